Background: an optimization exercise with open tools, aiming at small area, a short achievable clock period and few clock cycles per item. Do not read the settings as production practice. RTL that was checked went through simulation tests only; none was proved equivalent to the original. The runs stand in the order in which they began. Some may have run side by side, so a run need not build on the results above it, and the first need not be the original design. The series may have gaps, and a smaller design here may also do less where the tests do not look. The RTL of runs 3 to 7 was laid out without a check of its function. No activity file was given, so power comes from the tool's default toggle rates.

[config.mk]
export PLATFORM = sky130hd
export DESIGN_NAME = four_neighbor_mean_filter
export DESIGN_NICKNAME = four_neighbor_mean_filter
export VERILOG_FILES = /design/flow/design.v
export SDC_FILE = /design/flow/constraint.sdc
export NUM_CORES = 4
export LEC_CHECK = 0
export CAP_MARGIN = 20
export CORE_MARGIN = 2
export CORE_UTILIZATION = 40
export SLEW_MARGIN = 20
[constraint.sdc]
create_clock -name core_clock -period 8.0 [get_ports {clk}]
set_input_delay 1.6000 -clock core_clock [delete_from_list [all_inputs] [get_ports {clk}]]
set_output_delay 1.6000 -clock core_clock [all_outputs]
set_load 0.01 [all_outputs]
[design.v]
`default_nettype none
package fnmf_pkg;
  localparam int unsigned DEF_MAX_SIDE     = 64;
  localparam int unsigned DEF_SAMPLE_WIDTH = 16;
  localparam int unsigned DEF_FRAC_BITS    = 8;
  localparam int unsigned CFG_W      = 7;
  localparam int unsigned IDX_W      = 6;
  localparam int unsigned MEAN_W     = 24;
  localparam int unsigned RESET_SIDE = 4;
  localparam int unsigned DIV_BITS   = 8;
  localparam int unsigned CNT_W      = 3;
  localparam logic [MEAN_W-1:0] MEAN_MAX = {1'b0, {(MEAN_W-1){1'b1}}};
  localparam logic [MEAN_W-1:0] MEAN_MIN = {1'b1, {(MEAN_W-1){1'b0}}};
  typedef logic [1:0] slot_t;
  typedef enum logic [2:0] {
    ST_IDLE,
    ST_PICK,
    ST_READ,
    ST_DIV,
    ST_OUT
  } state_t;
  typedef struct packed {
    logic accept;
    logic cfg_wr;
    logic pick;
    logic read;
    logic div_load;
    logic div_step;
    logic out_load;
  } cmd_t;
  typedef struct packed {
    logic pend_any;
    logic nb_left;
    logic rd_pend;
    logic div_done;
    logic out_free;
  } status_t;
endpackage
`default_nettype wire
`default_nettype none
import fnmf_pkg::*;
module fnmf_div #(
  parameter int unsigned NUM_W = 26
) (
  input  logic                      clk,
  input  logic                      rst_n,
  input  logic                      load,
  input  logic                      step,
  input  logic [NUM_W-1:0]          num,
  input  logic [fnmf_pkg::CNT_W-1:0] den,
  output logic [NUM_W-1:0]          quot,
  output logic                      done
);
  localparam int unsigned STEPS = (NUM_W + DIV_BITS - 1) / DIV_BITS;
  localparam int unsigned PAD_W = STEPS * DIV_BITS;
  localparam int unsigned SC_W  = $clog2(STEPS + 1);
  logic [PAD_W-1:0] work_r, work_nxt;
  logic [1:0]       rem_r, rem_nxt;
  logic [CNT_W-1:0] den_r;
  logic [SC_W-1:0]  left_r;
  always_comb begin
    logic [PAD_W-1:0] w;
    logic [2:0]       t;
    logic [1:0]       rm;
    w  = work_r;
    rm = rem_r;
    for (int i = 0; i < DIV_BITS; i++) begin
      t = {rm, w[PAD_W-1]};
      w = {w[PAD_W-2:0], 1'b0};
      if (t >= den_r) begin
        t    = t - den_r;
        w[0] = 1'b1;
      end
      rm = t[1:0];
    end
    work_nxt = w;
    rem_nxt  = rm;
  end
  always_ff @(posedge clk) begin
    if (!rst_n) begin
      left_r <= '0;
    end else if (load) begin
      left_r <= SC_W'(STEPS);
    end else if (step) begin
      left_r <= left_r - SC_W'(1);
    end
  end
  always_ff @(posedge clk) begin
    if (load) begin
      work_r <= PAD_W'(num);
      rem_r  <= '0;
      den_r  <= den;
    end else if (step) begin
      work_r <= work_nxt;
      rem_r  <= rem_nxt;
    end
  end
  assign quot = work_r[NUM_W-1:0];
  assign done = (left_r == '0);
endmodule
`default_nettype wire
`default_nettype none
import fnmf_pkg::*;
module fnmf_dpath #(
  parameter int unsigned MAX_SIDE      = fnmf_pkg::DEF_MAX_SIDE,
  parameter int unsigned SAMPLE_WIDTH  = fnmf_pkg::DEF_SAMPLE_WIDTH,
  parameter int unsigned FRACTION_BITS = fnmf_pkg::DEF_FRAC_BITS
) (
  input  logic                              clk,
  input  logic                              rst_n,
  input  fnmf_pkg::cmd_t                    cmd,
  output fnmf_pkg::status_t                 status,
  input  logic signed [SAMPLE_WIDTH-1:0]    in_sample,
  input  logic [fnmf_pkg::CFG_W-1:0]        cfg_matrix_side,
  input  logic                              out_stall,
  output logic                              out_valid,
  output logic [fnmf_pkg::IDX_W-1:0]        out_row,
  output logic [fnmf_pkg::IDX_W-1:0]        out_col,
  output logic signed [fnmf_pkg::MEAN_W-1:0] out_neighbor_mean,
  output logic                              out_last_of_matrix
);
  localparam int unsigned POS_W     = $clog2(MAX_SIDE);
  localparam int unsigned SUM_W     = SAMPLE_WIDTH + 2;
  localparam int unsigned NUM_W     = SUM_W + FRACTION_BITS;
  localparam int unsigned RESET_EFF = (RESET_SIDE > MAX_SIDE) ? MAX_SIDE : RESET_SIDE;
  localparam logic [POS_W-1:0] RESET_LAST = POS_W'(RESET_EFF - 1);
  localparam int unsigned NB_UP    = 0;
  localparam int unsigned NB_DOWN  = 1;
  localparam int unsigned NB_LEFT  = 2;
  localparam int unsigned NB_RIGHT = 3;
  localparam int unsigned NB_SELF  = 4;
  localparam int unsigned NB_N     = 5;
  localparam int unsigned RES_ABOVE  = 0;
  localparam int unsigned RES_LEFT   = 1;
  localparam int unsigned RES_CORNER = 2;
  localparam int unsigned RES_N      = 3;
  function automatic logic [1:0] slot_inc(input logic [1:0] s);
    if (s == 2'd2) slot_inc = 2'd0;
    else slot_inc = s + 2'd1;
  endfunction
  function automatic logic [1:0] slot_dec(input logic [1:0] s);
    if (s == 2'd0) slot_dec = 2'd2;
    else slot_dec = s - 2'd1;
  endfunction
  logic [POS_W-1:0] side_last_r, side_last_nxt;
  logic [POS_W-1:0] row_r, col_r;
  fnmf_pkg::slot_t            slot_r;
  logic [POS_W-1:0] cur_row, cur_col;
  fnmf_pkg::slot_t            cur_slot;
  logic             at_last_row, at_last_col;
  logic [RES_N-1:0] pend_r, pend_new, pend_sel;
  logic [POS_W-1:0] item_row_r, item_col_r;
  fnmf_pkg::slot_t            item_slot_r;
  logic [POS_W-1:0] tgt_row_r, tgt_col_r, tgt_row_nxt, tgt_col_nxt;
  fnmf_pkg::slot_t            tgt_slot_r, tgt_slot_nxt;
  logic             tgt_last_r, tgt_last_nxt;
  logic [NB_N-1:0]  nbm_r, nbm_nxt;
  logic [CNT_W-1:0] cnt_r, cnt_nxt;
  logic [SAMPLE_WIDTH-1:0] row_store_r [3][MAX_SIDE];
  fnmf_pkg::slot_t                   rd_slot;
  logic [POS_W-1:0]        rd_col;
  logic                    rd_issue;
  logic [SAMPLE_WIDTH-1:0] rd_data_r;
  logic                    rd_pend_r;
  logic [SUM_W-1:0]        acc_r;
  logic             neg_r;
  logic [SUM_W-1:0] mag;
  logic [NUM_W-1:0] num, quot;
  logic             div_done, big;
  logic [MEAN_W-1:0] low, mean;
  logic              out_valid_r;
  logic [IDX_W-1:0]  out_row_r, out_col_r;
  logic [MEAN_W-1:0] out_mean_r;
  logic              out_last_r;
  always_comb begin
    logic [31:0] v;
    v = 32'(cfg_matrix_side);
    if (v == 32'd0) begin
      side_last_nxt = '0;
    end else if (v > 32'(MAX_SIDE)) begin
      side_last_nxt = POS_W'(MAX_SIDE - 1);
    end else begin
      side_last_nxt = POS_W'(v - 32'd1);
    end
  end
  always_comb begin
    logic pos_ok;
    pos_ok   = (row_r <= side_last_r) && (col_r <= side_last_r);
    cur_row  = pos_ok ? row_r : '0;
    cur_col  = pos_ok ? col_r : '0;
    cur_slot = pos_ok ? slot_r : 2'd0;
    at_last_row = (cur_row == side_last_r);
    at_last_col = (cur_col == side_last_r);
    pend_new[RES_ABOVE]  = (cur_row != '0);
    pend_new[RES_LEFT]   = at_last_row && (cur_col != '0);
    pend_new[RES_CORNER] = at_last_row && at_last_col;
  end
  always_ff @(posedge clk) begin
    if (!rst_n) begin
      side_last_r <= RESET_LAST;
      row_r       <= '0;
      col_r       <= '0;
      slot_r      <= 2'd0;
    end else if (cmd.cfg_wr) begin
      side_last_r <= side_last_nxt;
      row_r       <= '0;
      col_r       <= '0;
      slot_r      <= 2'd0;
    end else if (cmd.accept) begin
      if (at_last_col) begin
        col_r <= '0;
        if (at_last_row) begin
          row_r  <= '0;
          slot_r <= 2'd0;
        end else begin
          row_r  <= cur_row + POS_W'(1);
          slot_r <= slot_inc(cur_slot);
        end
      end else begin
        row_r  <= cur_row;
        col_r  <= cur_col + POS_W'(1);
        slot_r <= cur_slot;
      end
    end
  end
  always_comb begin
    logic up, down, left, right;
    pend_sel     = '0;
    tgt_row_nxt  = item_row_r;
    tgt_col_nxt  = item_col_r;
    tgt_slot_nxt = item_slot_r;
    tgt_last_nxt = 1'b0;
    if (pend_r[RES_ABOVE]) begin
      pend_sel[RES_ABOVE] = 1'b1;
      tgt_row_nxt  = item_row_r - POS_W'(1);
      tgt_slot_nxt = slot_dec(item_slot_r);
    end else if (pend_r[RES_LEFT]) begin
      pend_sel[RES_LEFT] = 1'b1;
      tgt_col_nxt = item_col_r - POS_W'(1);
    end else begin
      pend_sel[RES_CORNER] = 1'b1;
      tgt_last_nxt = 1'b1;
    end
    up    = (tgt_row_nxt != '0);
    down  = (tgt_row_nxt != side_last_r);
    left  = (tgt_col_nxt != '0);
    right = (tgt_col_nxt != side_last_r);
    nbm_nxt[NB_UP]    = up;
    nbm_nxt[NB_DOWN]  = down;
    nbm_nxt[NB_LEFT]  = left;
    nbm_nxt[NB_RIGHT] = right;
    nbm_nxt[NB_SELF]  = !(up || down || left || right);
    cnt_nxt = CNT_W'(up) + CNT_W'(down) + CNT_W'(left) + CNT_W'(right);
    if (cnt_nxt == '0) begin
      cnt_nxt = CNT_W'(1);
    end
  end
  always_comb begin
    rd_slot = tgt_slot_r;
    rd_col  = tgt_col_r;
    if (nbm_r[NB_UP]) begin
      rd_slot = slot_dec(tgt_slot_r);
    end else if (nbm_r[NB_DOWN]) begin
      rd_slot = slot_inc(tgt_slot_r);
    end else if (nbm_r[NB_LEFT]) begin
      rd_col = tgt_col_r - POS_W'(1);
    end else if (nbm_r[NB_RIGHT]) begin
      rd_col = tgt_col_r + POS_W'(1);
    end
    rd_issue = cmd.read && (nbm_r != '0);
  end
  always_ff @(posedge clk) begin
    if (!rst_n) begin
      pend_r    <= '0;
      nbm_r     <= '0;
      rd_pend_r <= 1'b0;
    end else begin
      rd_pend_r <= rd_issue;
      if (cmd.accept) begin
        pend_r <= pend_new;
      end else if (cmd.pick) begin
        pend_r <= pend_r & ~pend_sel;
      end
      if (cmd.pick) begin
        nbm_r <= nbm_nxt;
      end else if (rd_issue) begin
        nbm_r <= nbm_r & (nbm_r - NB_N'(1));
      end
    end
  end
  always_ff @(posedge clk) begin
    if (cmd.accept) begin
      item_row_r  <= cur_row;
      item_col_r  <= cur_col;
      item_slot_r <= cur_slot;
    end
    if (cmd.pick) begin
      tgt_row_r  <= tgt_row_nxt;
      tgt_col_r  <= tgt_col_nxt;
      tgt_slot_r <= tgt_slot_nxt;
      tgt_last_r <= tgt_last_nxt;
      cnt_r      <= cnt_nxt;
      acc_r      <= '0;
    end else if (cmd.read && rd_pend_r) begin
      acc_r <= acc_r + {{2{rd_data_r[SAMPLE_WIDTH-1]}}, rd_data_r};
    end
    if (cmd.div_load) begin
      neg_r <= acc_r[SUM_W-1];
    end
  end
  always_ff @(posedge clk) begin
    if (cmd.accept) begin
      row_store_r[cur_slot][cur_col] <= in_sample;
    end
  end
  always_ff @(posedge clk) begin
    if (rd_issue) begin
      rd_data_r <= row_store_r[rd_slot][rd_col];
    end
  end
  always_comb begin
    mag = acc_r[SUM_W-1] ? SUM_W'(-acc_r) : acc_r;
    num = (NUM_W'(mag) << FRACTION_BITS) + NUM_W'(cnt_r >> 1);
  end
  fnmf_div #(
    .NUM_W (NUM_W)
  ) u_div (
    .clk   (clk),
    .rst_n (rst_n),
    .load  (cmd.div_load),
    .step  (cmd.div_step),
    .num   (num),
    .den   (cnt_r),
    .quot  (quot),
    .done  (div_done)
  );
  always_comb begin
    big = ((quot >> (MEAN_W - 1)) != '0);
    low = MEAN_W'(quot);
    if (neg_r) begin
      mean = big ? MEAN_MIN : MEAN_W'(-low);
    end else begin
      mean = big ? MEAN_MAX : low;
    end
  end
  always_ff @(posedge clk) begin
    if (!rst_n) begin
      out_valid_r <= 1'b0;
    end else if (cmd.out_load) begin
      out_valid_r <= 1'b1;
    end else if (!out_stall) begin
      out_valid_r <= 1'b0;
    end
  end
  always_ff @(posedge clk) begin
    if (cmd.out_load) begin
      out_row_r  <= IDX_W'(tgt_row_r);
      out_col_r  <= IDX_W'(tgt_col_r);
      out_mean_r <= mean;
      out_last_r <= tgt_last_r;
    end
  end
  assign status.pend_any = (pend_r != '0);
  assign status.nb_left  = (nbm_r != '0);
  assign status.rd_pend  = rd_pend_r;
  assign status.div_done = div_done;
  assign status.out_free = !out_valid_r || !out_stall;
  assign out_valid          = out_valid_r;
  assign out_row            = out_row_r;
  assign out_col            = out_col_r;
  assign out_neighbor_mean  = out_mean_r;
  assign out_last_of_matrix = out_last_r;
endmodule
`default_nettype wire
`default_nettype none
import fnmf_pkg::*;
module fnmf_ctrl (
  input  logic              clk,
  input  logic              rst_n,
  input  logic              in_valid,
  input  logic              cfg_valid,
  input  fnmf_pkg::status_t status,
  output fnmf_pkg::cmd_t    cmd,
  output logic              in_stall,
  output logic              cfg_ready
);
  fnmf_pkg::state_t state_r, state_nxt;
  always_ff @(posedge clk) begin
    if (!rst_n) begin
      state_r <= ST_IDLE;
    end else begin
      state_r <= state_nxt;
    end
  end
  always_comb begin
    state_nxt = state_r;
    unique case (state_r)
      ST_IDLE: begin
        if (in_valid && !cfg_valid) state_nxt = ST_PICK;
      end
      ST_PICK: begin
        state_nxt = status.pend_any ? ST_READ : ST_IDLE;
      end
      ST_READ: begin
        if (!(status.nb_left || status.rd_pend)) state_nxt = ST_DIV;
      end
      ST_DIV: begin
        if (status.div_done) state_nxt = ST_OUT;
      end
      ST_OUT: begin
        if (status.out_free) state_nxt = ST_PICK;
      end
      default: state_nxt = ST_IDLE;
    endcase
  end
  always_comb begin
    cmd       = '0;
    in_stall  = 1'b1;
    cfg_ready = 1'b0;
    unique case (state_r)
      ST_IDLE: begin
        in_stall   = cfg_valid;
        cfg_ready  = 1'b1;
        cmd.accept = in_valid && !cfg_valid;
        cmd.cfg_wr = cfg_valid;
      end
      ST_PICK: begin
        cmd.pick = status.pend_any;
      end
      ST_READ: begin
        cmd.read     = status.nb_left || status.rd_pend;
        cmd.div_load = !(status.nb_left || status.rd_pend);
      end
      ST_DIV: begin
        cmd.div_step = !status.div_done;
      end
      ST_OUT: begin
        cmd.out_load = status.out_free;
      end
      default: ;
    endcase
  end
endmodule
`default_nettype wire
`default_nettype none
import fnmf_pkg::*;
module four_neighbor_mean_filter #(
  parameter int unsigned MAX_SIDE      = fnmf_pkg::DEF_MAX_SIDE,
  parameter int unsigned SAMPLE_WIDTH  = fnmf_pkg::DEF_SAMPLE_WIDTH,
  parameter int unsigned FRACTION_BITS = fnmf_pkg::DEF_FRAC_BITS
) (
  input  logic                               clk,
  input  logic                               rst_n,
  input  logic                               in_valid,
  output logic                               in_stall,
  input  logic signed [SAMPLE_WIDTH-1:0]     in_sample,
  output logic                               out_valid,
  input  logic                               out_stall,
  output logic [fnmf_pkg::IDX_W-1:0]         out_row,
  output logic [fnmf_pkg::IDX_W-1:0]         out_col,
  output logic signed [fnmf_pkg::MEAN_W-1:0] out_neighbor_mean,
  output logic                               out_last_of_matrix,
  input  logic                               cfg_valid,
  output logic                               cfg_ready,
  input  logic [fnmf_pkg::CFG_W-1:0]         cfg_matrix_side
);
  fnmf_pkg::cmd_t    cmd;
  fnmf_pkg::status_t status;
  fnmf_ctrl u_ctrl (
    .clk       (clk),
    .rst_n     (rst_n),
    .in_valid  (in_valid),
    .cfg_valid (cfg_valid),
    .status    (status),
    .cmd       (cmd),
    .in_stall  (in_stall),
    .cfg_ready (cfg_ready)
  );
  fnmf_dpath #(
    .MAX_SIDE      (MAX_SIDE),
    .SAMPLE_WIDTH  (SAMPLE_WIDTH),
    .FRACTION_BITS (FRACTION_BITS)
  ) u_dpath (
    .clk                (clk),
    .rst_n              (rst_n),
    .cmd                (cmd),
    .status             (status),
    .in_sample          (in_sample),
    .cfg_matrix_side    (cfg_matrix_side),
    .out_stall          (out_stall),
    .out_valid          (out_valid),
    .out_row            (out_row),
    .out_col            (out_col),
    .out_neighbor_mean  (out_neighbor_mean),
    .out_last_of_matrix (out_last_of_matrix)
  );
endmodule
`default_nettype wire
[run.sh]
#!/bin/bash
# synth_recipe.tcl (not shown) runs the flow's synth.tcl, then flattens the netlist and writes it again
# the make line also repeats each setting of config.mk as NAME=value (left out here)
make -C /OpenROAD-flow-scripts/flow DESIGN_CONFIG=/design/flow/config.mk WORK_HOME=/design/flow/orfs CLKGATE_MAP_FILE= SYNTH_SCRIPT=/design/flow/synth_recipe.tcl finish
==> flow_summary.toml, run 1 <==
[run_status]
status = "timing/DRC/antenna clean"

[flow_run]
cap_violations = 0

[detailed_routing]
routed-via-count = 67682
vias_per_cell = 5.81
route.detailed.drc = 0
wl_per_cell_um = 30.2
ant_nets = 0
dr.pass1.iters = 8
dr.first_iter.drc_count = 8813
drt-total-wl_um = 352000

[clock_network]
tritoncts = "built"
htreeDepth = 5
clk_pin_slew_worst_paths_ns = 0.06
root_buffer = "clkbuf_16"
clockBufferDepth = 4
cts_buffers = 343
clkLatencyLatePin_ns = 0.94
clock-sinks = 3249

[worst_setup_path]
slowest_stage = "edfxtp_1"
critPathBufInv = 0
timing.rr.start = "u_dpath.u_div.den_r[0]"
crit_arrival_ns = 8.26
cpMostUsedCell = "a21o_1"
crit_required_ns = 8.78
cp_slowest_stage_delay_ns = 0.42
path_class = "reg -> reg"
end_kind = "flop"
crit_fanout = 5
critical_path.startpoint = "u_dpath.u_div.den_r[0]"
start_kind = "flop"
critPathTopFamily = "compound AO/OA/AOI/OAI gates"

[place]
place_area_sq_mm = 0.136
portBuffers = 67
dp_hpwl_um = 217000
placed_cells = 11006
routabilityCongestion = 0.881

[power]
power.density_mw_per_mm2 = 244
pwr-share-comb = 0.039
p_sw_mw = 7.57
p_leak_nw = 46.9
ir_drop_v = 0.000182
pwr-share-clk = 0.440
switching_share = 0.210
p_int_mw = 28.4
seqPwrFrac = 0.521

[hold_path]
hold_start = "u_dpath.tgt_row_r[1]"
hp-class = "reg -> reg"

[layout]
syn_to_final_growth_pct = 14.9
multiInputGateArea_sq_mm = 0.0299
final_common_cell = "edfxtp_1"
final_layout_size_suffix_gt1_frac = 0.229
stdcell_count = 11657
regArea_sq_mm = 0.0969
final_area_sq_mm = 0.148
layout_common_cells = "edfxtp_1, mux4_2, nand2_1"
fillers = 26546
nets = 7160

[global_routing]
grt_max_degree = 134
grt_pass1_vias = 66395
grt_overflow = 0
grt_pass1_wl_um = 500000
antenna_found_initial = 15
grt_usage = 0.214

[yosys]
synthCells = 6638
synthArstFlopShare = 0
yosys_register_bits = 3249
ys_seq_area_frac = 0.755
syn-cell-area_sq_mm = 0.128
ys.warnings.count = 3
syn_nets = 6744
ys_types = 87
synth_top_flop_cell = "edfxtp_1"
synth_area_per_cell_sq_um = 19.4
synth-edff-count = 3187

[sta]
fin_crit_sh = 0.936
hold_ws_ns = 0.414
slew_viol_final = 0
skew_ns = 0.0718
slew_headroom = 0.138
setup_viol = 0
hold_violations = 0
tns_ns = 0
worst_slew_pin_slew_ns = 1.29
min_period_ns = 7.49
fmaxAchievable_mhz = 134

[die]
initial_core_util = 0.401
rows = 208
dieWidth_um = 571
die_area_sq_mm = 0.326
ioPinCount = 68
die_y_um = 571
core_sq_mm = 0.320
==> layout make-up <==
cell class / count / area share
multi-input combinational: 2955 / 0.203
sequential: 3249 / 0.657
tap: 4305 / 0.0365
antenna: 15 / 0.000254
clock buffer: 424 / 0.0612
inverter: 70 / 0.00178
clock inverter: 204 / 0.0148
timing repair buffer: 435 / 0.0258
==> path summary, 6_finish.rpt <==
path | endpoint | slack, ns | cells after the start
setup / recovery | u_dpath.u_div.rem_r[1] | 0.51 | 42
hold / removal | u_dpath.out_row_r[1] | 0.41 | 0
setup reg to reg | u_dpath.u_div.rem_r[1] | 0.51 | 42
hold reg to reg | u_dpath.out_row_r[1] | 0.41 | 0
==> power groups by stage <==
stage	clock network (mW)	registers [mW]	logic, mW
floorplan	0	19.1	0.729
global placement	0	19.1	1.31
detailed placement	0	19.1	1.32
CTS	16.1	18.7	1.33
global route	16.8	18.7	1.51
finish	15.8	18.7	1.39
==> flip-flops by register name, indices dropped and copies added, names as in the netlist, 16 cells and up <==
| register | count |
|---|---|
| u_dpath.acc_r | 18 |
| u_dpath.u_div.work_r | 32 |
| u_dpath.rd_data_r | 16 |
| u_dpath.row_store_r | 3072 |
| u_dpath.out_mean_r | 24 |
==> per-stage QoR <==
stage               power, mW  worst slack, ns  utilization
global route             37.0         -0.00179        0.461
CTS                      36.2           0.0664        0.460
floorplan                19.8            0.624            -
detailed placement       20.4         -0.00393        0.425
global placement         20.4          -0.0848        0.425
finish                   36.0            0.513        0.461
==> logic make-up (layout without fill, tap and decap cells) <==
kind of cell             Yosys count  count (layout)  synth area share
flip-flops                      3249            3249             0.755
AND/OR/NAND/NOR                 1227            1227            0.0426
multiplexers                     877             877             0.139
AO/OA/AOI/OAI                    692             692            0.0348
buffers and inverters            434            1133            0.0156
XOR/XNOR                          81              81           0.00558
adder cells (fa/ha/maj)           78              78           0.00771
other                              0              15                 0
==> metal layers <==
metal	vias up	part of all wire	global-route usage
li1	28027	-	-
met1	35909	0.40	0.300
met2	3180	0.46	0.326
met3	562	0.093	0.0459
met4	4	0.042	0.0851
met5	-	0.000077	0
==> synth_stat cells (all sizes together) (20+ instances only) <==
cell type / instances / area [sq um]
xor2: 39 / 349
nor3: 53 / 265
o211ai: 21 / 158
inv: 69 / 259
or3: 29 / 181
nor2b: 20 / 125
nor2: 335 / 1260
nand2: 470 / 1760
nor4: 25 / 156
a31oi: 37 / 231
buf: 140 / 906
nand3: 167 / 836
edfxtp: 3187 / 95700
nand4: 27 / 169
a21o: 28 / 210
mux4: 726 / 16400
mux2i: 145 / 1450
ha: 76 / 951
a211oi: 27 / 208
dfxtp: 62 / 1240
and3: 21 / 131
a21oi: 144 / 721
xnor2: 42 / 368
clkbuf: 224 / 841
o21ai: 134 / 671
o22ai: 134 / 838
==> what timing repair did <==
action                                  CTS  global route
setup buffers                             0             5
endpoints found under the setup margin    1             3
hold buffers                              0             0
pin swaps                                 0             7
gates resized for setup                   1            14
Testbench counts, summed over its fixed seeds: cycles 794,342, items 53,234.
==> run 2, diff against run 1 <==
==> design.v (replaced) <==
`default_nettype none
package fnmf_pkg;
  localparam int unsigned DEF_MAX_SIDE     = 64;
  localparam int unsigned DEF_SAMPLE_WIDTH = 16;
  localparam int unsigned DEF_FRAC_BITS    = 8;
  localparam int unsigned CFG_W      = 7;
  localparam int unsigned IDX_W      = 6;
  localparam int unsigned MEAN_W     = 24;
  localparam int unsigned RESET_SIDE = 4;
endpackage
`default_nettype wire
`default_nettype none
module fnmf_div (
  input  logic [17:0] sum,     
  input  logic [1:0]  ncode,   
  output logic [23:0] mean
);
  function automatic logic [2:0] add3(input logic [2:0] a, input logic [2:0] b);
    add3[0] = (a[0] & b[0]) | (a[1] & b[2]) | (a[2] & b[1]);
    add3[1] = (a[0] & b[1]) | (a[1] & b[0]) | (a[2] & b[2]);
    add3[2] = (a[0] & b[2]) | (a[2] & b[0]) | (a[1] & b[1]);
  endfunction
  logic [53:0] t [6];
  logic [2:0]  v [17];    
  logic [15:0] q;
  logic [7:0]  frac;
  for (genvar i = 0; i < 18; i++) begin : g_e
    localparam int K = 17 - i;
    if (K == 17 || (K % 2) == 0) begin : g_pos
      assign t[0][3*i +: 3] = sum[K] ? 3'b010 : 3'b001;
    end else begin : g_neg
      assign t[0][3*i +: 3] = sum[K] ? 3'b100 : 3'b001;
    end
  end
  for (genvar l = 0; l < 5; l++) begin : g_lvl
    for (genvar i = 0; i < 18; i++) begin : g_i
      if (((i >> l) & 1) == 1) begin : g_add
        assign t[l+1][3*i +: 3] = add3(t[l][3*i +: 3], t[l][3*(((i >> l) << l) - 1) +: 3]);
      end else begin : g_pass
        assign t[l+1][3*i +: 3] = t[l][3*i +: 3];
      end
    end
  end
  for (genvar j = 0; j < 17; j++) begin : g_v
    if ((j % 2) == 0) begin : g_even
      assign v[j] = t[5][3*(17-j) +: 3];
    end else begin : g_odd
      assign v[j] = {t[5][3*(17-j) + 1], t[5][3*(17-j) + 2], t[5][3*(17-j)]};
    end
  end
  for (genvar i = 0; i < 16; i++) begin : g_q
    assign q[i] = v[i + 1][2] | (v[i + 1][1] & sum[i]);
  end
  assign frac = v[0][1] ? 8'd85 : v[0][2] ? 8'd171 : 8'd0;
  always_comb begin
    unique case (ncode)
      2'd0:    mean = {sum[15:0], 8'd0};
      2'd1:    mean = {sum[16:0], 7'd0};
      2'd2:    mean = {q, frac};
      default: mean = {sum[17:0], 6'd0};
    endcase
  end
endmodule
`default_nettype wire
`default_nettype none
module fnmf_vdelay #(
  parameter int unsigned W    = 16,
  parameter int unsigned NSEG = 6
) (
  input  logic            clk,
  input  logic            en,
  input  logic [NSEG-1:0] sel,    
  input  logic [W-1:0]    din,
  output logic [W-1:0]    dout    
);
  logic [W-1:0] seg_in [NSEG+1];
  assign seg_in[0] = din;
  for (genvar i = 0; i < NSEG; i++) begin : g_seg
    localparam int unsigned LEN = 1 << i;
    logic [LEN*W-1:0] sr;
    always_ff @(posedge clk) begin
      if (en) begin
        if (LEN == 1) sr <= seg_in[i];
        else          sr <= {sr[(LEN-1)*W-1:0], seg_in[i]};
      end
    end
    assign seg_in[i+1] = sel[i] ? sr[LEN*W-1 -: W] : seg_in[i];
  end
  assign dout = seg_in[NSEG];
endmodule
module fnmf_dpath #(
  parameter int unsigned W = 16
) (
  input  logic         clk,
  input  logic         shift,
  input  logic [W-1:0] din,
  input  logic [5:0]   sel_r,      
  input  logic         r_from_cur,  
  input  logic         r_from_d1,   
  input  logic [5:0]   sel_u,      
  output logic [W-1:0] cur,
  output logic [W-1:0] d1,
  output logic [W-1:0] d2,
  output logic [W-1:0] r,
  output logic [W-1:0] m,
  output logic [W-1:0] l,
  output logic [W-1:0] u
);
  logic [W-1:0] v1_out, v2_out, r_nxt;
  fnmf_vdelay #(.W(W), .NSEG(6)) u_v1 (
    .clk (clk), .en (shift), .sel (sel_r), .din (d2), .dout (v1_out)
  );
  fnmf_vdelay #(.W(W), .NSEG(6)) u_v2 (
    .clk (clk), .en (shift), .sel (sel_u), .din (m), .dout (v2_out)
  );
  assign r_nxt = r_from_cur ? cur : r_from_d1 ? d1 : v1_out;
  always_ff @(posedge clk) begin
    if (shift) begin
      cur <= din;
      d1  <= cur;
      d2  <= d1;
      r   <= r_nxt;
      m   <= r;
      l   <= m;
      u   <= v2_out;
    end
  end
endmodule
`default_nettype wire
`default_nettype none
module fnmf_ctrl (
  input  logic       clk,
  input  logic       rst_n,
  input  logic       cfg_take,
  input  logic [6:0] cfg_side,
  input  logic       take,
  output logic [5:0] side_last,   
  output logic [5:0] row,
  output logic [5:0] col
);
  logic [5:0] side_nxt;
  always_comb begin
    if (cfg_side == 7'd0)     side_nxt = 6'd0;
    else if (cfg_side[6])     side_nxt = 6'd63;
    else                      side_nxt = 6'(cfg_side - 7'd1);
  end
  always_ff @(posedge clk) begin
    if (!rst_n) begin
      side_last <= 6'd3;
      row       <= '0;
      col       <= '0;
    end else if (cfg_take) begin
      side_last <= side_nxt;
      row       <= '0;
      col       <= '0;
    end else if (take) begin
      if (col == side_last) begin
        col <= '0;
        row <= (row == side_last) ? 6'd0 : row + 6'd1;
      end else begin
        col <= col + 6'd1;
      end
    end
  end
endmodule
`default_nettype wire
`default_nettype none
import fnmf_pkg::*;
module four_neighbor_mean_filter #(
  parameter int unsigned MAX_SIDE      = fnmf_pkg::DEF_MAX_SIDE,
  parameter int unsigned SAMPLE_WIDTH  = fnmf_pkg::DEF_SAMPLE_WIDTH,
  parameter int unsigned FRACTION_BITS = fnmf_pkg::DEF_FRAC_BITS
) (
  input  logic                               clk,
  input  logic                               rst_n,
  input  logic                               in_valid,
  output logic                               in_stall,
  input  logic signed [SAMPLE_WIDTH-1:0]     in_sample,
  output logic                               out_valid,
  input  logic                               out_stall,
  output logic [fnmf_pkg::IDX_W-1:0]         out_row,
  output logic [fnmf_pkg::IDX_W-1:0]         out_col,
  output logic signed [fnmf_pkg::MEAN_W-1:0] out_neighbor_mean,
  output logic                               out_last_of_matrix,
  input  logic                               cfg_valid,
  output logic                               cfg_ready,
  input  logic [fnmf_pkg::CFG_W-1:0]         cfg_matrix_side
);
  localparam int unsigned W = SAMPLE_WIDTH;
  logic       in_stall_r, cfg_ready_r;
  logic       take, cfg_take;
  logic [5:0] side_last, pos_row, pos_col;
  assign take     = in_valid && !in_stall_r;
  assign cfg_take = cfg_valid && cfg_ready_r;
  fnmf_ctrl u_ctrl (
    .clk       (clk),
    .rst_n     (rst_n),
    .cfg_take  (cfg_take),
    .cfg_side  (cfg_matrix_side),
    .take      (take),
    .side_last (side_last),
    .row       (pos_row),
    .col       (pos_col)
  );
  logic [5:0] sel_r, sel_u;
  logic       r_from_cur, r_from_d1, self1;
  always_ff @(posedge clk) begin
    sel_r      <= side_last - 6'd3;
    sel_u      <= side_last;
    r_from_cur <= (side_last == 6'd1);
    r_from_d1  <= (side_last == 6'd2);
  end
  logic         in_v;
  logic [W-1:0] in_x;
  logic [5:0]   in_r, in_c;
  always_ff @(posedge clk) begin
    if (!in_stall_r) begin
      in_x <= in_sample;
      in_r <= pos_row;
      in_c <= pos_col;
    end
  end
  logic [2:0] pend;                          
  logic [5:0] cur_r, cur_c;
  logic       up_a, left_a, right_a, left_b;
  logic       k_v, s_v, o_v;
  logic       issue, move, s_block;
  logic [2:0] pend_after, pend_new;
  logic       sel_a, sel_b, sel_c;
  assign sel_a = pend[0];
  assign sel_b = !pend[0] && pend[1];
  assign sel_c = !pend[0] && !pend[1] && pend[2];
  assign issue      = (pend != 3'b000) && !k_v;
  assign pend_after = issue ? {pend[2] && (pend[1:0] != 2'b00), pend[1] && pend[0], 1'b0} : pend;
  assign move       = in_v && (pend_after == 3'b000);
  assign s_block    = s_v && o_v && out_stall;
  logic in_lastrow;
  assign in_lastrow  = (in_r == side_last);
  assign pend_new[0] = (in_r != 6'd0);
  assign pend_new[1] = in_lastrow && (in_c != 6'd0);
  assign pend_new[2] = in_lastrow && (in_c == side_last);
  always_ff @(posedge clk) begin
    if (move) begin
      cur_r   <= in_r;
      cur_c   <= in_c;
      up_a    <= (in_r[5:1] != 5'd0);
      left_a  <= (in_c != 6'd0);
      right_a <= (in_c != side_last);
      left_b  <= (in_c[5:1] != 5'd0);
      self1   <= (side_last == 6'd0);
    end
  end
  logic [W-1:0] cur, d1, d2, tap_r, tap_m, tap_l, tap_u;
  fnmf_dpath #(.W(W)) u_dpath (
    .clk        (clk),
    .shift      (move),
    .din        (in_x),
    .sel_r      (sel_r),
    .r_from_cur (r_from_cur),
    .r_from_d1  (r_from_d1),
    .sel_u      (sel_u),
    .cur        (cur),
    .d1         (d1),
    .d2         (d2),
    .r          (tap_r),
    .m          (tap_m),
    .l          (tap_l),
    .u          (tap_u)
  );
  logic [W-1:0] op0, op1, op2, op3;
  logic [17:0]  f_sum;
  logic [1:0]   f_n;
  logic [5:0]   f_row, f_col;
  logic         f_last;
  always_comb begin
    op0 = (sel_c && !self1) ? tap_m : cur;
    op1 = sel_a ? (up_a ? tap_u : '0) : sel_b ? tap_l : (self1 ? '0 : d1);
    op2 = sel_a ? (left_a ? tap_l : '0) : (sel_b && left_b) ? d2 : '0;
    op3 = (sel_a && right_a) ? tap_r : '0;
    f_sum = {{2{op0[W-1]}}, op0} + {{2{op1[W-1]}}, op1} + {{2{op2[W-1]}}, op2} + {{2{op3[W-1]}}, op3};
    if (sel_a)      f_n = 2'(up_a) + 2'(left_a) + 2'(right_a);
    else if (sel_b) f_n = left_b ? 2'd2 : 2'd1;
    else            f_n = self1 ? 2'd0 : 2'd1;
    f_row  = sel_a ? cur_r - 6'd1 : cur_r;
    f_col  = sel_b ? cur_c - 6'd1 : cur_c;
    f_last = sel_c;
  end
  logic [17:0] k_sum, s_sum;
  logic [1:0]  k_n, s_n;
  logic [5:0]  k_row, k_col, s_row, s_col;
  logic        k_last, s_last;
  logic [23:0] s_mean;
  always_ff @(posedge clk) begin
    if (!k_v && issue && s_block) begin
      k_sum  <= f_sum;
      k_n    <= f_n;
      k_row  <= f_row;
      k_col  <= f_col;
      k_last <= f_last;
    end
    if (!s_block) begin
      if (k_v) begin
        s_sum  <= k_sum;
        s_n    <= k_n;
        s_row  <= k_row;
        s_col  <= k_col;
        s_last <= k_last;
      end else begin
        s_sum  <= f_sum;
        s_n    <= f_n;
        s_row  <= f_row;
        s_col  <= f_col;
        s_last <= f_last;
      end
    end
  end
  fnmf_div u_div (
    .sum   (s_sum),
    .ncode (s_n),
    .mean  (s_mean)
  );
  logic [5:0]  o_row, o_col;
  logic [23:0] o_mean;
  logic        o_last;
  always_ff @(posedge clk) begin
    if (!(o_v && out_stall)) begin
      o_row  <= s_row;
      o_col  <= s_col;
      o_mean <= s_mean;
      o_last <= s_last;
    end
  end
  logic       in_v_n, k_v_n, s_v_n, o_v_n;
  logic [2:0] pend_n;
  logic       issue_n, move_n;
  logic [2:0] pend_after_n;
  always_comb begin
    in_v_n = take || (in_v && !move);
    pend_n = move ? pend_new : pend_after;
    k_v_n  = k_v ? s_block : (issue && s_block);
    s_v_n  = s_block ? 1'b1 : (k_v || issue);
    o_v_n  = (o_v && out_stall) ? 1'b1 : s_v;
    issue_n      = (pend_n != 3'b000) && !k_v_n;
    pend_after_n = issue_n ? {pend_n[2] && (pend_n[1:0] != 2'b00), pend_n[1] && pend_n[0], 1'b0}
                           : pend_n;
    move_n       = in_v_n && (pend_after_n == 3'b000);
  end
  always_ff @(posedge clk) begin
    if (!rst_n) begin
      in_v        <= 1'b0;
      pend        <= 3'b000;
      k_v         <= 1'b0;
      s_v         <= 1'b0;
      o_v         <= 1'b0;
      in_stall_r  <= 1'b0;
      cfg_ready_r <= 1'b1;
    end else begin
      in_v        <= in_v_n;
      pend        <= pend_n;
      k_v         <= k_v_n;
      s_v         <= s_v_n;
      o_v         <= o_v_n;
      in_stall_r  <= in_v_n && !move_n;
      cfg_ready_r <= !(in_v_n && !move_n);
    end
  end
  assign in_stall           = in_stall_r;
  assign cfg_ready          = cfg_ready_r;
  assign out_valid          = o_v;
  assign out_row            = o_row;
  assign out_col            = o_col;
  assign out_neighbor_mean  = o_mean;
  assign out_last_of_matrix = o_last;
endmodule
`default_nettype wire
==> run 2 against run 1 <==
Against the previous run: sequential power decreased by 25%; design area shrank 40%; count of clock-buffer cells in the layout down 137.
==> flow_summary.toml, run 2 <==
[run_status]
status = "timing/DRC/antenna clean"

[worst_setup_path]
end_kind = "flop"
crit_arrival_ns = 6.29
crit_required_ns = 8.55
crit_fanout = 27
path_class = "reg -> reg"
start_kind = "flop"

[global_routing]
grt_usage = 0.121
grt_pass1_vias = 29703
antenna_found_initial = 5
grt_max_degree = 203
grt_pass1_wl_um = 181000
grt_overflow = 0

[yosys]
yosys.area.top_type = "edfxtp_1"
yosys_register_bits = 2298
synth_common_cells = "edfxtp_1, mux2_2, nand2_1"
synth_area_leaders = "edfxtp_1, mux2_2, dfxtp_1"
ys.warnings.count = 8
syn_nets = 3560
synth_top_flop_cell = "edfxtp_1"
synthArstFlopShare = 0
ys_types = 67
ys_seq_area_frac = 0.891
synth-edff-count = 2257
synth_top_area_frac = 0.880
synth_area_per_cell_sq_um = 22.3
synth_most_common_cell = "edfxtp_1"
syn-cell-area_sq_mm = 0.0770
synthCells = 3454

[place]
portBuffers = 67
dp_hpwl_um = 68900
place_area_sq_mm = 0.0809
place_ws_ns = 2.38
routabilityCongestion = 0.825

[power]
p_leak_nw = 29.0
power.density_mw_per_mm2 = 288
p_total_mw = 25.4
ir_drop_v = 0.000199

[die]
rows = 161
initial_core_util = 0.401
die_area_sq_mm = 0.196
core_sq_mm = 0.192
die_y_um = 443
ioPinCount = 68
dieWidth_um = 443

[clock_network]
cts_resized = 0
clk_pin_slew_worst_paths_ns = 0.06
clock-sinks = 2298
cts_buffers = 220
cts-hold-fix-buffers = 0
clockBufferDepth = 3
root_buffer = "clkbuf_16"
post_cts_buffers = 0
clkLatencyLatePin_ns = 0.82
tritoncts = "built"
htreeDepth = 4

[sta]
setup_viol = 0
slew_viol_final = 0
skew_ns = 0.0391
fin_ws_ns = 2.25
hold_ws_ns = 0.392
fin_crit_sh = 0.718
hold_violations = 0
tns_ns = 0
slew_headroom = 0.194
min_period_ns = 5.75
worst_slew_pin_slew_ns = 1.21
rsz0062_at_grt = "no"
fmaxAchievable_mhz = 174

[hold_path]
hp-class = "reg -> reg"

[layout]
largest_reg_flops = 1008
top_regs = "u_dpath.u_v1.g_seg.sr: 1008 flops, u_dpath.u_v2.g_seg.sr: 992 flops, o_mean: 21 flops"
nets = 3802
regMostFlops = "u_dpath.u_v1.g_seg.sr"
final_area_sq_mm = 0.0882
final_common_cell = "edfxtp_1"
layout_common_cells = "edfxtp_1, clkbuf_16, mux2_2"
final_layout_size_suffix_gt1_frac = 0.152
syn_to_final_growth_pct = 14.5

[detailed_routing]
route.detailed.drc = 0
dr.first_iter.drc_count = 2837
wl_per_cell_um = 18.9
drt-total-wl_um = 121000
ant_nets = 0
vias_per_cell = 4.78
routed-via-count = 30665
dr.pass1.iters = 7

[flow_run]
cap_violations = 0
==> run 2: cell types whose count changed after synthesis, moves of 99 or more <==
cell      delta
nor2_1     -258
mux2_2     +208
a21oi_1     -99
mux4_2     -725
nand2_1    -325
nand3_1    -152
clkbuf_1   -162
edfxtp_1   -930
o22ai_1    -113
mux2i_1    -120
==> run 2: cells by family after synthesis <==
family | after synthesis | synth area share
XOR/XNOR | 60 | 0.00682
AND/OR/NAND/NOR | 313 | 0.0179
flip-flops | 2298 | 0.891
AO/OA/AOI/OAI | 269 | 0.0239
multiplexers | 240 | 0.0348
adder cells (fa/ha/maj) | 80 | 0.0162
buffers and inverters | 194 | 0.00963
==> run 2: worst paths after layout <==
path	start	endpoint	slack [ns]	cells past startpoint
min reg2reg	u_dpath.u_v2.g_seg[4].sr[114]	u_dpath.u_v2.g_seg[4].sr[130]	0.39	0
min	u_dpath.u_v2.g_seg[4].sr[114]	u_dpath.u_v2.g_seg[4].sr[130]	0.39	0
max	pend[1]	k_sum[17]	2.25	19
max reg2reg	pend[1]	k_sum[17]	2.25	19
==> run 2: final cells by class <==
cell class	count	area [sq um]
Clock buffer	287	5930
Antenna cell	1	2.50
Timing Repair Buffer	106	1100
Sequential cell	2298	68600
Clock inverter	123	1300
Tap cell	2526	3160
Inverter	108	409
Fill cell	15764	104000
Multi-Input combinational cell	962	7690
==> run 2: per-stage QoR <==
step | util | cells
final | 0.459 | 6411
after detailed placement | 0.421 | 5996
after global placement | 0.421 | 5996
after CTS | 0.459 | 6406
after floorplan | - | 3454
after global routing | 0.459 | 6411
==> run 2: worst max-delay path, cell delays in order (launching register included) <==
cell and delay (ns):
dfxtp_1 1.02, nor2_1 0.09, nand2_1 0.15, nor2_1 0.05, buf_4 0.22, mux2_2 0.32
fa_1 0.53, inv_1 0.06, fa_1 0.46, inv_1 0.07, ha_1 0.16, inv_1 0.06
fa_1 0.39, nand2b_1 0.18, a21oi_1 0.20, o21ai_0 0.16, a211oi_1 0.53, o2111ai_1 0.37
a31o_2 0.32, and3_1 0.14
==> run 2: power by group <==
group          switching (mW)  internal (mW)
clock network            4.33           5.86
registers               0.236           13.8
logic                   0.763          0.412
==> run 2: routing by layer <==
metal / share of wire / GRT usage / up-vias / wire length (um)
li1: - / - / 14113 / -
met5: 0 / 0 / - / 0
met3: 0.045 / 0.0262 / 224 / 5440
met4: 0.034 / 0.0499 / 0 / 4060
met1: 0.49 / 0.180 / 15724 / 59200
met2: 0.43 / 0.171 / 604 / 52200
Testbench counts for the RTL of run 2, summed over its fixed seeds: cycles 54,324, items 53,234.
==> run 3, diff against run 2 <==
--- a/design.v
+++ b/design.v
@@ -66,5 +66,7 @@
 module fnmf_vdelay #(
   parameter int unsigned W    = 16,
-  parameter int unsigned NSEG = 6
+  parameter int unsigned NSEG = 6,
+  parameter int unsigned L4   = 15,   
+  parameter int unsigned L5   = 30    
 ) (
   input  logic            clk,
@@ -77,5 +79,5 @@
   assign seg_in[0] = din;
   for (genvar i = 0; i < NSEG; i++) begin : g_seg
-    localparam int unsigned LEN = 1 << i;
+    localparam int unsigned LEN = (i == 4) ? L4 : (i == 5) ? L5 : (1 << i);
     logic [LEN*W-1:0] sr;
     always_ff @(posedge clk) begin
@@ -108,9 +110,9 @@
 );
   logic [W-1:0] v1_out, v2_out, r_nxt;
-  fnmf_vdelay #(.W(W), .NSEG(6)) u_v1 (
+  fnmf_vdelay #(.W(W), .NSEG(6), .L4(15), .L5(30)) u_v1 (
     .clk (clk), .en (shift), .sel (sel_r), .din (d2), .dout (v1_out)
   );
-  fnmf_vdelay #(.W(W), .NSEG(6)) u_v2 (
-    .clk (clk), .en (shift), .sel (sel_u), .din (m), .dout (v2_out)
+  fnmf_vdelay #(.W(W), .NSEG(6), .L4(16), .L5(31)) u_v2 (
+    .clk (clk), .en (shift), .sel (sel_u), .din (l), .dout (v2_out)
   );
   assign r_nxt = r_from_cur ? cur : r_from_d1 ? d1 : v1_out;
@@ -134,5 +136,5 @@
   input  logic       cfg_take,
   input  logic [6:0] cfg_side,
-  input  logic       take,
+  input  logic       adv,
   output logic [5:0] side_last,   
   output logic [5:0] row,
@@ -154,5 +156,5 @@
       row       <= '0;
       col       <= '0;
-    end else if (take) begin
+    end else if (adv) begin
       if (col == side_last) begin
         col <= '0;
@@ -189,5 +191,5 @@
   localparam int unsigned W = SAMPLE_WIDTH;
   logic       in_stall_r, cfg_ready_r;
-  logic       take, cfg_take;
+  logic       take, cfg_take, move;
   logic [5:0] side_last, pos_row, pos_col;
   assign take     = in_valid && !in_stall_r;
@@ -198,5 +200,5 @@
     .cfg_take  (cfg_take),
     .cfg_side  (cfg_matrix_side),
-    .take      (take),
+    .adv       (move),
     .side_last (side_last),
     .row       (pos_row),
@@ -206,6 +208,17 @@
   logic       r_from_cur, r_from_d1, self1;
   always_ff @(posedge clk) begin
-    sel_r      <= side_last - 6'd3;
-    sel_u      <= side_last;
+    logic [5:0] a, b, sr, su;
+    a = side_last - 6'd3;
+    sr[5] = (a >= 6'd30);
+    if (sr[5]) a = a - 6'd30;
+    sr[4] = (a >= 6'd15);
+    if (sr[4]) a = a - 6'd15;
+    sr[3:0] = a[3:0];
+    b = side_last - 6'd1;
+    su[5] = (b >= 6'd31);
+    if (su[5]) b = b - 6'd31;
+    su[4:0] = b[4:0];
+    sel_r      <= sr;
+    sel_u      <= su;
     r_from_cur <= (side_last == 6'd1);
     r_from_d1  <= (side_last == 6'd2);
@@ -213,10 +226,7 @@
   logic         in_v;
   logic [W-1:0] in_x;
-  logic [5:0]   in_r, in_c;
   always_ff @(posedge clk) begin
     if (!in_stall_r) begin
       in_x <= in_sample;
-      in_r <= pos_row;
-      in_c <= pos_col;
     end
   end
@@ -225,5 +235,5 @@
   logic       up_a, left_a, right_a, left_b;
   logic       k_v, s_v, o_v;
-  logic       issue, move, s_block;
+  logic       issue, s_block;
   logic [2:0] pend_after, pend_new;
   logic       sel_a, sel_b, sel_c;
@@ -236,16 +246,16 @@
   assign s_block    = s_v && o_v && out_stall;
   logic in_lastrow;
-  assign in_lastrow  = (in_r == side_last);
-  assign pend_new[0] = (in_r != 6'd0);
-  assign pend_new[1] = in_lastrow && (in_c != 6'd0);
-  assign pend_new[2] = in_lastrow && (in_c == side_last);
+  assign in_lastrow  = (pos_row == side_last);
+  assign pend_new[0] = (pos_row != 6'd0);
+  assign pend_new[1] = in_lastrow && (pos_col != 6'd0);
+  assign pend_new[2] = in_lastrow && (pos_col == side_last);
   always_ff @(posedge clk) begin
     if (move) begin
-      cur_r   <= in_r;
-      cur_c   <= in_c;
-      up_a    <= (in_r[5:1] != 5'd0);
-      left_a  <= (in_c != 6'd0);
-      right_a <= (in_c != side_last);
-      left_b  <= (in_c[5:1] != 5'd0);
+      cur_r   <= pos_row;
+      cur_c   <= pos_col;
+      up_a    <= (pos_row[5:1] != 5'd0);
+      left_a  <= (pos_col != 6'd0);
+      right_a <= (pos_col != side_last);
+      left_b  <= (pos_col[5:1] != 5'd0);
       self1   <= (side_last == 6'd0);
     end
--- a/config.mk
+++ b/config.mk
@@ -9,3 +9,4 @@
 export CORE_MARGIN = 2
 export CORE_UTILIZATION = 40
+export SETUP_SLACK_MARGIN = 5.0
 export SLEW_MARGIN = 20
==> run 3 against run 2 <==
Against the previous run: highest routed layer unchanged; largest cell class unchanged; core utilization rose by 1.1 points; critical endpoint is now k_sum[14]; sequential share of layout area fell by 2.1 points; count of clock-buffer cells in the layout decreased by 44; maximum frequency increased by 30%; via count grew 1.5%; clock skew grew 0.022 ns; critical path type unchanged; design area rose by 0.11%; final cell count increased by 0.27%; hold slack worse by 0.019 ns.
==> flow_summary.toml, run 3 <==
[global_routing]
grt_pass1_vias = 30006
antenna_found_initial = 6
grt_pass1_wl_um = 180000
grt_max_degree = 115
grt_overflow = 0
grt_usage = 0.121

[detailed_routing]
drt-total-wl_um = 120000
dr.pass1.iters = 9
routed-via-count = 31118
vias_per_cell = 4.84
ant_nets = 0
route.detailed.drc = 0
dr.first_iter.drc_count = 3267
wl_per_cell_um = 18.7

[yosys]
synth_top_flop_cell = "edfxtp_1"
syn-cell-area_sq_mm = 0.0756
yosys.area.top_type = "edfxtp_1"
synth_area_per_cell_sq_um = 22.2
yosys_register_bits = 2238
synth_top_area_frac = 0.873
synth_most_common_cell = "edfxtp_1"
synthArstFlopShare = 0
synthCells = 3410
synth-edff-count = 2197
synth_common_cells = "edfxtp_1, mux2_2, nand2_1"
ys_types = 74
ys_seq_area_frac = 0.884
ys.warnings.count = 10
synth_area_leaders = "edfxtp_1, mux2_2, dfxtp_1"
syn_nets = 3522

[die]
rows = 159
dieWidth_um = 439
ioPinCount = 68
core_sq_mm = 0.188
initial_core_util = 0.402
die_y_um = 439
die_area_sq_mm = 0.192

[worst_setup_path]
timing.rr.start = "pend[0]"
path_class = "reg -> reg"
slowest_stage = "fa_1"
crit_fanout = 4
start_kind = "flop"
rrSetupSlack_ns = 3.58
end_kind = "flop"
cp_cell_sequence = "buf_12 > nor2_4 > nand2_2 > nor2_2 > buf_6 > buf_6 > mux2_4 > fa_1 > inv_1 > fa_1 > inv_2 > buf_6 > ha_4 > a21o_1 > a21oi_2 > o21a_2 > nor3_4 > o41a_1 > buf_6 > or3_1 > o2111ai_1"
cp_slowest_stage_delay_ns = 0.49
cpMostUsedCell = "buf_6"
crit_arrival_ns = 5.06
critical_path.startpoint = "pend[0]"
endpoint = "k_sum[14]"
reg2reg_depth = 21
reg2reg_to = "k_sum[14]"
crit_required_ns = 8.64

[hold_path]
hp-class = "reg -> reg"
worstHoldPathCells = 0

[sta]
fin_crit_sh = 0.552
hold_ws_ns = 0.373
skew_ns = 0.0612
fmaxAchievable_mhz = 226
setup_viol = 0
rsz0062_at_grt = "yes"
min_period_ns = 4.42
hold_violations = 0
slew_viol_final = 0
tns_ns = 0
slew_headroom = 0.261
worst_slew_pin_slew_ns = 1.11

[clock_network]
cts_buffers = 201
htreeDepth = 4
root_buffer = "clkbuf_16"
clk_pin_slew_worst_paths_ns = 0.07
tritoncts = "built"
cts-hold-fix-buffers = 0
clock-sinks = 2238
clkLatencyLatePin_ns = 0.84
clockBufferDepth = 3

[run_status]
status = "timing/DRC/antenna clean"

[power]
ir_drop_v = 0.000195
p_leak_nw = 29.3
power.density_mw_per_mm2 = 283

[layout]
syn_to_final_growth_pct = 16.8
multiInputGateArea_sq_mm = 0.00890
top_regs = "u_dpath.u_v2.g_seg.sr: 992 flops, u_dpath.u_v1.g_seg.sr: 960 flops, o_mean: 21 flops"
largest_reg_flops = 992
stdcell_count = 6428
final_common_cell = "edfxtp_1"
final_layout_size_suffix_gt1_frac = 0.214
nets = 3870
layout_common_cells = "edfxtp_1, clkbuf_16, mux2_2"
fillers = 15338
regArea_sq_mm = 0.0668
regMostFlops = "u_dpath.u_v2.g_seg.sr"

[flow_run]
cap_violations = 0

[place]
routabilityCongestion = 0.790
dp_hpwl_um = 65800
portBuffers = 67
placed_cells = 5921
## run 3: cell types whose count changed after synthesis, moves of 13 or more
cell / before / now
nor3b_1: 4 / 17
nand2_1: 145 / 120
mux2_1: 0 / 26
a21oi_1: 45 / 68
edfxtp_1: 2257 / 2197
mux2_2: 214 / 192
o21ai_0: 67 / 50
## run 3: timing repair
action                                   CTS  global route
endpoints found under the setup margin  1861           576
setup buffers                             87            22
cloned                                    16             4
pin swaps                                 82            57
gates resized for setup                  334            82
## run 3: logic make-up after synthesis
logic type,count (synthesis),share of synthesized area
flip-flops,2238,0.884
XOR/XNOR,56,0.00649
buffers and inverters,187,0.00957
AO/OA/AOI/OAI,288,0.0261
AND/OR/NAND/NOR,304,0.0190
multiplexers,252,0.0375
adder cells (fa/ha/maj),85,0.0174
## run 3: stage by stage
step           instance area (sq um)  power, mW   util  setup slack (ns)
2_1_floorplan                  75600       15.0      -             0.385
3_3_place_gp                   79500       15.4  0.423              2.79
3_5_place_dp                   79500       15.5  0.423              2.64
4_1_cts                        87700       25.2  0.467              3.53
5_1_grt                        88300       26.0  0.470              3.44
6_report                       88300       25.0  0.470              3.58
## run 3: layout make-up
| type | instances | share of cell area |
|---|---|---|
| clock buffers | 243 | 0.0592 |
| clock inverters | 134 | 0.0146 |
| diodes | 1 | 0.0000283 |
| well taps | 2495 | 0.0354 |
| inverters | 100 | 0.00425 |
| repair buffers | 229 | 0.0288 |
| multi-input cells | 988 | 0.101 |
| flip-flops and latches | 2238 | 0.757 |
## run 3: worst min path at each step
stage | start | end | slack (ns)
after floorplan | s_col[0] | o_col[0] | 0.40
final | u_dpath.u_v1.g_seg[3].sr[8] | u_dpath.u_v1.g_seg[3].sr[24] | 0.37
after global routing | u_dpath.u_v1.g_seg[5].sr[359] | u_dpath.u_v1.g_seg[5].sr[375] | 0.37
after detailed placement | u_dpath.u_v1.g_seg[1].sr[1] | u_dpath.u_v1.g_seg[1].sr[17] | 0.40
after global placement | u_dpath.u_v1.g_seg[2].sr[38] | u_dpath.u_v1.g_seg[2].sr[54] | 0.40
after CTS | u_dpath.u_v1.g_seg[5].sr[359] | u_dpath.u_v1.g_seg[5].sr[375] | 0.37
## run 3: report_power, final
group          internal (mW)  switching (mW)
combinational          0.796            1.03
sequential              13.5           0.268
clock                   5.24            4.13
## run 3: routing by layer
layer | vias up | global-route usage | routed length, um
li1 | 14164 | - | -
met1 | 16120 | 0.184 | 58900
met2 | 626 | 0.172 | 52500
met3 | 208 | 0.0261 | 5500
met4 | 0 | 0.0431 | 3220
met5 | - | 0 | 0
## run 3: critical path, delay by kind of cell, from the launching register on
kind,cells,cell delay [ns]
AOI/OAI and AO/OA,5,1.02
adders and majority gates,3,1.20
buffers and inverters,7,0.74
DFF,1,0.36
muxes,1,0.29
and+or+nand+nor,5,0.61
==> run 4, diff against run 3 <==
--- a/config.mk
+++ b/config.mk
@@ -8,5 +8,6 @@
 export CAP_MARGIN = 20
 export CORE_MARGIN = 2
-export CORE_UTILIZATION = 40
+export CORE_UTILIZATION = 60
+export CTS_CLUSTER_SIZE = 30
 export SETUP_SLACK_MARGIN = 5.0
 export SLEW_MARGIN = 20
==> run 4 against run 3 <==
Against the previous run: register-to-register slack worse by 0.05 ns; critical endpoint is now s_sum[15]; die area down 33%; largest cell class unchanged; critical path type unchanged; final cell count down 13%.
==> flow_summary.toml, run 4 <==
[sta]
hold_ws_ns = 0.396
setup_viol = 0
skew_ns = 0.0446
slew_headroom = 0.304
hold_violations = 0
slew_viol_final = 0
fin_crit_sh = 0.558
worst_slew_pin_slew_ns = 1.04
rsz0062_at_grt = "yes"
tns_ns = 0
fmaxAchievable_mhz = 224
fin_ws_ns = 3.54
min_period_ns = 4.46

[layout]
final_common_cell = "edfxtp_1"
fillers = 7629
largest_reg_flops = 992
layout_common_cells = "edfxtp_1, clkbuf_16, mux2_2"
nets = 3873
syn_to_final_growth_pct = 15.3
regMostFlops = "u_dpath.u_v2.g_seg.sr"
fin_util = 0.696
final_layout_size_suffix_gt1_frac = 0.217
top_regs = "u_dpath.u_v2.g_seg.sr: 992 flops, u_dpath.u_v1.g_seg.sr: 960 flops, o_mean: 21 flops"

[global_routing]
grt_overflow = 0
busiest_layer = "met1"
grt_max_degree = 240
grt_usage = 0.192
grt_use_met2 = 0.279
antenna_found_initial = 6
grt_pass1_vias = 30988
gr-usage-met1 = 0.301
met3_usage = 0.0349
grt_pass1_wl_um = 188000

[worst_setup_path]
start_kind = "flop"
slowest_stage = "fa_1"
crit_fanout = 5
end_kind = "flop"
rrSetupSlack_ns = 3.54
critPathTopFamily = "adder cells"
crit_cells = 19
crit_arrival_ns = 5.02
cp_cell_sequence = "buf_12 > nor2_4 > nand2_2 > nor2_2 > buf_6 > buf_6 > mux2i_4 > fa_1 > inv_2 > fa_1 > ha_4 > fa_2 > a21o_1 > a21oi_4 > o21ai_4 > a31oi_4 > a2111o_1 > o311ai_4 > mux2_4"
critPathBufInv = 4
cp_slowest_stage_delay_ns = 0.55
path_class = "reg -> reg"
reg2reg_depth = 19
crit_required_ns = 8.56

[detailed_routing]
drt-total-wl_um = 126000
dr.first_iter.drc_count = 3090
ant_nets = 0
wl_per_cell_um = 22.5
dr.pass1.iters = 6
vias_per_cell = 5.66
route.detailed.drc = 0
routed-via-count = 31605

[power]
power.density_mw_per_mm2 = 288
ir_drop_v = 0.000195
p_total_mw = 25.1
p_leak_nw = 29.2

[die]
ioPinCount = 68
initial_core_util = 0.603
die_y_um = 359
die_area_sq_mm = 0.129
core_sq_mm = 0.125
dieWidth_um = 359
rows = 130

[yosys]
synth_top_flop_cell = "edfxtp_1"
synth_most_common_cell = "edfxtp_1"
synth_top_area_frac = 0.873
syn_nets = 3522
yosys.area.top_type = "edfxtp_1"
synth_area_leaders = "edfxtp_1, mux2_2, dfxtp_1"
synth_area_per_cell_sq_um = 22.2
synth_common_cells = "edfxtp_1, mux2_2, nand2_1"
synth-edff-count = 2197
yosys_register_bits = 2238
ys_types = 74
syn-cell-area_sq_mm = 0.0756
ys.warnings.count = 10
ys_seq_area_frac = 0.884
synthArstFlopShare = 0
synthCells = 3410

[clock_network]
clkLatencyLatePin_ns = 0.82
cts_buffers = 206
clk_pin_slew_worst_paths_ns = 0.06
clockBufferDepth = 3
tritoncts = "built"
clock-sinks = 2238
root_buffer = "clkbuf_16"
htreeDepth = 4

[place]
routabilityCongestion = 0.829
place_ws_ns = 2.48
portBuffers = 67
dp_hpwl_um = 67300

[hold_path]
hp-class = "reg -> reg"
worstHoldPathCells = 0

[run_status]
status = "timing/DRC/antenna clean"

[flow_run]
cap_violations = 0
==> run 4: changes by cell type in the layout (fill, tap and decap cells not counted), sizes merged <==
cell,delta
bufbuf,-4
bufinv,-2
buf,+1
clkbuf,+8
clkinvlp,+2
clkinv,-2
==> run 4: kinds of logic (layout without fill, tap and decap cells) <==
logic type	count (synthesis)	after routing	synth area share
compound gates	288	288	0.0261
xor+xnor	56	56	0.00649
fa+ha+maj	85	85	0.0174
buf+inv	187	709	0.00957
flops	2238	2238	0.884
mux	252	252	0.0375
other cells	0	1	0
simple gates	304	307	0.0190
==> run 4: worst reg2reg max path: cells and delay by family, from the launching register on <==
kind / cells / cell delay (ns)
AOI/OAI and AO/OA: 6 / 1.17
adders and majority gates: 4 / 1.60
buffers and inverters: 4 / 0.43
DFF: 1 / 0.35
muxes: 2 / 0.35
and+or+nand+nor: 3 / 0.29
==> run 4: metrics by stage <==
step | area [sq um] | std cells
global placement | 78300 | 5070
floorplan | 75600 | 3410
detailed placement | 78300 | 5070
global route | 87100 | 5585
finish | 87100 | 5586
CTS | 86300 | 5542
==> run 4: worst paths after layout <==
check                                from                           end
min          u_dpath.u_v1.g_seg[3].sr[48]  u_dpath.u_v1.g_seg[3].sr[64]
max reg2reg                       pend[0]                     s_sum[15]
max                               pend[0]                     s_sum[15]
min reg2reg  u_dpath.u_v1.g_seg[3].sr[48]  u_dpath.u_v1.g_seg[3].sr[64]
==> run 4: what timing repair did <==
action,in CTS,in global routing
hold buffers,0,0
pin swaps,68,46
cloned,8,6
gates resized for setup,315,93
setup buffers,82,36
setup endpoints to repair,1974,1205
==> run 4: report_power, final <==
group	total, mW	switching, mW	internal, mW
clock	9.46	4.15	5.31
sequential	13.8	0.307	13.5
combinational	1.77	0.986	0.785
total	25.1	5.44	19.6
==> run 4: cell type report <==
class	count	area, sq um	area share
Sequential cell	2238	66800	0.767
Multi-Input combinational cell	988	8970	0.103
Clock buffer	250	5390	0.0619
Timing Repair Buffer	227	2290	0.0263
Tap cell	1650	2060	0.0237
Clock inverter	132	1190	0.0137
Inverter	100	379	0.00435
Antenna cell	1	2.50	0.0000287
==> run 4: per-layer routing <==
layer / up-vias / part of all wire
li1: 14134 / -
met1: 16478 / 0.48
met3: 230 / 0.046
met4: 4 / 0.026
met5: - / 0.00022
met2: 759 / 0.45
==> run 5, diff against run 4 <==
--- a/design.v
+++ b/design.v
@@ -74,5 +74,5 @@
   input  logic [NSEG-1:0] sel,    
   input  logic [W-1:0]    din,
-  output logic [W-1:0]    dout    
+  output logic [NSEG*W-1:0] last    
 );
   logic [W-1:0] seg_in [NSEG+1];
@@ -87,7 +87,7 @@
       end
     end
-    assign seg_in[i+1] = sel[i] ? sr[LEN*W-1 -: W] : seg_in[i];
+    assign last[i*W +: W] = sr[LEN*W-1 -: W];
+    assign seg_in[i+1]    = sel[i] ? sr[LEN*W-1 -: W] : seg_in[i];
   end
-  assign dout = seg_in[NSEG];
 endmodule
 module fnmf_dpath #(
@@ -97,8 +97,8 @@
   input  logic         shift,
   input  logic [W-1:0] din,
-  input  logic [5:0]   sel_r,      
-  input  logic         r_from_cur,  
-  input  logic         r_from_d1,   
-  input  logic [5:0]   sel_u,      
+  input  logic [5:0]   seg_r,    
+  input  logic [8:0]   tap_r,    
+  input  logic [5:0]   seg_u,    
+  input  logic [6:0]   tap_u,    
   output logic [W-1:0] cur,
   output logic [W-1:0] d1,
@@ -107,14 +107,22 @@
   output logic [W-1:0] m,
   output logic [W-1:0] l,
-  output logic [W-1:0] u
+  output logic [W-1:0] r_nxt,
+  output logic [W-1:0] u_nxt
 );
-  logic [W-1:0] v1_out, v2_out, r_nxt;
+  logic [6*W-1:0] v1_last, v2_last;
   fnmf_vdelay #(.W(W), .NSEG(6), .L4(15), .L5(30)) u_v1 (
-    .clk (clk), .en (shift), .sel (sel_r), .din (d2), .dout (v1_out)
+    .clk (clk), .en (shift), .sel (seg_r), .din (d2), .last (v1_last)
   );
   fnmf_vdelay #(.W(W), .NSEG(6), .L4(16), .L5(31)) u_v2 (
-    .clk (clk), .en (shift), .sel (sel_u), .din (l), .dout (v2_out)
+    .clk (clk), .en (shift), .sel (seg_u), .din (l), .last (v2_last)
   );
-  assign r_nxt = r_from_cur ? cur : r_from_d1 ? d1 : v1_out;
+  always_comb begin
+    r_nxt = ({W{tap_r[0]}} & cur) | ({W{tap_r[1]}} & d1) | ({W{tap_r[2]}} & d2);
+    u_nxt = {W{tap_u[0]}} & l;
+    for (int i = 0; i < 6; i++) begin
+      r_nxt = r_nxt | ({W{tap_r[i+3]}} & v1_last[i*W +: W]);
+      u_nxt = u_nxt | ({W{tap_u[i+1]}} & v2_last[i*W +: W]);
+    end
+  end
   always_ff @(posedge clk) begin
     if (shift) begin
@@ -125,5 +133,4 @@
       m   <= r;
       l   <= m;
-      u   <= v2_out;
     end
   end
@@ -205,8 +212,11 @@
     .col       (pos_col)
   );
-  logic [5:0] sel_r, sel_u;
-  logic       r_from_cur, r_from_d1, self1;
+  logic [5:0] seg_r, seg_u;
+  logic [8:0] tap_r;
+  logic [6:0] tap_u;
   always_ff @(posedge clk) begin
     logic [5:0] a, b, sr, su;
+    logic [8:0] tr;
+    logic [6:0] tu;
     a = side_last - 6'd3;
     sr[5] = (a >= 6'd30);
@@ -215,12 +225,28 @@
     if (sr[4]) a = a - 6'd15;
     sr[3:0] = a[3:0];
+    tr = '0;
+    if (side_last == 6'd1)      tr[0] = 1'b1;
+    else if (side_last == 6'd2) tr[1] = 1'b1;
+    else if (sr == 6'd0)        tr[2] = 1'b1;
+    else begin
+      for (int i = 0; i < 6; i++) begin
+        if (sr[i]) tr = 9'(1) << (i + 3);
+      end
+    end
     b = side_last - 6'd1;
     su[5] = (b >= 6'd31);
     if (su[5]) b = b - 6'd31;
     su[4:0] = b[4:0];
-    sel_r      <= sr;
-    sel_u      <= su;
-    r_from_cur <= (side_last == 6'd1);
-    r_from_d1  <= (side_last == 6'd2);
+    tu = '0;
+    if (su == 6'd0) tu[0] = 1'b1;
+    else begin
+      for (int i = 0; i < 6; i++) begin
+        if (su[i]) tu = 7'(1) << (i + 1);
+      end
+    end
+    seg_r <= sr;
+    seg_u <= su;
+    tap_r <= tr;
+    tap_u <= tu;
   end
   logic         in_v;
@@ -233,66 +259,78 @@
   logic [2:0] pend;                          
   logic [5:0] cur_r, cur_c;
-  logic       up_a, left_a, right_a, left_b;
   logic       k_v, s_v, o_v;
   logic       issue, s_block;
-  logic [2:0] pend_after, pend_new;
-  logic       sel_a, sel_b, sel_c;
-  assign sel_a = pend[0];
-  assign sel_b = !pend[0] && pend[1];
-  assign sel_c = !pend[0] && !pend[1] && pend[2];
+  logic [2:0] pend_after, pend_new, pend_n;
   assign issue      = (pend != 3'b000) && !k_v;
   assign pend_after = issue ? {pend[2] && (pend[1:0] != 2'b00), pend[1] && pend[0], 1'b0} : pend;
   assign move       = in_v && (pend_after == 3'b000);
   assign s_block    = s_v && o_v && out_stall;
-  logic in_lastrow;
+  logic in_lastrow, up_a, left_a, right_a, left_b, self1;
   assign in_lastrow  = (pos_row == side_last);
   assign pend_new[0] = (pos_row != 6'd0);
   assign pend_new[1] = in_lastrow && (pos_col != 6'd0);
   assign pend_new[2] = in_lastrow && (pos_col == side_last);
+  assign up_a        = (pos_row[5:1] != 5'd0);
+  assign left_a      = (pos_col != 6'd0);
+  assign right_a     = (pos_col != side_last);
+  assign left_b      = (pos_col[5:1] != 5'd0);
+  assign self1       = (side_last == 6'd0);
+  logic [W-1:0] cur, d1, d2, t_r, t_m, t_l, r_nxt, u_nxt;
+  fnmf_dpath #(.W(W)) u_dpath (
+    .clk   (clk),
+    .shift (move),
+    .din   (in_x),
+    .seg_r (seg_r),
+    .tap_r (tap_r),
+    .seg_u (seg_u),
+    .tap_u (tap_u),
+    .cur   (cur),
+    .d1    (d1),
+    .d2    (d2),
+    .r     (t_r),
+    .m     (t_m),
+    .l     (t_l),
+    .r_nxt (r_nxt),
+    .u_nxt (u_nxt)
+  );
+  logic [17:0] pa;
+  logic [16:0] pb;
+  logic [5:0]  n_a;                          
+  logic        e_self, n_b;
   always_ff @(posedge clk) begin
     if (move) begin
-      cur_r   <= pos_row;
-      cur_c   <= pos_col;
-      up_a    <= (pos_row[5:1] != 5'd0);
-      left_a  <= (pos_col != 6'd0);
-      right_a <= (pos_col != side_last);
-      left_b  <= (pos_col[5:1] != 5'd0);
-      self1   <= (side_last == 6'd0);
+      logic [W-1:0] u_a, l_a, r_a, l_b;
+      u_a = u_nxt & {W{up_a}};
+      l_a = t_m & {W{left_a}};
+      r_a = r_nxt & {W{right_a}};
+      l_b = d1 & {W{left_b}};
+      pa <= {{2{u_a[W-1]}}, u_a} + {{2{l_a[W-1]}}, l_a} + {{2{r_a[W-1]}}, r_a};
+      pb <= {t_m[W-1], t_m} + {l_b[W-1], l_b};
+      cur_r  <= pos_row;
+      cur_c  <= pos_col;
+      n_a    <= 6'(2'(up_a) + 2'(left_a) + 2'(right_a));
+      n_b    <= left_b;
+      e_self <= self1;
     end
   end
-  logic [W-1:0] cur, d1, d2, tap_r, tap_m, tap_l, tap_u;
-  fnmf_dpath #(.W(W)) u_dpath (
-    .clk        (clk),
-    .shift      (move),
-    .din        (in_x),
-    .sel_r      (sel_r),
-    .r_from_cur (r_from_cur),
-    .r_from_d1  (r_from_d1),
-    .sel_u      (sel_u),
-    .cur        (cur),
-    .d1         (d1),
-    .d2         (d2),
-    .r          (tap_r),
-    .m          (tap_m),
-    .l          (tap_l),
-    .u          (tap_u)
-  );
-  logic [W-1:0] op0, op1, op2, op3;
-  logic [17:0]  f_sum;
-  logic [1:0]   f_n;
-  logic [5:0]   f_row, f_col;
-  logic         f_last;
+  logic e_a, e_b, e_c;
+  always_ff @(posedge clk) begin
+    e_a <= pend_n[0];
+    e_b <= !pend_n[0] && pend_n[1];
+    e_c <= !pend_n[0] && !pend_n[1];
+  end
+  logic [17:0] op0, op1, f_sum;
+  logic [1:0]  f_n;
+  logic [5:0]  f_row, f_col;
+  logic        f_last, corner2;
   always_comb begin
-    op0 = (sel_c && !self1) ? tap_m : cur;
-    op1 = sel_a ? (up_a ? tap_u : '0) : sel_b ? tap_l : (self1 ? '0 : d1);
-    op2 = sel_a ? (left_a ? tap_l : '0) : (sel_b && left_b) ? d2 : '0;
-    op3 = (sel_a && right_a) ? tap_r : '0;
-    f_sum = {{2{op0[W-1]}}, op0} + {{2{op1[W-1]}}, op1} + {{2{op2[W-1]}}, op2} + {{2{op3[W-1]}}, op3};
-    if (sel_a)      f_n = 2'(up_a) + 2'(left_a) + 2'(right_a);
-    else if (sel_b) f_n = left_b ? 2'd2 : 2'd1;
-    else            f_n = self1 ? 2'd0 : 2'd1;
-    f_row  = sel_a ? cur_r - 6'd1 : cur_r;
-    f_col  = sel_b ? cur_c - 6'd1 : cur_c;
-    f_last = sel_c;
+    corner2 = e_c && !e_self;
+    op0   = corner2 ? {{2{t_m[W-1]}}, t_m} : {{2{cur[W-1]}}, cur};
+    op1   = ({18{e_a}} & pa) | ({18{e_b}} & {pb[16], pb}) | ({18{corner2}} & {{2{d1[W-1]}}, d1});
+    f_sum = op0 + op1;
+    f_n    = e_a ? n_a[1:0] : e_b ? {n_b, !n_b} : {1'b0, !e_self};
+    f_row  = e_a ? cur_r - 6'd1 : cur_r;
+    f_col  = e_b ? cur_c - 6'd1 : cur_c;
+    f_last = e_c;
   end
   logic [17:0] k_sum, s_sum;
@@ -342,5 +380,4 @@
   end
   logic       in_v_n, k_v_n, s_v_n, o_v_n;
-  logic [2:0] pend_n;
   logic       issue_n, move_n;
   logic [2:0] pend_after_n;
--- a/config.mk
+++ b/config.mk
@@ -9,5 +9,4 @@
 export CORE_MARGIN = 2
 export CORE_UTILIZATION = 60
-export CTS_CLUSTER_SIZE = 30
 export SETUP_SLACK_MARGIN = 5.0
 export SLEW_MARGIN = 20
==> run 5 against run 4 <==
Against the previous run: clock skew up 0.040 ns; via count up 12%; clock power about the same; sequential power about the same; combinational power up 44%; synthesized cell count up 9.9%; die area up 3.7%; count of clock-buffer cells in the layout up 23; final cell count up 9.0%; area after synthesis up 3.7%; critical path depth down 4; critical path type unchanged.
==> flow_summary.toml, run 5 <==
[die]
rows = 132
dieWidth_um = 365
die_area_sq_mm = 0.134
initial_core_util = 0.605
ioPinCount = 68
die_y_um = 365
core_sq_mm = 0.130

[global_routing]
busiest_layer = "met2"
grt_pass1_wl_um = 208000
grt_overflow = 0
gr-usage-met1 = 0.315
grt_use_met2 = 0.316
antenna_found_initial = 5
met3_usage = 0.0373
grt_max_degree = 212
grt_pass1_vias = 34250
grt_usage = 0.209

[yosys]
syn_nets = 3879
synth_area_per_cell_sq_um = 20.9
synth-edff-count = 2215
syn-cell-area_sq_mm = 0.0784
synth_area_leaders = "edfxtp_1, mux2_2, dfxtp_1"
synth_top_area_frac = 0.849
ys_seq_area_frac = 0.863
synthArstFlopShare = 0
synth_top_flop_cell = "edfxtp_1"
synthCells = 3749
yosys_register_bits = 2271
ys.warnings.count = 10
ys_types = 81
yosys.area.top_type = "edfxtp_1"
synth_most_common_cell = "edfxtp_1"
synth_common_cells = "edfxtp_1, mux2_2, nand2_1"

[worst_setup_path]
end_kind = "flop"
critical_path.startpoint = "u_ctrl.side_last[0]"
reg2reg_to = "pa[14]"
crit_arrival_ns = 4.16
crit_fanout = 5
path_class = "reg -> reg"
timing.rr.start = "u_ctrl.side_last[0]"
crit_required_ns = 8.62
start_kind = "flop"
reg2reg_depth = 15
rrSetupSlack_ns = 4.46

[detailed_routing]
dr.first_iter.drc_count = 3846
wl_per_cell_um = 23.5
dr.pass1.iters = 7
routed-via-count = 35436
drt-total-wl_um = 143000
vias_per_cell = 5.82
route.detailed.drc = 0
ant_nets = 0

[power]
p_int_mw = 20.1
ir_drop_v = 0.000293
switching_share = 0.229
seqPwrFrac = 0.541
pwr-share-clk = 0.362
power.density_mw_per_mm2 = 285
pwr-share-comb = 0.098
p_sw_mw = 5.98
p_leak_nw = 31.0

[clock_network]
clk_pin_slew_worst_paths_ns = 0.06
tritoncts = "built"
cts_buffers = 209
root_buffer = "clkbuf_16"
clockBufferDepth = 3
clock-sinks = 2271
clkLatencyLatePin_ns = 0.83
htreeDepth = 4
cts-hold-fix-buffers = 0

[hold_path]
hold_start = "u_dpath.u_v2.g_seg[4].sr[144]"
worst_hold_path.endpoint = "u_dpath.u_v2.g_seg[4].sr[160]"
hp-class = "reg -> reg"
worstHoldPathCells = 0

[layout]
layout_common_cells = "edfxtp_1, clkbuf_16, mux2_2"
top_regs = "u_dpath.u_v2.g_seg.sr: 992 flops, u_dpath.u_v1.g_seg.sr: 960 flops, o_mean: 21 flops"
final_area_sq_mm = 0.0917
largest_reg_flops = 992
regMostFlops = "u_dpath.u_v2.g_seg.sr"
syn_to_final_growth_pct = 16.9
nets = 4295
final_layout_size_suffix_gt1_frac = 0.244
final_common_cell = "edfxtp_1"

[sta]
slew_viol_final = 0
slew_headroom = 0.228
fmaxAchievable_mhz = 282
worst_slew_pin_slew_ns = 1.16
rsz0062_at_grt = "yes"
setup_viol = 0
tns_ns = 0
skew_ns = 0.0847
hold_violations = 0
fin_crit_sh = 0.443
min_period_ns = 3.54

[place]
routabilityCongestion = 0.867
place_area_sq_mm = 0.0813
dp_hpwl_um = 78600
portBuffers = 67

[flow_run]
cap_violations = 0

[run_status]
status = "timing/DRC/antenna clean"
-- run 5: changes by cell type after synthesis, moves of 18 or more --
cell and change:
a222oi_1 +49, nand2_1 +34, a22oi_1 +43, nor3_1 +18, ha_1 +32, clkbuf_1 +18
xnor2_1 +28, and2_1 +26, edfxtp_1 +18, mux2_1 -26, a221oi_1 +19, nand3_1 +23
-- run 5: stage by stage --
stage	util	instances	hold WS [ns]	setup WS [ns]	power, mW
floorplan	-	3749	0.400	0.723	15.5
global placement	0.627	5491	0.400	2.35	16.1
detailed placement	0.627	5491	0.405	2.33	16.2
CTS	0.694	6021	0.368	4.46	26.0
global route	0.707	6087	0.385	4.26	27.1
finish	0.707	6088	0.381	4.46	26.1
-- run 5: kinds of logic (layout without fill, tap and decap cells) --
kind of cell | count (synthesis) | after routing | share of synthesized area
and+or+nand+nor | 429 | 432 | 0.0265
adders and majority gates | 104 | 104 | 0.0185
other | 0 | 1 | 0
DFF | 2271 | 2271 | 0.863
xor gates and xnor gates | 87 | 87 | 0.00990
muxes | 214 | 214 | 0.0309
buffers and inverters | 214 | 807 | 0.0107
AOI/OAI and AO/OA | 430 | 430 | 0.0407
-- run 5: worst max path at each step --
stage	endpoint	slack [ns]	depth (start not counted)
6_report	pa[14]	4.46	15
3_3_place_gp	pa[11]	2.35	15
3_5_place_dp	pa[11]	2.33	15
4_1_cts	pa[17]	4.46	15
5_1_grt	pa[14]	4.26	15
2_1_floorplan	u_ctrl.row[5]	0.72	8
-- run 5: routing by layer --
layer / vias up / wire (um)
met5: - / 0
li1: 15730 / -
met4: 0 / 3650
met2: 1163 / 65700
met1: 18273 / 65500
met3: 270 / 8200
-- run 5: power by group through the flow --
stage                     clock, mW  combinational [mW]  sequential, mW
after floorplan                   0                1.29            14.2
after global placement            0                1.76            14.4
after detailed placement          0                1.81            14.4
after CTS                      9.72                2.20            14.1
after global routing           10.2                2.73            14.2
final                          9.45                2.55            14.1
-- run 5: layout make-up --
type	instances	area, sq um
Antenna cell	1	2.50
Clock buffer	273	5570
Clock inverter	118	1080
Fill cell	7770	38000
Inverter	103	412
Multi-Input combinational cell	1267	11600
Sequential cell	2271	67700
Tap cell	1742	2180
Timing Repair Buffer	313	3110
-- run 5: repair_timing --
action | 4_1_cts | 5_1_grt
cloned | 5 | 10
pin swaps | 113 | 118
resized for setup | 416 | 205
setup buffers | 134 | 55
setup endpoints to repair | 1705 | 923
-- run 5: worst max-delay path, stage by stage, from the launching register on --
cell       delay (ns)
dfxtp_4          0.36
xor2_2           0.17
nor4_2           0.29
nand3_2          0.20
buf_4            0.20
clkbuf_16        0.15
nand2_1          0.11
fa_1             0.40
inv_1            0.07
ha_1             0.27
o21a_1           0.24
a21oi_1          0.16
o211ai_1         0.09
buf_4            0.17
a2111o_1         0.43
nand3_2          0.06
==> run 6, diff against run 5 <==
--- a/design.v
+++ b/design.v
@@ -146,7 +146,14 @@
   output logic [5:0] side_last,   
   output logic [5:0] row,
-  output logic [5:0] col
+  output logic [5:0] col,
+  output logic       row_gt0,     
+  output logic       row_gt1,     
+  output logic       row_last,    
+  output logic       col_gt0,     
+  output logic       col_gt1,     
+  output logic       col_last,    
+  output logic       side1        
 );
-  logic [5:0] side_nxt;
+  logic [5:0] side_nxt, side_n, row_n, col_n;
   always_comb begin
     if (cfg_side == 7'd0)     side_nxt = 6'd0;
@@ -154,22 +161,37 @@
     else                      side_nxt = 6'(cfg_side - 7'd1);
   end
-  always_ff @(posedge clk) begin
+  always_comb begin
+    side_n = side_last;
+    row_n  = row;
+    col_n  = col;
     if (!rst_n) begin
-      side_last <= 6'd3;
-      row       <= '0;
-      col       <= '0;
+      side_n = 6'd3;
+      row_n  = '0;
+      col_n  = '0;
     end else if (cfg_take) begin
-      side_last <= side_nxt;
-      row       <= '0;
-      col       <= '0;
+      side_n = side_nxt;
+      row_n  = '0;
+      col_n  = '0;
     end else if (adv) begin
-      if (col == side_last) begin
-        col <= '0;
-        row <= (row == side_last) ? 6'd0 : row + 6'd1;
+      if (col_last) begin
+        col_n = '0;
+        row_n = row_last ? 6'd0 : row + 6'd1;
       end else begin
-        col <= col + 6'd1;
+        col_n = col + 6'd1;
       end
     end
   end
+  always_ff @(posedge clk) begin
+    side_last <= side_n;
+    row       <= row_n;
+    col       <= col_n;
+    row_gt0   <= (row_n != 6'd0);
+    row_gt1   <= (row_n[5:1] != 5'd0);
+    row_last  <= (row_n == side_n);
+    col_gt0   <= (col_n != 6'd0);
+    col_gt1   <= (col_n[5:1] != 5'd0);
+    col_last  <= (col_n == side_n);
+    side1     <= (side_n == 6'd0);
+  end
 endmodule
 `default_nettype wire
@@ -200,4 +222,5 @@
   logic       take, cfg_take, move;
   logic [5:0] side_last, pos_row, pos_col;
+  logic       row_gt0, row_gt1, row_last, col_gt0, col_gt1, col_last, side1;
   assign take     = in_valid && !in_stall_r;
   assign cfg_take = cfg_valid && cfg_ready_r;
@@ -210,13 +233,19 @@
     .side_last (side_last),
     .row       (pos_row),
-    .col       (pos_col)
+    .col       (pos_col),
+    .row_gt0   (row_gt0),
+    .row_gt1   (row_gt1),
+    .row_last  (row_last),
+    .col_gt0   (col_gt0),
+    .col_gt1   (col_gt1),
+    .col_last  (col_last),
+    .side1     (side1)
   );
   logic [5:0] seg_r, seg_u;
   logic [8:0] tap_r;
   logic [6:0] tap_u;
+  logic       n2, n3;
   always_ff @(posedge clk) begin
     logic [5:0] a, b, sr, su;
-    logic [8:0] tr;
-    logic [6:0] tu;
     a = side_last - 6'd3;
     sr[5] = (a >= 6'd30);
@@ -225,26 +254,32 @@
     if (sr[4]) a = a - 6'd15;
     sr[3:0] = a[3:0];
+    b = side_last - 6'd1;
+    su[5] = (b >= 6'd31);
+    if (su[5]) b = b - 6'd31;
+    su[4:0] = b[4:0];
+    seg_r <= sr;
+    seg_u <= su;
+    n2    <= (side_last == 6'd1);
+    n3    <= (side_last == 6'd2);
+  end
+  always_ff @(posedge clk) begin
+    logic [8:0] tr;
+    logic [6:0] tu;
     tr = '0;
-    if (side_last == 6'd1)      tr[0] = 1'b1;
-    else if (side_last == 6'd2) tr[1] = 1'b1;
-    else if (sr == 6'd0)        tr[2] = 1'b1;
+    if (n2)                   tr[0] = 1'b1;
+    else if (n3)              tr[1] = 1'b1;
+    else if (seg_r == 6'd0)   tr[2] = 1'b1;
     else begin
       for (int i = 0; i < 6; i++) begin
-        if (sr[i]) tr = 9'(1) << (i + 3);
+        if (seg_r[i]) tr = 9'(1) << (i + 3);
       end
     end
-    b = side_last - 6'd1;
-    su[5] = (b >= 6'd31);
-    if (su[5]) b = b - 6'd31;
-    su[4:0] = b[4:0];
     tu = '0;
-    if (su == 6'd0) tu[0] = 1'b1;
+    if (seg_u == 6'd0) tu[0] = 1'b1;
     else begin
       for (int i = 0; i < 6; i++) begin
-        if (su[i]) tu = 7'(1) << (i + 1);
+        if (seg_u[i]) tu = 7'(1) << (i + 1);
       end
     end
-    seg_r <= sr;
-    seg_u <= su;
     tap_r <= tr;
     tap_u <= tu;
@@ -266,14 +301,13 @@
   assign move       = in_v && (pend_after == 3'b000);
   assign s_block    = s_v && o_v && out_stall;
-  logic in_lastrow, up_a, left_a, right_a, left_b, self1;
-  assign in_lastrow  = (pos_row == side_last);
-  assign pend_new[0] = (pos_row != 6'd0);
-  assign pend_new[1] = in_lastrow && (pos_col != 6'd0);
-  assign pend_new[2] = in_lastrow && (pos_col == side_last);
-  assign up_a        = (pos_row[5:1] != 5'd0);
-  assign left_a      = (pos_col != 6'd0);
-  assign right_a     = (pos_col != side_last);
-  assign left_b      = (pos_col[5:1] != 5'd0);
-  assign self1       = (side_last == 6'd0);
+  logic up_a, left_a, right_a, left_b, self1;
+  assign pend_new[0] = row_gt0;
+  assign pend_new[1] = row_last && col_gt0;
+  assign pend_new[2] = row_last && col_last;
+  assign up_a        = row_gt1;
+  assign left_a      = col_gt0;
+  assign right_a     = !col_last;
+  assign left_b      = col_gt1;
+  assign self1       = side1;
   logic [W-1:0] cur, d1, d2, t_r, t_m, t_l, r_nxt, u_nxt;
   fnmf_dpath #(.W(W)) u_dpath (
@@ -314,18 +348,20 @@
     end
   end
-  logic e_a, e_b, e_c;
+  logic e_a, e_b, e_c, e_c2;
   always_ff @(posedge clk) begin
-    e_a <= pend_n[0];
-    e_b <= !pend_n[0] && pend_n[1];
-    e_c <= !pend_n[0] && !pend_n[1];
+    logic self_n;
+    self_n = move ? self1 : e_self;
+    e_a  <= pend_n[0];
+    e_b  <= !pend_n[0] && pend_n[1];
+    e_c  <= !pend_n[0] && !pend_n[1];
+    e_c2 <= !pend_n[0] && !pend_n[1] && !self_n;
   end
   logic [17:0] op0, op1, f_sum;
   logic [1:0]  f_n;
   logic [5:0]  f_row, f_col;
-  logic        f_last, corner2;
+  logic        f_last;
   always_comb begin
-    corner2 = e_c && !e_self;
-    op0   = corner2 ? {{2{t_m[W-1]}}, t_m} : {{2{cur[W-1]}}, cur};
-    op1   = ({18{e_a}} & pa) | ({18{e_b}} & {pb[16], pb}) | ({18{corner2}} & {{2{d1[W-1]}}, d1});
+    op0   = e_c2 ? {{2{t_m[W-1]}}, t_m} : {{2{cur[W-1]}}, cur};
+    op1   = ({18{e_a}} & pa) | ({18{e_b}} & {pb[16], pb}) | ({18{e_c2}} & {{2{d1[W-1]}}, d1});
     f_sum = op0 + op1;
     f_n    = e_a ? n_a[1:0] : e_b ? {n_b, !n_b} : {1'b0, !e_self};
--- a/config.mk
+++ b/config.mk
@@ -9,4 +9,6 @@
 export CORE_MARGIN = 2
 export CORE_UTILIZATION = 60
+export CTS_CLUSTER_DIAMETER = 80
+export CTS_CLUSTER_SIZE = 25
 export SETUP_SLACK_MARGIN = 5.0
 export SLEW_MARGIN = 20
==> run 6 against run 5 <==
Against the previous run: critical path type unchanged; final cell count is 4.8% lower; first-iteration DRC count is 9.8% higher; still clean on timing, DRC and antenna; total power is 12% lower.
==> flow_summary.toml, run 6 <==
[run_status]
status = "timing/DRC/antenna clean"

[power]
p_total_mw = 22.9
p_leak_nw = 29.1
power.density_mw_per_mm2 = 261
ir_drop_v = 0.000205

[yosys]
synth_most_common_cell = "edfxtp_1"
synth_area_leaders = "edfxtp_1, mux2_2, dfxtp_1"
syn-cell-area_sq_mm = 0.0784
ys.warnings.count = 10
synth_area_per_cell_sq_um = 21.1
ys_seq_area_frac = 0.866
ys_types = 81
synthArstFlopShare = 0
synthCells = 3712
syn_nets = 3840
yosys.area.top_type = "edfxtp_1"
yosys_register_bits = 2283
synth_common_cells = "edfxtp_1, mux2_2, nand2_1"
synth-edff-count = 2214
synth_top_area_frac = 0.848
synth_top_flop_cell = "edfxtp_1"

[sta]
min_period_ns = 3.62
hold_violations = 0
slew_headroom = 0.219
fmaxAchievable_mhz = 276
slew_viol_final = 0
setup_viol = 0
rsz0062_at_grt = "yes"
skew_ns = 0.0420
worst_slew_pin_slew_ns = 1.17
fin_crit_sh = 0.453
tns_ns = 0

[die]
die_area_sq_mm = 0.134
core_sq_mm = 0.130
die_y_um = 365
dieWidth_um = 365
ioPinCount = 68
initial_core_util = 0.605
rows = 132

[worst_setup_path]
crit_arrival_ns = 4.10
path_class = "reg -> reg"
crit_required_ns = 8.48
start_kind = "flop"
endpoint = "pa[15]"
critical_path.startpoint = "tap_u[5]"
reg2reg_to = "pa[15]"
cp_cell_sequence = "a222oi_1 > a31oi_2 > fa_2 > ha_4 > fa_2 > a21o_1 > a21oi_2 > o21bai_1 > a31o_2 > a211o_1 > a21oi_2 > xnor2_1"
critPathTopFamily = "compound AO/OA/AOI/OAI gates"
timing.rr.start = "tap_u[5]"
crit_cells = 12
reg2reg_depth = 12
rrSetupSlack_ns = 4.38
slowest_stage = "fa_2"
crit_fanout = 16
end_kind = "flop"
critPathBufInv = 0
cp_slowest_stage_delay_ns = 0.44

[layout]
syn_to_final_growth_pct = 11.7
num_antenna_cells = 0
nets = 4127
final_layout_size_suffix_gt1_frac = 0.195
multiInputGateArea_sq_mm = 0.0109
regArea_sq_mm = 0.0679
final_common_cell = "edfxtp_1"
top_regs = "u_dpath.u_v2.g_seg.sr: 992 flops, u_dpath.u_v1.g_seg.sr: 960 flops, o_mean: 21 flops"
layout_common_cells = "edfxtp_1, mux2_2, buf_4"
largest_reg_flops = 992
fillers = 8231
regMostFlops = "u_dpath.u_v2.g_seg.sr"

[clock_network]
cts_buffers = 107
clk_pin_slew_worst_paths_ns = 0.10
clock-sinks = 2283
clockBufferDepth = 3
root_buffer = "clkbuf_16"
htreeDepth = 3
tritoncts = "built"
clkLatencyLatePin_ns = 0.76
cts-hold-fix-buffers = 0

[hold_path]
hp-class = "reg -> reg"

[detailed_routing]
routed-via-count = 34369
dr.first_iter.drc_count = 4222
dr.pass1.iters = 9
ant_nets = 0
route.detailed.drc = 0
wl_per_cell_um = 23.5
vias_per_cell = 5.93
drt-total-wl_um = 136000

[global_routing]
grt_overflow = 0
grt_pass1_vias = 32428
grt_usage = 0.198
antenna_found_initial = 6
grt_max_degree = 154
grt_pass1_wl_um = 199000

[place]
dp_hpwl_um = 77600
routabilityCongestion = 0.891
portBuffers = 67

[flow_run]
cap_violations = 0
## run 6: where the power goes
part	leakage, nW	internal (mW)	switching [mW]
Combinational	6.07	1.14	1.45
Sequential	21.5	13.8	0.337
Clock	1.55	2.66	3.48
## run 6: area by class of cell
cell class / count / area share
Inverter: 105 / 0.00456
Timing Repair Buffer: 276 / 0.0340
Clock inverter: 25 / 0.00432
Multi-Input combinational cell: 1225 / 0.124
Timing Repair inverter: 1 / 0.0000572
Sequential cell: 2283 / 0.776
Tap cell: 1742 / 0.0249
Clock buffer: 137 / 0.0324
## run 6: cell families (layout without fill, tap and decap cells)
kind of cell / count (synthesis) / after routing / share of synthesized area
AOI/OAI and AO/OA: 458 / 458 / 0.0425
xor gates and xnor gates: 77 / 77 / 0.00860
adders and majority gates: 101 / 101 / 0.0180
buffers and inverters: 206 / 544 / 0.0102
DFF: 2283 / 2283 / 0.866
muxes: 218 / 218 / 0.0314
and+or+nand+nor: 369 / 371 / 0.0236
## run 6: how the worst min path moves through the flow
stage	startpoint	to	cells past startpoint
floorplan	n2	tap_r[0]	0
global placement	u_dpath.u_v2.g_seg[4].sr[201]	u_dpath.u_v2.g_seg[4].sr[217]	0
detailed placement	s_row[1]	o_row[1]	0
CTS	u_dpath.u_v2.g_seg[3].sr[51]	u_dpath.u_v2.g_seg[3].sr[67]	0
global route	u_dpath.u_v2.g_seg[3].sr[51]	u_dpath.u_v2.g_seg[3].sr[67]	0
finish	u_dpath.u_v1.g_seg[4].sr[215]	u_dpath.u_v1.g_seg[4].sr[231]	0
## run 6: what timing repair did
item | CTS | global route
setup endpoints to repair | 2099 | 1395
setup buffers | 91 | 62
gates resized for setup | 309 | 158
pin swaps | 94 | 79
cloned | 15 | 7
## run 6: worst reg2reg max path: cells and delay by family, from the launching register on
family / cells / cell delay [ns]
flip-flops: 1 / 0.42
AO/OA/AOI/OAI: 8 / 1.89
XOR/XNOR: 1 / 0.08
adder cells (fa/ha/maj): 3 / 0.97
## run 6: per-layer routing
metal  share of wire  wire length, um  GRT usage
met5               0                0          0
met4           0.031             4260     0.0597
met3           0.054             7340     0.0292
met2            0.44            59800      0.285
met1            0.48            64800      0.317
## run 6: per-stage QoR
step	area, sq um	hold slack, ns	cells	setup slack (ns)	util
6_report	87600	0.405	5794	4.38	0.675
4_1_cts	86500	0.395	5725	4.51	0.667
5_1_grt	87600	0.392	5794	4.31	0.675
3_3_place_gp	81300	0.400	5457	3.84	0.627
3_5_place_dp	81300	0.405	5457	3.76	0.627
2_1_floorplan	78400	0.374	3712	-24.80	-
==> run 7, diff against run 6 <==
--- a/config.mk
+++ b/config.mk
@@ -9,6 +9,6 @@
 export CORE_MARGIN = 2
 export CORE_UTILIZATION = 60
-export CTS_CLUSTER_DIAMETER = 80
-export CTS_CLUSTER_SIZE = 25
+export CTS_CLUSTER_DIAMETER = 60
+export CTS_CLUSTER_SIZE = 30
 export SETUP_SLACK_MARGIN = 5.0
 export SLEW_MARGIN = 20
==> run 7 against run 6 <==
Against the previous run: still clean on timing, DRC and antenna; non-clock buffer count increased by 18; die area stayed put; sequential share of layout area is 1.6 points lower; first-iteration DRC count fell by 6.6%; critical path type unchanged; critical endpoint unchanged; largest cell class unchanged.
==> flow_summary.toml, run 7 <==
[yosys]
synth_top_flop_cell = "edfxtp_1"
synthCells = 3712
syn_nets = 3840
synth_top_area_frac = 0.848
syn-cell-area_sq_mm = 0.0784
yosys_register_bits = 2283
ys_seq_area_frac = 0.866
ys_types = 81
synthArstFlopShare = 0
synth-edff-count = 2214
synth_common_cells = "edfxtp_1, mux2_2, nand2_1"
synth_area_per_cell_sq_um = 21.1
ys.warnings.count = 10
synth_area_leaders = "edfxtp_1, mux2_2, dfxtp_1"
yosys.area.top_type = "edfxtp_1"
synth_most_common_cell = "edfxtp_1"

[layout]
stdcell_count = 5890
nets = 4173
final_common_cell = "edfxtp_1"
syn_to_final_growth_pct = 14.0
regMostFlops = "u_dpath.u_v2.g_seg.sr"
layout_common_cells = "edfxtp_1, mux2_2, clkbuf_16, buf_4, nand2_1"
largest_reg_flops = 992
top_regs = "u_dpath.u_v2.g_seg.sr: 992 flops, u_dpath.u_v1.g_seg.sr: 960 flops, o_mean: 21 flops"
fin_util = 0.690
num_antenna_cells = 0
final_layout_size_suffix_gt1_frac = 0.225

[global_routing]
grt_max_degree = 154
grt_usage = 0.200
grt_pass1_vias = 32946
grt_overflow = 0
antenna_found_initial = 6
grt_pass1_wl_um = 200000

[power]
p_leak_nw = 29.9
p_total_mw = 24.4
power.density_mw_per_mm2 = 273
ir_drop_v = 0.000197

[worst_setup_path]
crit_required_ns = 8.50
cp_slowest_stage_delay_ns = 0.44
cp_cell_sequence = "a222oi_1 > a31oi_2 > fa_2 > ha_4 > fa_2 > a21o_1 > a21oi_2 > o21bai_1 > a31o_2 > a211o_1 > a21oi_2 > xnor2_1"
crit_arrival_ns = 4.11
slowest_stage = "fa_2"
start_kind = "flop"
end_kind = "flop"
rrSetupSlack_ns = 4.40
crit_fanout = 16
path_class = "reg -> reg"

[sta]
fmaxAchievable_mhz = 278
skew_ns = 0.0383
setup_viol = 0
hold_violations = 0
min_period_ns = 3.60
fin_crit_sh = 0.450
hold_ws_ns = 0.411
slew_headroom = 0.246
slew_viol_final = 0
worst_slew_pin_slew_ns = 1.13
tns_ns = 0
rsz0062_at_grt = "yes"

[die]
initial_core_util = 0.605
rows = 132
die_area_sq_mm = 0.134
ioPinCount = 68
core_sq_mm = 0.130
die_y_um = 365
dieWidth_um = 365

[place]
dp_hpwl_um = 77600
placed_cells = 5457
portBuffers = 67
routabilityCongestion = 0.891

[detailed_routing]
dr.pass1.iters = 9
routed-via-count = 34821
ant_nets = 0
route.detailed.drc = 0
drt-total-wl_um = 137000
wl_per_cell_um = 23.3
dr.first_iter.drc_count = 3945
vias_per_cell = 5.91

[clock_network]
htreeDepth = 4
clockBufferDepth = 3
cts-hold-fix-buffers = 0
cts_buffers = 135
root_buffer = "clkbuf_16"
clock-sinks = 2283
clk_pin_slew_worst_paths_ns = 0.10
clkLatencyLatePin_ns = 0.78
tritoncts = "built"

[hold_path]
hp-class = "reg -> reg"

[run_status]
status = "timing/DRC/antenna clean"

[flow_run]
cap_violations = 0
==> run 7: routing by layer <==
layer	up-vias	GRT usage	share of wire
met5	-	0	0
met4	0	0.0697	0.033
met3	261	0.0313	0.053
met2	1143	0.287	0.44
met1	17925	0.315	0.47
li1	15492	-	-
==> run 7: cell type report <==
type                       count  area [sq um]
clock buffer                 148          3530
clock inverter                92          1110
fill                        8037         40200
inverter                     105           399
multi-input combinational   1225         11100
sequential                  2283         67900
tap                         1742          2180
timing repair buffer         294          3180
timing repair inverter         1          5.00
==> run 7: final timing paths <==
check | start | end | cells past startpoint
hold / removal | u_dpath.u_v2.g_seg[2].sr[12] | u_dpath.u_v2.g_seg[2].sr[28] | 0
hold reg to reg | u_dpath.u_v2.g_seg[2].sr[12] | u_dpath.u_v2.g_seg[2].sr[28] | 0
setup / recovery | tap_u[5] | pa[15] | 12
setup reg to reg | tap_u[5] | pa[15] | 12
==> run 7: what timing repair did <==
item,in CTS,in global routing
pin swaps,113,95
setup buffers,100,70
resized for setup,374,155
endpoints found under the setup margin,2095,1391
gates cloned,15,8
==> run 7: worst max-delay path, delay by kind of cell (launching register included) <==
| kind | cells | cell delay (ns) |
|---|---|---|
| xor gates and xnor gates | 1 | 0.08 |
| DFF | 1 | 0.43 |
| AOI/OAI and AO/OA | 8 | 1.88 |
| adders and majority gates | 3 | 0.96 |
==> run 7: cells by family (layout without fill, tap and decap cells) <==
| kind of cell | Yosys count | in the layout | synth area share |
|---|---|---|---|
| multiplexers | 218 | 218 | 0.0314 |
| XOR/XNOR | 77 | 77 | 0.00860 |
| flip-flops | 2283 | 2283 | 0.866 |
| AND/OR/NAND/NOR | 369 | 371 | 0.0236 |
| buffers and inverters | 206 | 640 | 0.0102 |
| AO/OA/AOI/OAI | 458 | 458 | 0.0425 |
| adder cells (fa/ha/maj) | 101 | 101 | 0.0180 |
==> run 7: report_power, final <==
| group | leakage [nW] | internal, mW | total [mW] | switching, mW |
|---|---|---|---|---|
| logic | 6.24 | 1.19 | 2.68 | 1.49 |
| clock network | 2.24 | 3.59 | 7.53 | 3.94 |
| registers | 21.5 | 13.8 | 14.2 | 0.343 |
| total | 29.9 | 18.6 | 24.4 | 5.77 |
==> run 7: through the flow <==
stage / setup slack, ns / instance area [sq um]
6_report: 4.40 / 89400
3_3_place_gp: 3.84 / 81300
5_1_grt: 4.32 / 89400
4_1_cts: 4.54 / 88000
2_1_floorplan: -24.80 / 78400
3_5_place_dp: 3.76 / 81300

re-timing with driven ports:
How much do the figures lean on ideal ports? The routed layouts below were timed once more, with nothing changed but the port constraints.
Step 1 sets driving cells, clkbuf_16 on the clock port and buf_2 on the other inputs (assumed; they add their load-dependent delay and slew).
Step 2, shift: input delay + t, output delay - t, t = (earliest + latest rising clock arrival at the registers) / 2. This alone moves slack from input paths to output paths.
Three values: ideal ports, drivers, drivers and shift; two values: the first two.
run	t (ns)	slack for setup (ns)	latest minus earliest clock arrival (ns)
run 1	1.012	0.513 / 0.513 / 0.513	0.077 / 0.077
run 2	0.883	2.253 / 2.253 / 2.253	0.046 / 0.045
run 3	0.883	3.583 / 3.583 / 3.583	0.062 / 0.061
run 4	0.874	3.537 / 3.537 / 3.537	0.045 / 0.044
run 5	0.863	4.458 / 4.458 / 4.287	0.091 / 0.090
run 6	0.809	4.379 / 4.379 / 4.286	0.042 / 0.042
run 7	0.830	4.396 / 4.396 / 4.221	0.040 / 0.041
After both steps every run listed still meets setup and hold. The setup slack of run 7, which loses most, moves by 0.000 ns with the drivers and by -0.175 ns with both steps.
